What follows belongs to an exercise in optimizing a design on an open flow for small area, a short achievable clock period and few clock cycles; a production flow would make more cautious choices.
Where RTL was checked, it was by simulation tests only, not by an equivalence proof against the original.
The runs stand in the order in which they began. Some may have run side by side, so a run need not build on the results above it, and the first need not be the original design.
The series may have gaps, and a smaller design here may also do less where the tests do not look.
Only the layout flow was run in run 2; the RTL was not checked for function there.
Power figures rest on the tool's default switching activity, not on a simulated workload.

File: config.mk
export PLATFORM = sky130hd
export DESIGN_NAME = cpu
export DESIGN_NICKNAME = cpu
export VERILOG_FILES = /design/flow/design.v
export SDC_FILE = /design/flow/constraint.sdc
export NUM_CORES = 4
export LEC_CHECK = 0
export CAP_MARGIN = 20
export CORE_MARGIN = 2
export CORE_UTILIZATION = 40
export SLEW_MARGIN = 20
File: constraint.sdc
create_clock -name core_clock -period 9.0 [get_ports {clk}]
set_input_delay 1.8000 -clock core_clock [delete_from_list [all_inputs] [get_ports {clk}]]
set_output_delay 1.8000 -clock core_clock [all_outputs]
set_load 0.01 [all_outputs]
File: design.v
`timescale 1ns/100ps
package cpu_pkg;
    typedef enum logic [6:0] {
        OP     = 7'b0110011,
        OP_IMM = 7'b0010011,
        LUI    = 7'b0110111,
        LOAD   = 7'b0000011,
        STORE  = 7'b0100011,
        BRANCH = 7'b1100011
    } opcode_e;
    typedef enum logic [3:0] {
        ALU_ADD,
        ALU_SUB,
        ALU_AND,
        ALU_OR,
        ALU_XOR,
        ALU_SLL,
        ALU_SRL,
        ALU_SRA,
        ALU_SLT,
        ALU_SLTU
    } alu_op_e;
    typedef struct packed {
        logic [6:0] funct7;
        logic [4:0] rs2;
        logic [4:0] rs1;
        logic [2:0] funct3;
        logic [4:0] rd;
        opcode_e    opcode;
    } r_inst_t;
    typedef struct packed {
        logic [11:0] imm;
        logic [4:0]  rs1;
        logic [2:0]  funct3;
        logic [4:0]  rd;
        opcode_e     opcode;
    } i_inst_t;
    typedef struct packed {
        logic [6:0] imm_hi;
        logic [4:0] rs2;
        logic [4:0] rs1;
        logic [2:0] funct3;
        logic [4:0] imm_lo;
        opcode_e    opcode;
    } s_inst_t;
    typedef struct packed {
        logic       imm_12;
        logic [5:0] imm_10_5;
        logic [4:0] rs2;
        logic [4:0] rs1;
        logic [2:0] funct3;
        logic [3:0] imm_4_1;
        logic       imm_11;
        opcode_e    opcode;
    } b_inst_t;
    typedef struct packed {
        logic [19:0] imm;
        logic [4:0]  rd;
        opcode_e     opcode;
    } u_inst_t;
    typedef union packed {
        r_inst_t r;
        i_inst_t i;
        s_inst_t s;
        b_inst_t b;
        u_inst_t u;
    } inst_t;
    typedef struct packed {
        logic                 valid;
        alu_op_e              alu_op;
        logic [32-1:0] operand_a;
        logic [32-1:0] operand_b;
        logic [32-1:0] store_data;
        logic                 is_load;
        logic                 is_store;
        logic                 reg_write;
        logic [4:0]           rd;
    } de_reg_t;
    typedef struct packed {
        logic                 valid;
        logic [32-1:0] result;
        logic [32-1:0] store_data;
        logic                 is_load;
        logic                 is_store;
        logic                 reg_write;
        logic [4:0]           rd;
    } em_reg_t;
    typedef struct packed {
        logic                 valid;
        logic [32-1:0] result;
        logic                 is_load;
        logic                 reg_write;
        logic [4:0]           rd;
    } mw_reg_t;
    typedef struct packed {
        logic                 wen;
        logic [4:0]           waddr;
        logic [32-1:0] wdata;
    } wb_req_t;
endpackage
`timescale 1ns/100ps
module fetch_stage (
    input  logic                  clk,
    input  logic                  arst_n,
    input  logic                  stall,
    input  logic                  branch_taken,
    input  logic [32-1:0]  branch_target,
    output logic [14-1:0] isram_addr,
    input  cpu_pkg::inst_t                 isram_dataout,
    output cpu_pkg::inst_t                 inst,
    output logic [32-1:0]  inst_pc,
    output logic                  inst_valid
);
    logic [32-1:0] pc;
    logic [32-1:0] f2_pc;
    logic                 f2_valid;
    assign isram_addr = stall ? f2_pc[14+1:2] : pc[14+1:2];
    always_ff @(posedge clk or negedge arst_n) begin
        if (!arst_n) begin
            pc         <= 0;
            f2_valid   <= 1'b0;
            inst_valid <= 1'b0;
        end else if (branch_taken) begin
            pc         <= branch_target;
            f2_valid   <= 1'b0;
            inst_valid <= 1'b0;
        end else if (!stall) begin
            pc         <= pc + 'd4;
            f2_valid   <= 1'b1;
            inst_valid <= f2_valid;
        end
    end
    always_ff @(posedge clk) begin
        if (!stall) begin
            f2_pc   <= pc;
            inst    <= isram_dataout;
            inst_pc <= f2_pc;
        end
    end
endmodule
`timescale 1ns/100ps
module decode_stage (
    input  logic                 clk,
    input  logic                 arst_n,
    input  cpu_pkg::inst_t                inst,
    input  logic [32-1:0] inst_pc,
    input  logic                 inst_valid,
    input  logic                 stall,
    input  cpu_pkg::wb_req_t              wb,
    input  logic [32-1:0] fwd_rs1,
    input  logic [32-1:0] fwd_rs2,
    input  logic [1:0]           fwd_en,
    output logic [4:0]           rs1,
    output logic [4:0]           rs2,
    output logic [1:0]           uses_rs,
    output logic                 branch_taken,
    output logic [32-1:0] branch_target,
    output cpu_pkg::de_reg_t              de
);
    logic [32-1:0] regs [32];
    logic                 is_op, is_op_imm, is_lui, is_load, is_store, is_branch;
    logic                 reg_write;
    logic [32-1:0] imm;
    logic [32-1:0] b_imm;
    logic [32-1:0] rf_rs1, rf_rs2;
    logic [32-1:0] rs1_val, rs2_val;
    cpu_pkg::alu_op_e              alu_op;
    assign is_op     = inst.r.opcode == cpu_pkg::OP;
    assign is_op_imm = inst.i.opcode == cpu_pkg::OP_IMM;
    assign is_lui    = inst.u.opcode == cpu_pkg::LUI;
    assign is_load   = inst.i.opcode == cpu_pkg::LOAD;
    assign is_store  = inst.s.opcode == cpu_pkg::STORE;
    assign is_branch = inst.b.opcode == cpu_pkg::BRANCH;
    assign reg_write = is_op | is_op_imm | is_lui | is_load;
    assign rs1     = inst.r.rs1;
    assign rs2     = inst.r.rs2;
    assign uses_rs = {is_op | is_store | is_branch,
                      is_op | is_op_imm | is_load | is_store | is_branch};
    always_comb begin
        if (is_lui) begin
            imm = {inst.u.imm, 12'b0};
        end else if (is_store) begin
            imm = {{20{inst.s.imm_hi[6]}}, inst.s.imm_hi, inst.s.imm_lo};
        end else begin
            imm = {{20{inst.i.imm[11]}}, inst.i.imm};
        end
    end
    always_comb begin
        alu_op = cpu_pkg::ALU_ADD;
        if (is_op || is_op_imm) begin
            case (inst.r.funct3)
                3'd0: alu_op = (is_op && inst.r.funct7[5]) ? cpu_pkg::ALU_SUB : cpu_pkg::ALU_ADD;
                3'd1: alu_op = cpu_pkg::ALU_SLL;
                3'd2: alu_op = cpu_pkg::ALU_SLT;
                3'd3: alu_op = cpu_pkg::ALU_SLTU;
                3'd4: alu_op = cpu_pkg::ALU_XOR;
                3'd5: alu_op = inst.r.funct7[5] ? cpu_pkg::ALU_SRA : cpu_pkg::ALU_SRL;
                3'd6: alu_op = cpu_pkg::ALU_OR;
                3'd7: alu_op = cpu_pkg::ALU_AND;
            endcase
        end
    end
    always_ff @(posedge clk) begin
        if (wb.wen) begin
            regs[wb.waddr] <= wb.wdata;
        end
    end
    assign rf_rs1  = (rs1 == 5'd0) ? '0 : regs[rs1];
    assign rf_rs2  = (rs2 == 5'd0) ? '0 : regs[rs2];
    assign rs1_val = fwd_en[0] ? fwd_rs1 : rf_rs1;
    assign rs2_val = fwd_en[1] ? fwd_rs2 : rf_rs2;
    assign b_imm = {{19{inst.b.imm_12}}, inst.b.imm_12, inst.b.imm_11,
                    inst.b.imm_10_5, inst.b.imm_4_1, 1'b0};
    assign branch_target = inst_pc + b_imm;
    assign branch_taken  = inst_valid & ~stall & is_branch & (inst.b.funct3[2:1] == 2'b00)
                         & ((rs1_val == rs2_val) ^ inst.b.funct3[0]);
    always_ff @(posedge clk or negedge arst_n) begin
        if (!arst_n) begin
            de <= '0;
        end else if (stall || !inst_valid) begin
            de <= '0;
        end else begin
            de.valid      <= 1'b1;
            de.alu_op     <= alu_op;
            de.operand_a  <= is_lui ? '0 : rs1_val;
            de.operand_b  <= is_op ? rs2_val : imm;
            de.store_data <= rs2_val;
            de.is_load    <= is_load;
            de.is_store   <= is_store;
            de.reg_write  <= reg_write;
            de.rd         <= inst.r.rd;
        end
    end
endmodule
`timescale 1ns/100ps
module execute_stage (
    input  logic                 clk,
    input  logic                 arst_n,
    input  cpu_pkg::de_reg_t              de,
    output logic [32-1:0] alu_result,
    output cpu_pkg::em_reg_t              em
);
    logic [32-1:0] a, b;
    assign a = de.operand_a;
    assign b = de.operand_b;
    always_comb begin
        case (de.alu_op)
            cpu_pkg::ALU_ADD:  alu_result = a + b;
            cpu_pkg::ALU_SUB:  alu_result = a - b;
            cpu_pkg::ALU_AND:  alu_result = a & b;
            cpu_pkg::ALU_OR:   alu_result = a | b;
            cpu_pkg::ALU_XOR:  alu_result = a ^ b;
            cpu_pkg::ALU_SLL:  alu_result = a << b[4:0];
            cpu_pkg::ALU_SRL:  alu_result = a >> b[4:0];
            cpu_pkg::ALU_SRA:  alu_result = $signed(a) >>> b[4:0];
            cpu_pkg::ALU_SLT:  alu_result = 32'($signed(a) < $signed(b));
            cpu_pkg::ALU_SLTU: alu_result = 32'(a < b);
            default:  alu_result = a + b;
        endcase
    end
    always_ff @(posedge clk or negedge arst_n) begin
        if (!arst_n) begin
            em <= '0;
        end else begin
            em.valid      <= de.valid;
            em.result     <= alu_result;
            em.store_data <= de.store_data;
            em.is_load    <= de.is_load;
            em.is_store   <= de.is_store;
            em.reg_write  <= de.reg_write;
            em.rd         <= de.rd;
        end
    end
endmodule
`timescale 1ns/100ps
module memory_stage (
    input  logic                   clk,
    input  logic                   arst_n,
    input  cpu_pkg::em_reg_t                em,
    output logic [14-1:0] dsram_addr,
    output logic [3:0]             dsram_wen,
    output logic [32-1:0]   dsram_datain,
    input  logic [32-1:0]   dsram_dataout,
    output cpu_pkg::mw_reg_t                m2_fwd,
    output cpu_pkg::wb_req_t                wb
);
    cpu_pkg::mw_reg_t m2_q;
    cpu_pkg::mw_reg_t wb_q;
    assign dsram_addr   = em.result[14+1:2];
    assign dsram_wen    = {4{em.valid & em.is_store}};
    assign dsram_datain = em.store_data;
    always_comb begin
        m2_fwd = m2_q;
        if (m2_q.is_load) begin
            m2_fwd.result = dsram_dataout;
        end
    end
    always_ff @(posedge clk or negedge arst_n) begin
        if (!arst_n) begin
            m2_q <= '0;
            wb_q <= '0;
        end else begin
            m2_q.valid     <= em.valid;
            m2_q.result    <= em.result;
            m2_q.is_load   <= em.is_load;
            m2_q.reg_write <= em.reg_write;
            m2_q.rd        <= em.rd;
            wb_q           <= m2_fwd;
        end
    end
    assign wb.wen   = wb_q.valid & wb_q.reg_write & (wb_q.rd != 5'd0);
    assign wb.waddr = wb_q.rd;
    assign wb.wdata = wb_q.result;
endmodule
`timescale 1ns/100ps
module hazard_unit (
    input  logic [4:0]           rs1,
    input  logic [4:0]           rs2,
    input  logic [1:0]           uses_rs,
    input  cpu_pkg::de_reg_t              de,
    input  logic [32-1:0] alu_result,
    input  cpu_pkg::em_reg_t              em,
    input  cpu_pkg::mw_reg_t              m2_fwd,
    input  cpu_pkg::wb_req_t              wb,
    output logic [32-1:0] fwd_rs1,
    output logic [32-1:0] fwd_rs2,
    output logic [1:0]           fwd_en,
    output logic                 stall
);
    logic                 hit1, hit2;
    logic                 stall1, stall2;
    logic [32-1:0] value1, value2;
    always_comb begin
        hit1   = 1'b0;
        stall1 = 1'b0;
        value1 = '0;
        if (uses_rs[0] && rs1 != 5'd0) begin
            if (de.valid && de.reg_write && de.rd == rs1) begin
                hit1   = 1'b1;
                stall1 = de.is_load;
                value1 = alu_result;
            end else if (em.valid && em.reg_write && em.rd == rs1) begin
                hit1   = 1'b1;
                stall1 = em.is_load;
                value1 = em.result;
            end else if (m2_fwd.valid && m2_fwd.reg_write && m2_fwd.rd == rs1) begin
                hit1   = 1'b1;
                value1 = m2_fwd.result;
            end else if (wb.wen && wb.waddr == rs1) begin
                hit1   = 1'b1;
                value1 = wb.wdata;
            end
        end
    end
    always_comb begin
        hit2   = 1'b0;
        stall2 = 1'b0;
        value2 = '0;
        if (uses_rs[1] && rs2 != 5'd0) begin
            if (de.valid && de.reg_write && de.rd == rs2) begin
                hit2   = 1'b1;
                stall2 = de.is_load;
                value2 = alu_result;
            end else if (em.valid && em.reg_write && em.rd == rs2) begin
                hit2   = 1'b1;
                stall2 = em.is_load;
                value2 = em.result;
            end else if (m2_fwd.valid && m2_fwd.reg_write && m2_fwd.rd == rs2) begin
                hit2   = 1'b1;
                value2 = m2_fwd.result;
            end else if (wb.wen && wb.waddr == rs2) begin
                hit2   = 1'b1;
                value2 = wb.wdata;
            end
        end
    end
    assign fwd_rs1 = value1;
    assign fwd_rs2 = value2;
    assign fwd_en  = {hit2, hit1};
    assign stall   = stall1 | stall2;
endmodule
`timescale 1ns/100ps
module cpu (
    input  logic                   clk,
    input  logic                   arst_n,
    output logic [14-1:0] isram_addr,
    input  logic [32-1:0]   isram_dataout,
    output logic [14-1:0] dsram_addr,
    output logic [3:0]             dsram_wen,
    output logic [32-1:0]   dsram_datain,
    input  logic [32-1:0]   dsram_dataout
);
    cpu_pkg::inst_t                inst;
    logic [32-1:0] inst_pc;
    logic                 inst_valid;
    logic                 stall;
    logic                 branch_taken;
    logic [32-1:0] branch_target;
    logic [4:0]           rs1, rs2;
    logic [1:0]           uses_rs;
    logic [32-1:0] fwd_rs1, fwd_rs2;
    logic [1:0]           fwd_en;
    cpu_pkg::de_reg_t              de;
    logic [32-1:0] alu_result;
    cpu_pkg::em_reg_t              em;
    cpu_pkg::mw_reg_t              m2_fwd;
    cpu_pkg::wb_req_t              wb;
    fetch_stage i_fetch_stage (
        .clk(clk),
        .arst_n(arst_n),
        .stall(stall),
        .branch_taken(branch_taken),
        .branch_target(branch_target),
        .isram_addr(isram_addr),
        .isram_dataout(isram_dataout),
        .inst(inst),
        .inst_pc(inst_pc),
        .inst_valid(inst_valid)
    );
    decode_stage i_decode_stage (
        .clk(clk),
        .arst_n(arst_n),
        .inst(inst),
        .inst_pc(inst_pc),
        .inst_valid(inst_valid),
        .stall(stall),
        .wb(wb),
        .fwd_rs1(fwd_rs1),
        .fwd_rs2(fwd_rs2),
        .fwd_en(fwd_en),
        .rs1(rs1),
        .rs2(rs2),
        .uses_rs(uses_rs),
        .branch_taken(branch_taken),
        .branch_target(branch_target),
        .de(de)
    );
    execute_stage i_execute_stage (
        .clk(clk),
        .arst_n(arst_n),
        .de(de),
        .alu_result(alu_result),
        .em(em)
    );
    memory_stage i_memory_stage (
        .clk(clk),
        .arst_n(arst_n),
        .em(em),
        .dsram_addr(dsram_addr),
        .dsram_wen(dsram_wen),
        .dsram_datain(dsram_datain),
        .dsram_dataout(dsram_dataout),
        .m2_fwd(m2_fwd),
        .wb(wb)
    );
    hazard_unit i_hazard_unit (
        .rs1(rs1),
        .rs2(rs2),
        .uses_rs(uses_rs),
        .de(de),
        .alu_result(alu_result),
        .em(em),
        .m2_fwd(m2_fwd),
        .wb(wb),
        .fwd_rs1(fwd_rs1),
        .fwd_rs2(fwd_rs2),
        .fwd_en(fwd_en),
        .stall(stall)
    );
endmodule
File: run.sh
#!/bin/bash
# synth_recipe.tcl (not shown) runs the flow's synth.tcl, then flattens the netlist and writes it again
# the make line also repeats each setting of config.mk as NAME=value (left out here)
make -C /OpenROAD-flow-scripts/flow DESIGN_CONFIG=/design/flow/config.mk WORK_HOME=/design/flow/orfs CLKGATE_MAP_FILE= SYNTH_SCRIPT=/design/flow/synth_recipe.tcl finish
==> out/metrics.csv, run 1 <==
metric;value;unit
critPathMaxFanout;48;
antenna_found_initial;13;
slew_headroom;19.5;%
syn_inst;5024;
power.density;209;nW/um^2
vdd_drop_max;213;uV
finalHoldViolations;0;
clockPowerShare;35.2;%
yosys_most_used_dff;edfxtp_1;
p_switching;0.00510;W
fp.dieW;434;um
cp_cell_sequence;buf_4, mux2i_1, mux4_2, mux2_2, nor2_1, or3b_2, a221oi_1, nand4_1, a21oi_1, xnor2_1, nand4_1, nor4_2, nand4_1, o31a_1, nor2_4, mux2_1;
start_util;40.3;%
tns;0;ns
cts_root_buf;clkbuf_16;
yosys_warnings;5;
synth.distinct_cells;105;
final_antenna_net_count;0;
finalNonFillerCells;7632;
area_growth;12.1;%
htree_levels;4;
portBuffers;129;
wl;272;mm
synth_area_per_cell;14.7;sq um
utilization;45.2;%
endpoint_kind;register;
grt_overflow;0;
clock.fmax;133;MHz
critPathTopFamily;simple AND/OR/NAND/NOR gates;
total_leakage_power;28.0;nW
die_y;434;um
arrival;8.24;ns
slowest_stage;dfrtp_4;
cts.path.max_buffers;3;
cts_tree;built;
fin_nets;5228;
synth-edff-count;1086;
numCtsBuffers;146;
worst_pin_slew;1.19;ns
drive_above_1_share;24.9;%
async_reset_ff_share;20.2;%
cp_common_cell;nand4_1;
ys_seq_elements;1374;
post_cts_buffers;0;
start_kind;register;
cts.sinks;1374;
setup_viol;0;
p_int;0.0122;W
clk_latency;0.82;ns
hold_path.class;reg -> reg;
track_usage;28.7;%
dieArea;188000;sq um
grt_max_degree;146;
rows;157;
layout_worst_path_cycle_share;83.8;%
drt-pass1-iter-count;7;
max_stage_delay;0.98;ns
fin_crit;7.54;ns
synth_area;74000;sq um
placed_cells;7363;
ioPinCount;130;
rsz0062_at_grt;false;
cts_hold_buf;0;
wl_per_cell;35.6;um
gp_congestion;1.01;
crit_type;reg -> reg;
grt_pass1_vias;49876;
drc;0;
p_comb_share;15.4;%
finalClockSkew;0.0352;ns
via_count;50485;
cts_resized;0;
p_sw_share;29.5;%
rrSetupSlack;1.46;ns
maxCapViolCount;0;
yosysSeqAreaShare;53.7;%
outcome;timing/DRC/antenna clean;
drt_iter0_drc;6146;
drv_slew;0;
core_region_area;183000;sq um
seq_power_share;49.4;%
path_buf_inv;1;
grt_pass1_wl;381;mm
path_clk_slew;0.07;ns
via_per_inst;6.61;
hpwlAfterDp;179;mm
cp.required;9.70;ns
-- cells in the mapped netlist (31+ instances only) --
library cell / n / area share (%)
buf_1: 58 / 0.29
a221o_1: 31 / 0.42
nor2b_1: 43 / 0.36
a21oi_1: 222 / 1.5
inv_1: 136 / 0.69
a22oi_1: 66 / 0.67
a31oi_1: 37 / 0.31
o211ai_1: 37 / 0.38
dfrtp_1: 278 / 9.4
nor3_1: 82 / 0.55
mux4_2: 684 / 21
o21ai_0: 119 / 0.80
nand2_1: 205 / 1.0
xnor2_1: 61 / 0.72
clkbuf_1: 235 / 1.2
a211oi_1: 57 / 0.58
mux2_2: 85 / 1.3
nand4_1: 36 / 0.30
buf_4: 69 / 0.70
buf_2: 77 / 0.52
ha_1: 112 / 1.9
edfxtp_1: 1086 / 44
nor2_1: 322 / 1.6
mux2i_1: 127 / 1.7
o22ai_1: 32 / 0.27
a221oi_1: 52 / 0.62
nand3_1: 87 / 0.59
-- cells in the final DEF, fill, tap and decap left out, drive strengths merged, types with 24 or more instances in the layout --
master / instances
clkdlybuf4s50: 128
a221oi: 52
clkbuf: 172
inv: 151
a21o: 28
o21ai: 137
clkinv: 66
a21oi: 222
nand2: 205
nand3: 87
dfrtp: 278
and3: 30
o22ai: 32
a211oi: 57
conb: 32
xnor2: 61
a31oi: 37
mux2: 93
nor4: 24
a22oi: 66
mux4: 684
a221o: 31
edfxtp: 1086
xor2: 30
o211ai: 37
mux2i: 127
ha: 112
nor2: 324
nand2b: 25
nand4: 36
and2: 25
buf: 162
nor2b: 43
nor3: 87
-- final cells by class --
class	instances	area, sq um
repair buffers	290	2590
inverters	143	537
fillers	16148	101000
clock inverters	93	980
clock buffers	172	3840
well taps	2464	3080
multi-input cells	3092	32000
flip-flops and latches	1374	39800
diodes	4	10.0
-- power by group through the flow --
stage | Sequential (W) | Clock, W | Combinational, W
final | 0.00856 | 0.00609 | 0.00267
after global routing | 0.00863 | 0.00643 | 0.00280
after CTS | 0.00854 | 0.00619 | 0.00262
after detailed placement | 0.00867 | 0 | 0.00261
after global placement | 0.00864 | 0 | 0.00261
after floorplan | 0.00816 | 0 | 0.00176
-- sequential cells by signal, indices dropped and copies added (netlist names), 32 cells and up, named ones only --
signal,flops
i_fetch_stage.inst,32
i_memory_stage.m2_q,40
i_execute_stage.em,73
i_decode_stage.regs,1024
i_memory_stage.wb_q,39
i_decode_stage.de,109
-- cell families after synthesis --
logic type | count (synthesis) | synth area share (%)
AOI/OAI and AO/OA | 958 | 9.10
xor gates and xnor gates | 91 | 1.08
adders and majority gates | 115 | 1.98
buffers and inverters | 589 | 3.54
DFF | 1374 | 53.7
muxes | 904 | 24.0
other | 1 | 0.00507
and+or+nand+nor | 992 | 6.61
-- stage by stage --
step	cell area, sq um	setup slack, ns	hold WS, ns	total power (W)
2_1_floorplan	74100	3.07	0.331	0.00992
3_3_place_gp	78000	1.62	0.334	0.0113
3_5_place_dp	78100	1.60	0.335	0.0113
4_1_cts	82900	1.59	0.334	0.0174
5_1_grt	82900	1.35	0.350	0.0179
6_report	82900	1.46	0.335	0.0173
-- worst paths after layout --
| check | from | cells after the start | to |
|---|---|---|---|
| worst max-delay path | i_decode_stage.de[40] | 16 | i_fetch_stage.pc[1] |
| worst min-delay path | i_decode_stage.de[15] | 0 | i_execute_stage.em[15] |
| worst max register to register | i_decode_stage.de[40] | 16 | i_fetch_stage.pc[1] |
| worst min register to register | i_decode_stage.de[15] | 0 | i_execute_stage.em[15] |
| max in group asynchronous | arst_n | 2 | i_decode_stage.de[40] |
| min in group asynchronous | arst_n | 1 | i_memory_stage.wb_q[15] |
-- per-layer routing --
layer	up-vias	GRT usage [%]	part of all wire [%]
li1	20372	-	-
met1	26355	36.3	37
met2	3002	45.5	47
met3	750	5.20	8.4
met4	6	18.6	7.5
met5	-	0	0.015
Testbench counts, summed over its fixed seeds: cycles 84,975.
==> run 2: changes to the inputs <==
==> design.v (replaced) <==
`timescale 1ns/100ps
module cpu (
    input  logic                   clk,
    input  logic                   arst_n,
    output logic [14-1:0] isram_addr,
    input  logic [32-1:0]   isram_dataout,
    output logic [14-1:0] dsram_addr,
    output logic [3:0]             dsram_wen,
    output logic [32-1:0]   dsram_datain,
    input  logic [32-1:0]   dsram_dataout
);
    localparam logic [6:0] OPC_OP     = 7'b0110011;
    localparam logic [6:0] OPC_OP_IMM = 7'b0010011;
    localparam logic [6:0] OPC_LUI    = 7'b0110111;
    localparam logic [6:0] OPC_LOAD   = 7'b0000011;
    localparam logic [6:0] OPC_STORE  = 7'b0100011;
    localparam logic [6:0] OPC_BRANCH = 7'b1100011;
    logic [15:1] fpc;        
    logic [15:1] ipc;        
    logic        ivalid;     
    logic [31:0] ir;         
    logic        dvalid;
    logic        dpred;      
    logic [15:1] dalt;       
    logic        stall_q;    
    logic        fe1, fe2;   
    logic        fm1, fm2;   
    logic        evalid;
    logic [31:0] opa, opb;
    logic [15:2] eaddr;      
    logic        ewen;       
    logic [4:0]  erd;
    logic        ewr, eload, ebranch, ebne, epred;
    logic [15:1] ealt;       
    logic        esub, esra;
    logic        s_add, s_slt, s_sltu, s_xor, s_or, s_and, s_sll, s_sr;
    logic        mwr, mload;
    logic [4:0]  mrd;
    logic [31:0] mres;
    logic [31:0] rf [1:31];
    logic [31:0] iw;
    logic        i_op, i_opimm, i_lui, i_load, i_store, i_branch;
    logic        i_use1, i_use2, i_pred;
    logic [15:1] i_tgt, i_alt;
    assign iw       = isram_dataout;
    assign i_op     = iw[6:0] == OPC_OP;
    assign i_opimm  = iw[6:0] == OPC_OP_IMM;
    assign i_lui    = iw[6:0] == OPC_LUI;
    assign i_load   = iw[6:0] == OPC_LOAD;
    assign i_store  = iw[6:0] == OPC_STORE;
    assign i_branch = iw[6:0] == OPC_BRANCH;
    assign i_use1   = i_op | i_opimm | i_load | i_store | i_branch;
    assign i_use2   = i_op | i_store | i_branch;
    assign i_pred   = i_branch & ((iw[19:15] == iw[24:20]) ? ~iw[12] : (iw[31] | iw[12]));
    assign i_tgt    = ipc + {{3{iw[31]}}, iw[31], iw[7], iw[30:25], iw[11:8]};
    assign i_alt    = i_pred ? ipc + 15'd2 : i_tgt;
    logic       d_op, d_opimm, d_lui, d_load, d_store, d_branch;
    logic       d_use2, d_wr, d_ar;
    logic [4:0] d_rs1, d_rs2, d_rd;
    logic [2:0] d_f3;
    assign d_op     = ir[6:0] == OPC_OP;
    assign d_opimm  = ir[6:0] == OPC_OP_IMM;
    assign d_lui    = ir[6:0] == OPC_LUI;
    assign d_load   = ir[6:0] == OPC_LOAD;
    assign d_store  = ir[6:0] == OPC_STORE;
    assign d_branch = ir[6:0] == OPC_BRANCH;
    assign d_use2   = d_op | d_store | d_branch;
    assign d_ar     = d_op | d_opimm;
    assign d_rs1    = ir[19:15];
    assign d_rs2    = ir[24:20];
    assign d_rd     = ir[11:7];
    assign d_f3     = ir[14:12];
    assign d_wr     = (d_ar | d_lui | d_load) & (d_rd != 5'd0);
    logic [31:0] bx, sum, shin, shout, alu_res;
    logic [32:0] shx;
    logic        lt, ltu, eq, mispred;
    assign bx  = opb ^ {32{esub}};
    assign sum = opa + bx + {31'd0, esub};
    assign lt  = (opa[31] ^ opb[31]) ? opa[31] : sum[31];
    assign ltu = (opa[31] ^ opb[31]) ? opb[31] : sum[31];
    always_comb begin
        for (int k = 0; k < 32; k++) shin[k] = s_sll ? opa[31-k] : opa[k];
    end
    assign shx   = $signed({esra & opa[31], shin}) >>> opb[4:0];
    assign shout = shx[31:0];
    always_comb begin
        alu_res = ({32{s_add}} & sum)
                | ({32{s_xor}} & (opa ^ opb))
                | ({32{s_or}}  & (opa | opb))
                | ({32{s_and}} & (opa & opb))
                | ({32{s_sr}}  & shout)
                | {31'd0, (s_slt & lt) | (s_sltu & ltu)};
        for (int k = 0; k < 32; k++) alu_res[k] = alu_res[k] | (s_sll & shout[31-k]);
    end
    assign eq      = opa == opb;
    assign mispred = evalid & ebranch & ((eq ^ ebne) ^ epred);
    assign dsram_addr   = eaddr;
    assign dsram_wen    = {4{ewen}};
    assign dsram_datain = opb;
    logic [31:0] mval;
    assign mval = mload ? dsram_dataout : mres;
    always_ff @(posedge clk) begin
        for (int k = 1; k < 32; k++) begin
            if (mwr && mrd == 5'(k)) rf[k] <= mval;
        end
    end
    logic [31:0] rf1, rf2, d_imm, opa_n, opb_n, base;
    logic [15:0] addr_n;
    always_comb begin
        rf1 = '0;
        rf2 = '0;
        for (int k = 1; k < 32; k++) begin
            rf1 = rf1 | ({32{d_rs1 == 5'(k)}} & rf[k]);
            rf2 = rf2 | ({32{d_rs2 == 5'(k)}} & rf[k]);
        end
    end
    assign d_imm = d_lui ? {ir[31:12], 12'd0} : {{20{ir[31]}}, ir[31:20]};
    assign opa_n = fe1 ? alu_res : fm1 ? mval : (d_lui ? 32'd0 : rf1);
    assign opb_n = fe2 ? alu_res : fm2 ? mval : (d_use2 ? rf2 : d_imm);
    assign base   = fm1 ? mval : rf1;
    assign addr_n = base[15:0] + (d_store ? {{4{ir[31]}}, ir[31:25], ir[11:7]}
                                          : {{4{ir[31]}}, ir[31:20]});
    logic accept, stall_n;
    assign accept  = ivalid & ~stall_q & ~mispred;
    assign stall_n = accept & dvalid & d_wr
                   & ((d_load & ((i_use1 & (iw[19:15] == d_rd)) | (i_use2 & (iw[24:20] == d_rd))))
                    | ((i_load | i_store) & (iw[19:15] == d_rd)));
    assign isram_addr = fpc[15:2];
    always_ff @(posedge clk or negedge arst_n) begin
        if (!arst_n) begin
            fpc     <= '0;
            ivalid  <= 1'b0;
            dvalid  <= 1'b0;
            stall_q <= 1'b0;
            evalid  <= 1'b0;
            ewen    <= 1'b0;
            mwr     <= 1'b0;
        end else begin
            if (mispred) begin
                fpc    <= ealt;
                ivalid <= 1'b0;
            end else if (accept && i_pred) begin
                fpc    <= i_tgt;
                ivalid <= 1'b0;
            end else begin
                if (!stall_n) fpc <= fpc + 15'd2;
                ivalid <= 1'b1;
            end
            dvalid  <= ~mispred & (stall_q ? dvalid : ivalid);
            stall_q <= stall_n;
            evalid  <= dvalid & ~stall_q & ~mispred;
            ewen    <= dvalid & ~stall_q & ~mispred & d_store;
            mwr     <= evalid & ewr;
        end
    end
    always_ff @(posedge clk) begin
        ipc <= fpc;
        if (!stall_q) begin
            ir    <= iw;
            dpred <= i_pred;
            dalt  <= i_alt;
        end
        fe1 <= ~stall_q & dvalid & d_wr & i_use1 & (iw[19:15] == d_rd);
        fe2 <= ~stall_q & dvalid & d_wr & i_use2 & (iw[24:20] == d_rd);
        fm1 <= stall_q ? (evalid & ewr & (d_rs1 == erd) & ~d_lui)
                       : (evalid & ewr & i_use1 & (iw[19:15] == erd));
        fm2 <= stall_q ? (evalid & ewr & (d_rs2 == erd) & d_use2)
                       : (evalid & ewr & i_use2 & (iw[24:20] == erd));
        opa     <= opa_n;
        opb     <= opb_n;
        eaddr   <= addr_n[15:2];
        erd     <= d_rd;
        ewr     <= d_wr;
        eload   <= d_load;
        ebranch <= d_branch;
        ebne    <= d_f3[0];
        epred   <= dpred;
        ealt    <= dalt;
        esub    <= d_ar & ((d_f3 == 3'd0 & d_op & ir[30]) | d_f3 == 3'd2 | d_f3 == 3'd3);
        esra    <= ir[30] & (d_f3 == 3'd5);
        s_add   <= ~d_ar | (d_f3 == 3'd0);
        s_sll   <= d_ar & (d_f3 == 3'd1);
        s_slt   <= d_ar & (d_f3 == 3'd2);
        s_sltu  <= d_ar & (d_f3 == 3'd3);
        s_xor   <= d_ar & (d_f3 == 3'd4);
        s_sr    <= d_ar & (d_f3 == 3'd5);
        s_or    <= d_ar & (d_f3 == 3'd6);
        s_and   <= d_ar & (d_f3 == 3'd7);
        mload <= eload;
        mrd   <= erd;
        mres  <= alu_res;
    end
endmodule
==> run 2 against run 1 <==
Net effect: critical endpoint is now eaddr[12]; core utilization grew 1.0 points; via count is 1.2% lower; global-route usage grew 8.7 points; synthesized area shrank 21%; power down 10%; clock skew up 0.014 ns.
==> out/metrics.csv, run 2 <==
metric;value;unit
area_growth;14.4;%
yosysSeqAreaShare;60.5;%
die_y;385;um
max_stage_delay;0.88;ns
grt_pass1_vias;46068;
ioPinCount;130;
synth.distinct_cells;95;
setup_ws;3.19;ns
hpwlAfterDp;172;mm
gp_congestion;0.987;
synth_top_area_share;53.7;%
cp_cell_sequence;nand3b_1, nor2_4, buf_4, a22oi_1, nand4_1, nor3_1, a22oi_1, ha_1, o21a_1, o21ai_0, o21bai_1, nor3_1, o21ai_1, and3_1, a41oi_1, o21bai_1, xor2_1;
yosys_most_used_dff;edfxtp_1;
layout_commonest_cell;edfxtp_1;
slowest_stage;nor2_4;
finalClockSkew;0.0487;ns
syn_inst;4807;
finish.instance_area;66500;sq um
yosys_warnings;2;
wl;285;mm
path_buf_inv;1;
synth_area_per_cell;12.1;sq um
hold_path.class;reg -> reg;
power.density;234;nW/um^2
via_per_inst;7.23;
path_clk_slew;0.06;ns
rsz0062_at_grt;false;
vdd_drop_max;166;uV
arrival;6.48;ns
synth-edff-count;1040;
cts.path.max_buffers;3;
drt-pass1-iter-count;14;
fin_crit;5.81;ns
synthTopCellsByCount;edfxtp_1 (1040), a22oi_1 (904), nand2_1 (525), clkbuf_1 (261), nor2_1 (223);
cts.sinks;1231;
slew_headroom;11.1;%
cts_tree;built;
drc;0;
setup_viol;0;
antenna_found_initial;11;
endpoint_kind;register;
post_cts_buffers;0;
largest_register_ffs;992;
placed_cells;6642;
critPathMaxFanout;18;
clk_latency;0.82;ns
fp.dieW;385;um
largest-register;rf;
dieArea;148000;sq um
rows;139;
final_antenna_net_count;0;
htree_levels;4;
register_area;35200;sq um
finalHoldViolations;0;
maxCapViolCount;0;
grt_max_degree;52;
multi_input_area;21700;sq um
cts_resized;0;
cts_hold_buf;0;
place_area;62200;sq um
drt_iter0_drc;11092;
total_power;0.0156;W
crit_type;reg -> reg;
grt_overflow;0;
portBuffers;129;
final_cell_mix;edfxtp_1 (1040), a22oi_1 (904), nand2_1 (525);
synth_top_cell_by_area;edfxtp_1;
numCtsBuffers;134;
via_count;49869;
outcome;timing/DRC/antenna clean;
cp.required;9.66;ns
total_leakage_power;23.1;nW
finalNonFillerCells;6894;
layout_worst_path_cycle_share;64.6;%
drive_above_1_share;11.0;%
grt_pass1_wl;382;mm
drv_slew;0;
critPathTopFamily;simple AND/OR/NAND/NOR gates;
synth.most_common_cell;edfxtp_1;
tns;0;ns
clock.fmax;172;MHz
synth_area_leaders;edfxtp_1 (54%), a22oi_1 (12%), dfxtp_1 (5.9%);
synth_area;58100;sq um
start_util;40.4;%
track_usage;37.4;%
fillerInstances;12863;
fin_nets;5067;
wl_per_cell;41.3;um
worst_pin_slew;1.32;ns
async_reset_ff_share;1.71;%
cts_root_buf;clkbuf_16;
core_region_area;144000;sq um
ys_seq_elements;1231;
start_kind;register;
dp_slack;3.45;ns
## run 2: cell types whose count changed after synthesis, sizes merged, moves of 52 or more
cell	previous run	this run
dfrtp	278	21
mux4	684	35
nor2	324	223
mux2i	127	62
nand2	205	525
dfxtp	10	170
buf	211	75
a22oi	66	904
a21oi	222	170
## run 2: final timing paths
path	cells past startpoint	end	from	slack, ns
max in group asynchronous	2	fpc[13]	arst_n	7.32
min in group asynchronous	2	fpc[6]	arst_n	1.38
hold / removal	0	mload	eload	0.32
setup / recovery	17	eaddr[12]	ir[19]	3.19
hold reg to reg	0	mload	eload	0.32
setup reg to reg	17	eaddr[12]	ir[19]	3.19
## run 2: cells by family (layout without fill, tap and decap cells)
logic type	count (synthesis)	after routing	synth area share, %
flip-flops	1231	1231	60.5
adder cells (fa/ha/maj)	126	126	2.74
AO/OA/AOI/OAI	1548	1548	19.1
other	0	7	0
AND/OR/NAND/NOR	1150	1150	9.02
buffers and inverters	476	653	3.34
multiplexers	141	141	3.31
XOR/XNOR	135	135	2.03
## run 2: metrics by stage
step | utilization (%) | hold WS, ns
2_1_floorplan | - | 0.310
3_3_place_gp | 43.2 | 0.311
3_5_place_dp | 43.2 | 0.312
4_1_cts | 46.2 | 0.325
5_1_grt | 46.2 | 0.343
6_report | 46.2 | 0.324
## run 2: cell type report
class | count | share of cell area (%)
multi-input cells | 3100 | 32.7
clock buffers | 164 | 5.28
clock inverters | 81 | 1.19
diodes | 7 | 0.0263
well taps | 1903 | 3.58
flip-flops and latches | 1231 | 52.9
inverters | 140 | 0.794
repair buffers | 268 | 3.51
## run 2: report_power, final
part	internal [W]	switching, W	total [W]
clock	0.00307	0.00241	0.00549
sequential	0.00706	0.000274	0.00733
combinational	0.000821	0.00193	0.00275
total	0.0110	0.00461	0.0156
## run 2: layer usage
metal	vias to the layer above	part of all wire (%)	track usage, %
li1	19048	-	-
met1	24282	35	46.8
met2	5163	41	53.6
met3	1364	16	16.0
met4	12	7.5	21.7
met5	-	0.075	0.845
## run 2: worst reg2reg max path: stages, from the launching register on
cell and delay (ns):
edfxtp_1 0.80, nand3b_1 0.57, nor2_4 0.88, buf_4 0.55, a22oi_1 0.21, nand4_1 0.14, nor3_1 0.06, a22oi_1 0.51
ha_1 0.40, o21a_1 0.11, o21ai_0 0.23, o21bai_1 0.14, nor3_1 0.14, o21ai_1 0.12, and3_1 0.25, a41oi_1 0.31
o21bai_1 0.11, xor2_1 0.15
==> run 3: changes to the inputs <==
--- a/design.v
+++ b/design.v
@@ -25,6 +25,7 @@
     logic        stall_q;    
     logic        fe1, fe2;   
     logic        fm1, fm2;   
+    logic [31:1] sel1, sel2;  
     logic        evalid;
     logic [31:0] opa, opb;
     logic [15:2] eaddr;      
@@ -104,22 +105,22 @@
             if (mwr && mrd == 5'(k)) rf[k] <= mval;
         end
     end
-    logic [31:0] rf1, rf2, d_imm, opa_n, opb_n, base;
-    logic [15:0] addr_n;
+    logic [31:0] rf1, rf2, d_imm, opa_n, opb_n;
+    logic [15:0] d_off, addr_rf, addr_m;
     always_comb begin
         rf1 = '0;
         rf2 = '0;
         for (int k = 1; k < 32; k++) begin
-            rf1 = rf1 | ({32{d_rs1 == 5'(k)}} & rf[k]);
-            rf2 = rf2 | ({32{d_rs2 == 5'(k)}} & rf[k]);
+            rf1 = rf1 | ({32{sel1[k]}} & rf[k]);
+            rf2 = rf2 | ({32{sel2[k]}} & rf[k]);
         end
     end
-    assign d_imm = d_lui ? {ir[31:12], 12'd0} : {{20{ir[31]}}, ir[31:20]};
-    assign opa_n = fe1 ? alu_res : fm1 ? mval : (d_lui ? 32'd0 : rf1);
-    assign opb_n = fe2 ? alu_res : fm2 ? mval : (d_use2 ? rf2 : d_imm);
-    assign base   = fm1 ? mval : rf1;
-    assign addr_n = base[15:0] + (d_store ? {{4{ir[31]}}, ir[31:25], ir[11:7]}
-                                          : {{4{ir[31]}}, ir[31:20]});
+    assign d_imm = d_use2 ? 32'd0 : d_lui ? {ir[31:12], 12'd0} : {{20{ir[31]}}, ir[31:20]};
+    assign opa_n = fe1 ? alu_res : fm1 ? mval : rf1;
+    assign opb_n = fe2 ? alu_res : fm2 ? mval : (rf2 | d_imm);
+    assign d_off   = d_store ? {{4{ir[31]}}, ir[31:25], ir[11:7]} : {{4{ir[31]}}, ir[31:20]};
+    assign addr_rf = rf1[15:0] + d_off;
+    assign addr_m  = mval[15:0] + d_off;
     logic accept, stall_n;
     assign accept  = ivalid & ~stall_q & ~mispred;
     assign stall_n = accept & dvalid & d_wr
@@ -159,6 +160,10 @@
             ir    <= iw;
             dpred <= i_pred;
             dalt  <= i_alt;
+            for (int k = 1; k < 32; k++) begin
+                sel1[k] <= i_use1 & (iw[19:15] == 5'(k));
+                sel2[k] <= i_use2 & (iw[24:20] == 5'(k));
+            end
         end
         fe1 <= ~stall_q & dvalid & d_wr & i_use1 & (iw[19:15] == d_rd);
         fe2 <= ~stall_q & dvalid & d_wr & i_use2 & (iw[24:20] == d_rd);
@@ -168,7 +173,7 @@
                        : (evalid & ewr & i_use2 & (iw[24:20] == erd));
         opa     <= opa_n;
         opb     <= opb_n;
-        eaddr   <= addr_n[15:2];
+        eaddr   <= fm1 ? addr_m[15:2] : addr_rf[15:2];
         erd     <= d_rd;
         ewr     <= d_wr;
         eload   <= d_load;
--- a/config.mk
+++ b/config.mk
@@ -8,4 +8,8 @@
 export CAP_MARGIN = 20
 export CORE_MARGIN = 2
 export CORE_UTILIZATION = 40
+export CTS_CLUSTER_DIAMETER = 100
+export CTS_CLUSTER_SIZE = 20
+export SETUP_SLACK_MARGIN = 5
 export SLEW_MARGIN = 20
+export TNS_END_PERCENT = 100
==> run 3 against run 2 <==
Net effect: critical path type unchanged; maximum frequency rose by 45%; sequential power fell by 5.0%; still clean on timing, DRC and antenna; worst setup slack improved by 1.8 ns.
==> out/metrics.csv, run 3 <==
metric;value;unit
outcome;timing/DRC/antenna clean;
layout_worst_path_cycle_share;44.4;%
r2r-end;eaddr[14];
cts.sinks;1293;
synth.most_common_cell;edfxtp_1;
crit-reg2reg-launch;sel1[27];
synth_area_leaders;edfxtp_1 (56%), a22oi_1 (6.3%), dfxtp_1 (5.7%);
crit_path_end;eaddr[14];
finalNonFillerCells;6653;
via_per_inst;7.50;
min_from;eload;
drive_above_1_share;9.85;%
cts.path.max_buffers;3;
setup_viol;0;
synthTopCellsByCount;edfxtp_1 (1102), a22oi_1 (498), a221oi_1 (259), clkbuf_1 (258), nor2_1 (238);
dieArea;152000;sq um
grt_max_degree;88;
fin_nets;4874;
arrival;4.62;ns
hpwlAfterDp;159;mm
grt_pass1_wl;380;mm
yosysSeqAreaShare;62.2;%
core_region_area;148000;sq um
placed_cells;6506;
die_y;390;um
hold_path_depth;0;
cp.required;9.62;ns
clk_latency;0.77;ns
tns;0;ns
track_usage;36.1;%
power.density;178;nW/um^2
r2r_cells;14;
grtUsageMet1;45.5;%
path_clk_slew;0.09;ns
use_met3;14.6;%
cts_root_buf;clkbuf_16;
rows;141;
start_util;40.3;%
rsz0062_at_grt;true;
drt_iter0_drc;11311;
start_kind;register;
ys_seq_elements;1293;
synth.distinct_cells;79;
drv_slew;0;
synth-edff-count;1102;
htree_levels;3;
synth_area;59500;sq um
clock.fmax;250;MHz
slew_headroom;2.20;%
rrSetupSlack;5.00;ns
fin_crit;4.00;ns
total_leakage_power;22.2;nW
wl;283;mm
finalClockSkew;0.0552;ns
async_reset_ff_share;1.62;%
final_antenna_net_count;0;
yosys_warnings;2;
vdd_drop_max;168;uV
critPathMaxFanout;30;
use_met2;50.1;%
antenna_found_initial;10;
area_growth;11.6;%
numCtsBuffers;75;
cts_hold_buf;0;
via_count;49888;
drc;0;
synth_area_per_cell;12.9;sq um
drt-pass1-iter-count;10;
worst_pin_slew;1.46;ns
crit_type;reg -> reg;
endpoint_kind;register;
portBuffers;129;
maxCapViolCount;0;
synth_top_cell_by_area;edfxtp_1;
hold_path.class;reg -> reg;
largest-register;rf;
syn_inst;4604;
fp.dieW;390;um
wl_per_cell;42.6;um
cp-startpoint;sel1[27];
gp_congestion;0.970;
largest_register_ffs;992;
ioPinCount;130;
layout_commonest_cell;edfxtp_1;
grt_overflow;0;
finalHoldViolations;0;
final_cell_mix;edfxtp_1 (1102), a22oi_1 (498), a221oi_1 (256);
grt_pass1_vias;45965;
busiest_layer;met2;
yosys_most_used_dff;edfxtp_1;
cts_tree;built;
synth_top_area_share;55.6;%
-- run 3: cell types whose count changed after synthesis, moves of 20 or more --
cell	delta
nand3_1	+70
a221oi_1	+240
nand4_1	+74
nor3_1	-33
a22o_1	+211
nor4_1	-23
edfxtp_1	+62
a222oi_1	-40
buf_2	-20
a21o_1	+26
o21ai_0	-30
a22oi_1	-406
nand2_1	-362
a21oi_1	+44
-- run 3: cell type report --
type / count / area [sq um]
Clock inverter: 11 / 144
Tap cell: 1930 / 2410
Inverter: 145 / 554
Timing Repair Buffer: 319 / 2950
Sequential cell: 1293 / 37000
Antenna cell: 11 / 27.5
Fill cell: 13185 / 81300
Clock buffer: 97 / 1980
Multi-Input combinational cell: 2847 / 21300
-- run 3: where the power goes --
| group | switching [W] | internal, W |
|---|---|---|
| logic | 0.000763 | 0.000459 |
| clock network | 0.00206 | 0.00157 |
| registers | 0.000184 | 0.00678 |
-- run 3: metrics by stage --
stage | hold slack, ns | worst slack (ns) | power, W | util (%) | area [sq um]
6_report | 0.332 | 5.00 | 0.0118 | 45.0 | 66400
3_3_place_gp | 0.312 | 3.71 | 0.00825 | 43.0 | 63500
3_5_place_dp | 0.316 | 3.75 | 0.00826 | 43.0 | 63600
5_1_grt | 0.334 | 4.91 | 0.0121 | 45.0 | 66400
4_1_cts | 0.332 | 5.01 | 0.0117 | 44.7 | 65900
2_1_floorplan | 0.310 | 4.95 | 0.00776 | - | 59500
-- run 3: logic make-up (layout without fill, tap and decap cells) --
group	after synthesis	in the layout	synth area share, %
fa+ha+maj	127	127	2.70
flops	1293	1293	62.2
compound gates	1568	1568	19.5
buf+inv	464	572	3.08
xor+xnor	132	132	1.94
simple gates	876	876	7.25
other cells	0	11	0
mux	144	144	3.29
-- run 3: worst min path at each step --
stage | end | slack, ns
2_1_floorplan | mload | 0.31
3_3_place_gp | mload | 0.31
3_5_place_dp | mload | 0.32
4_1_cts | mload | 0.33
5_1_grt | mload | 0.33
6_report | mload | 0.33
-- run 3: worst max-delay path, cell delays in order, from the launching register on --
cell      delay [ns]
edfxtp_1        0.50
buf_6           0.35
a221oi_1        0.40
nand3_1         0.18
nor3_2          0.25
buf_4           0.24
a21oi_1         0.08
ha_1            0.38
a21boi_0        0.14
o2111a_2        0.21
o21ai_2         0.17
a21oi_2         0.12
o211ai_1        0.23
or4b_1          0.45
o311ai_0        0.10
-- run 3: what timing repair did --
item,in CTS,in global routing
setup buffers,14,12
pin swaps,6,18
cloned,0,2
resized for setup,39,66
setup endpoints to repair,39,44
-- run 3: metal layers --
metal	share of wire [%]	vias up
met5	0.032	-
met1	34	24215
li1	-	18744
met3	16	1505
met4	9.2	10
met2	40	5414
Testbench counts for the RTL of run 3, summed over its fixed seeds: cycles 82,486.
==> run 4: changes to the inputs <==
==> flow/run.sh (new file) <==
#!/bin/bash
# The standard layout (standard.sh, unchanged synthesis and steps),
# with setup repair asked to leave 5.5 ns of slack at the 9 ns clock.
set -euo pipefail
bash standard.sh SETUP_SLACK_MARGIN=5.5 finish > standard.log 2>&1
==> standard.sh (new file) <==
#!/bin/bash
# synth_recipe.tcl (not shown) runs the flow's synth.tcl, then flattens the netlist and writes it again
# the make line also repeats each setting of config.mk as NAME=value (left out here)
make -C /OpenROAD-flow-scripts/flow DESIGN_CONFIG=/design/flow/config.mk WORK_HOME=/design/flow/orfs CLKGATE_MAP_FILE= SYNTH_SCRIPT=/design/flow/synth_recipe.tcl "${@:-finish}"
--- a/config.mk
+++ b/config.mk
@@ -10,6 +10,5 @@
 export CORE_UTILIZATION = 40
 export CTS_CLUSTER_DIAMETER = 100
 export CTS_CLUSTER_SIZE = 20
-export SETUP_SLACK_MARGIN = 5
 export SLEW_MARGIN = 20
 export TNS_END_PERCENT = 100
removed: run.sh
==> run 4 against run 3 <==
Net effect: clock power hardly changed; clock skew is 0.011 ns higher; combinational power is 12% higher; largest cell class unchanged; synthesized area stayed put; synthesized cell count stayed put; global-route usage is 0.68 points higher.
==> out/metrics.csv, run 4 <==
metric;value;unit
outcome;timing/DRC/antenna clean;
vdd_drop_max;170;uV
slowest_stage;nor3_4;
rows;141;
cts_hold_buf;0;
track_usage;36.8;%
hpwlAfterDp;162;mm
drive_above_1_share;14.9;%
drc;0;
async_reset_ff_share;1.62;%
antenna_found_initial;19;
grt_pass1_wl;386;mm
final_antenna_net_count;0;
setup_ws;5.07;ns
synth-compound-area-share;19.5;%
utilization;46.5;%
synth_area_leaders;edfxtp_1 (56%), a22oi_1 (6.3%), dfxtp_1 (5.7%);
largest_register_ffs;992;
synth_top_area_share;55.6;%
ioPinCount;130;
wl_per_cell;42.7;um
synth_area_per_cell;12.9;sq um
area_growth;15.3;%
total_power;0.0119;W
tns;0;ns
fp.dieW;390;um
clk_latency;0.76;ns
start_util;40.3;%
yosysSeqAreaShare;62.2;%
via_count;50947;
hold_path.class;reg -> reg;
yosys_most_used_dff;edfxtp_1;
fin_crit;3.93;ns
cts_root_buf;clkbuf_16;
core_region_area;148000;sq um
cts_tree;built;
synth_mux_area_share;3.29;%
synthTopCellsByCount;edfxtp_1 (1102), a22oi_1 (498), a221oi_1 (259), clkbuf_1 (258), nor2_1 (238);
synth_area;59500;sq um
htree_levels;3;
via_per_inst;7.53;
synth_xor_area_share;1.94;%
max_stage_delay;0.68;ns
arrival;4.56;ns
endpoint_kind;register;
layout_worst_path_cycle_share;43.6;%
cts.sinks;1293;
dieArea;152000;sq um
synth_top_cell_by_area;edfxtp_1;
grt_overflow;0;
largest-register;rf;
cts.path.max_buffers;3;
worst_pin_slew;1.26;ns
dp_slack;3.86;ns
placed_cells;6511;
drv_slew;0;
finalHoldViolations;0;
drt_iter0_drc;10898;
rsz0062_at_grt;true;
grt_pass1_vias;46746;
synth_adder_area_share;2.70;%
grt_max_degree;77;
die_y;390;um
slew_headroom;15.6;%
finalClockSkew;0.0664;ns
syn_inst;4604;
ys_seq_elements;1293;
crit_type;reg -> reg;
drt-pass1-iter-count;10;
synth-edff-count;1102;
numCtsBuffers;75;
total_leakage_power;23.2;nW
layout_commonest_cell;edfxtp_1;
setup_viol;0;
power.density;174;nW/um^2
wl;289;mm
final_cell_mix;edfxtp_1 (1102), a22oi_1 (497), a221oi_1 (238);
yosys_warnings;2;
synth_comb_area_leader;compound AO/OA/AOI/OAI gates;
synthSimpleGateAreaFrac;7.25;%
maxCapViolCount;0;
cp_cell_sequence;buf_4, buf_12, a22oi_1, nand4_1, nor3_4, a21oi_2, ha_4, a21o_1, a21o_1, a21oi_4, a21oi_4, o211ai_1, or4b_1, o311ai_1;
synth.distinct_cells;79;
path_clk_slew;0.10;ns
critPathMaxFanout;22;
portBuffers;129;
clock.fmax;255;MHz
start_kind;register;
finalNonFillerCells;6770;
fin_nets;4991;
gp_congestion;0.971;
synth.most_common_cell;edfxtp_1;
cp.required;9.63;ns
run 4: cell counts after synthesis:
No cell type changed its count.
run 4: metrics by stage:
| step | hold WS [ns] | instance area [sq um] |
|---|---|---|
| global placement | 0.316 | 63600 |
| global route | 0.343 | 68600 |
| CTS | 0.331 | 67700 |
| finish | 0.334 | 68600 |
| detailed placement | 0.315 | 63600 |
| floorplan | 0.310 | 59700 |
run 4: worst paths after layout:
path / startpoint / end / slack [ns] / depth (start not counted)
hold / removal: eload / mload / 0.33 / 0
hold reg to reg: eload / mload / 0.33 / 0
max in group asynchronous: arst_n / fpc[13] / 7.25 / 2
setup reg to reg: sel1[27] / eaddr[14] / 5.07 / 14
min in group asynchronous: arst_n / ewen / 1.45 / 2
setup / recovery: sel1[27] / eaddr[14] / 5.07 / 14
run 4: final cells by class:
type                       count  area (sq um)
inverter                     145           567
fill                       13069         79100
clock buffer                 100          1970
timing repair buffer         433          4330
sequential                  1293         37100
tap                         1930          2410
multi-input combinational   2848         22000
antenna                       12          30.0
timing repair inverter         2          10.0
clock inverter                 7           105
run 4: where the power goes:
group / total (W) / switching [W] / internal, W
sequential: 0.00697 / 0.000185 / 0.00678
combinational: 0.00137 / 0.000829 / 0.000538
clock: 0.00361 / 0.00206 / 0.00155
total: 0.0119 / 0.00307 / 0.00888
run 4: logic make-up (layout without fill, tap and decap cells):
group,after synthesis,count (layout)
xor gates and xnor gates,132,132
AOI/OAI and AO/OA,1568,1568
other,0,12
adders and majority gates,127,127
and+or+nand+nor,876,877
muxes,144,144
buffers and inverters,464,687
DFF,1293,1293
run 4: timing repair:
action	4_1_cts	5_1_grt
cloned	10	3
setup buffers	86	39
gates resized for setup	299	128
endpoints found under the setup margin	209	158
pin swaps	50	52
run 4: routing by layer:
| layer | GRT usage [%] | share of wire (%) | vias to the layer above |
|---|---|---|---|
| met5 | 0 | 0.12 | - |
| met4 | 25.9 | 9.4 | 24 |
| met3 | 15.8 | 17 | 1542 |
| met2 | 52.1 | 41 | 5464 |
| met1 | 45.0 | 33 | 24896 |
| li1 | - | - | 19021 |
run 4: critical path, delay by kind of cell, from the launching register on:
kind                       cells  cell delay, ns
adders and majority gates      1            0.28
buffers and inverters          2            0.54
and+or+nand+nor                3            1.31
AOI/OAI and AO/OA              8            1.23
DFF                            1            0.37
==> run 5: changes to the inputs <==
--- a/design.v
+++ b/design.v
@@ -56,7 +56,7 @@
     assign i_tgt    = ipc + {{3{iw[31]}}, iw[31], iw[7], iw[30:25], iw[11:8]};
     assign i_alt    = i_pred ? ipc + 15'd2 : i_tgt;
     logic       d_op, d_opimm, d_lui, d_load, d_store, d_branch;
-    logic       d_use2, d_wr, d_ar;
+    logic       d_use1, d_use2, d_wr, d_ar;
     logic [4:0] d_rs1, d_rs2, d_rd;
     logic [2:0] d_f3;
     assign d_op     = ir[6:0] == OPC_OP;
@@ -65,6 +65,7 @@
     assign d_load   = ir[6:0] == OPC_LOAD;
     assign d_store  = ir[6:0] == OPC_STORE;
     assign d_branch = ir[6:0] == OPC_BRANCH;
+    assign d_use1   = d_op | d_opimm | d_load | d_store | d_branch;
     assign d_use2   = d_op | d_store | d_branch;
     assign d_ar     = d_op | d_opimm;
     assign d_rs1    = ir[19:15];
@@ -160,14 +161,14 @@
             ir    <= iw;
             dpred <= i_pred;
             dalt  <= i_alt;
-            for (int k = 1; k < 32; k++) begin
-                sel1[k] <= i_use1 & (iw[19:15] == 5'(k));
-                sel2[k] <= i_use2 & (iw[24:20] == 5'(k));
-            end
+        end
+        for (int k = 1; k < 32; k++) begin
+            sel1[k] <= stall_q ? (d_use1 & (d_rs1 == 5'(k))) : (i_use1 & (iw[19:15] == 5'(k)));
+            sel2[k] <= stall_q ? (d_use2 & (d_rs2 == 5'(k))) : (i_use2 & (iw[24:20] == 5'(k)));
         end
         fe1 <= ~stall_q & dvalid & d_wr & i_use1 & (iw[19:15] == d_rd);
         fe2 <= ~stall_q & dvalid & d_wr & i_use2 & (iw[24:20] == d_rd);
-        fm1 <= stall_q ? (evalid & ewr & (d_rs1 == erd) & ~d_lui)
+        fm1 <= stall_q ? (evalid & ewr & (d_rs1 == erd) & d_use1)
                        : (evalid & ewr & i_use1 & (iw[19:15] == erd));
         fm2 <= stall_q ? (evalid & ewr & (d_rs2 == erd) & d_use2)
                        : (evalid & ewr & i_use2 & (iw[24:20] == erd));
==> run.sh (new file) <==
#!/bin/bash
# synth_recipe.tcl (not shown) runs the flow's synth.tcl, then flattens the netlist and writes it again
# the make line also repeats each setting of config.mk as NAME=value (left out here)
make -C /OpenROAD-flow-scripts/flow DESIGN_CONFIG=/design/flow/config.mk WORK_HOME=/design/flow/orfs CLKGATE_MAP_FILE= SYNTH_SCRIPT=/design/flow/synth_recipe.tcl finish
--- a/config.mk
+++ b/config.mk
@@ -10,5 +10,7 @@
 export CORE_UTILIZATION = 40
 export CTS_CLUSTER_DIAMETER = 100
 export CTS_CLUSTER_SIZE = 20
+export PLACE_DENSITY = 0.72
+export SETUP_SLACK_MARGIN = 5
 export SLEW_MARGIN = 20
 export TNS_END_PERCENT = 100
removed: flow/run.sh
removed: standard.sh
==> run 5 against run 4 <==
Net effect: core utilization decreased by 1.9 points; critical path type unchanged; still clean on timing, DRC and antenna; maximum frequency down 5.3%; largest cell class unchanged; final area shrank 4.5%; register-to-register slack worse by 0.22 ns.
==> out/metrics.csv, run 5 <==
metric;value;unit
cts_hold_buf;0;
synth_top_cell_by_area;edfxtp_1;
syn_inst;4572;
rsz0062_at_grt;true;
core_region_area;147000;sq um
setup_viol;0;
fin_nets;4791;
layout_worst_path_cycle_share;46.1;%
hold_path.class;reg -> reg;
cp_cell_sequence;buf_4, a22o_1, a221oi_1, nand4_1, nor3_4, a21oi_1, ha_1, a21o_1, a21oi_1, nand2_1, a21oi_2, mux2i_1, a2111oi_2;
synthTopCellsByCount;edfxtp_1 (1040), a22oi_1 (422), a221oi_1 (285), a22o_1 (266), clkbuf_1 (238);
power.density;179;nW/um^2
clock.fmax;241;MHz
hold_path_depth;0;
place_area;62800;sq um
wl_per_cell;40.6;um
arrival;4.73;ns
synth_adder_area_share;2.71;%
yosysSeqAreaShare;61.6;%
layout_commonest_cell;edfxtp_1;
gp_congestion;1.05;
crit_type;reg -> reg;
finish.instance_area;65500;sq um
finalClockSkew;0.0466;ns
grt_overflow;0;
crit_path_end;eaddr[15];
track_usage;33.8;%
async_reset_ff_share;1.62;%
worst_pin_slew;1.44;ns
synth_comb_area_leader;compound AO/OA/AOI/OAI gates;
synth.most_common_cell;edfxtp_1;
slew_headroom;3.07;%
wl;267;mm
outcome;timing/DRC/antenna clean;
cts_tree;built;
total_leakage_power;21.9;nW
antenna_found_initial;19;
rows;141;
drive_above_1_share;10.4;%
via_per_inst;7.69;
fin_crit;4.15;ns
drv_slew;0;
rrSetupSlack;4.85;ns
grt_pass1_vias;46945;
via_count;50562;
endpoint_kind;register;
synth_xor_area_share;2.16;%
final_antenna_net_count;0;
total_power;0.0118;W
synth_mux_area_share;3.56;%
largest_register_ffs;992;
max_stage_delay;0.56;ns
dieArea;151000;sq um
hpwlAfterDp;153;mm
fp.dieW;388;um
start_util;40.2;%
synth.distinct_cells;79;
cts.sinks;1293;
start_kind;register;
clk_latency;0.72;ns
fillerInstances;13137;
slowest_stage;dfxtp_2;
crit-reg2reg-launch;sel1[11];
largest-register;rf;
r2r_cells;13;
cp.required;9.58;ns
ys_seq_elements;1293;
yosys_warnings;2;
synth_top_area_share;52.9;%
maxCapViolCount;0;
grt_pass1_wl;361;mm
drc;0;
cts_root_buf;clkbuf_16;
synthSimpleGateAreaFrac;6.80;%
drt-pass1-iter-count;11;
synth_area;59100;sq um
cp-startpoint;sel1[11];
cp_common_cell;a21oi_1;
grt_max_degree;65;
synth_area_leaders;edfxtp_1 (53%), dfxtp_1 (7.9%), a22oi_1 (5.4%);
r2r-end;eaddr[15];
synth_area_per_cell;12.9;sq um
synth-edff-count;1040;
drt_iter0_drc;12240;
cts.path.max_buffers;3;
tns;0;ns
die_y;388;um
critPathMaxFanout;22;
finalHoldViolations;0;
portBuffers;129;
final_cell_mix;edfxtp_1 (1040), a22oi_1 (422), a221oi_1 (283);
ioPinCount;130;
numCtsBuffers;75;
path_clk_slew;0.09;ns
yosys_most_used_dff;edfxtp_1;
synth-compound-area-share;20.0;%
vdd_drop_max;151;uV
htree_levels;3;
area_growth;10.9;%
[run 5: cell types whose count changed in the layout (fill, tap and decap cells not counted), sizes merged, moves of 29 or more]
cell,previous run,this run
a22o,237,266
a22oi,498,422
buf,294,145
clkdlybuf4s50,78,126
dfxtp,170,232
dlygate4sd2,35,1
edfxtp,1102,1040
nand3,140,111
nor2,238,181
o21ai,142,92
o22ai,1,63
[run 5: cell families (layout without fill, tap and decap cells)]
kind of cell             after synthesis  in the layout
multiplexers                         162            162
XOR/XNOR                             146            146
buffers and inverters                465            528
flip-flops                          1293           1293
AND/OR/NAND/NOR                      800            802
adder cells (fa/ha/maj)              127            127
AO/OA/AOI/OAI                       1579           1579
other                                  0             11
[run 5: how the worst min path moves through the flow]
stage	start	end	slack [ns]
final	eload	mload	0.33
after global routing	eload	mload	0.34
after CTS	eload	mload	0.34
after detailed placement	eload	mload	0.32
after global placement	eload	mload	0.31
after floorplan	eload	mload	0.31
[run 5: worst max-delay path, delay by kind of cell (launching register included)]
kind / cells / cell delay (ns)
compound gates: 7 / 1.61
fa+ha+maj: 1 / 0.45
buf+inv: 1 / 0.47
flops: 1 / 0.56
mux: 1 / 0.12
simple gates: 3 / 0.81
[run 5: stage by stage]
stage,instances,util (%),worst slack [ns],hold slack (ns)
2_1_floorplan,4572,-,5.01,0.310
3_3_place_gp,6433,42.7,3.84,0.311
3_5_place_dp,6433,42.6,3.84,0.320
4_1_cts,6552,44.3,5.00,0.335
5_1_grt,6569,44.5,4.89,0.345
6_report,6578,44.5,4.85,0.334
[run 5: metal layers]
layer	share of wire [%]	GRT usage (%)	vias up
met3	20	17.9	1850
met5	0.21	1.75	-
li1	-	-	18572
met4	10	24.6	42
met2	38	45.2	6096
met1	32	41.0	24002
[run 5: timing repair]
item                                    in CTS  in global routing
pin swaps                                    5                 13
setup buffers                                1                 13
resized for setup                           46                 55
endpoints found under the setup margin      32                 35
cloned                                       2                  0
[run 5: power by group]
group | internal, W | switching, W
Sequential | 0.00674 | 0.000188
Clock | 0.00162 | 0.00200
Combinational | 0.000465 | 0.000739
[run 5: cell type report]
class,count,area [sq um],area share [%]
Antenna cell,11,27.5,0.0420
Clock buffer,110,2070,3.16
Clock inverter,6,85.1,0.130
Inverter,138,527,0.804
Multi-Input combinational cell,2816,21400,32.6
Sequential cell,1293,36500,55.7
Tap cell,1930,2410,3.68
Timing Repair Buffer,274,2520,3.85
Testbench counts for the RTL of run 5, summed over its fixed seeds: cycles 82,486.
==> run 6: changes to the inputs <==
==> flow/run.sh (new file) <==
#!/bin/bash
# The standard layout (standard.sh, unchanged synthesis and steps),
# with setup repair asked to leave 5.5 ns of slack at the 9 ns clock.
set -euo pipefail
bash standard.sh SETUP_SLACK_MARGIN=5.5 finish > standard.log 2>&1
==> standard.sh (new file) <==
#!/bin/bash
# synth_recipe.tcl (not shown) runs the flow's synth.tcl, then flattens the netlist and writes it again
# the make line also repeats each setting of config.mk as NAME=value (left out here)
make -C /OpenROAD-flow-scripts/flow DESIGN_CONFIG=/design/flow/config.mk WORK_HOME=/design/flow/orfs CLKGATE_MAP_FILE= SYNTH_SCRIPT=/design/flow/synth_recipe.tcl "${@:-finish}"
--- a/config.mk
+++ b/config.mk
@@ -11,6 +11,5 @@
 export CTS_CLUSTER_DIAMETER = 100
 export CTS_CLUSTER_SIZE = 20
 export PLACE_DENSITY = 0.72
-export SETUP_SLACK_MARGIN = 5
 export SLEW_MARGIN = 20
 export TNS_END_PERCENT = 100
removed: run.sh
==> run 6 against run 5 <==
Net effect: still clean; synthesized area unchanged; global-route usage grew 1.0 points; power up 1.2%; clock skew decreased by 0.016 ns; clock power is essentially flat; clock-buffer cell count rose by 1; first-iteration DRC count increased by 6.3%; hold slack better by 0.0041 ns; final cell count rose by 2.2%; synthesized cell count unchanged; sequential power is essentially flat; highest routed layer unchanged.
==> out/metrics.csv, run 6 <==
metric;value;unit
outcome;timing/DRC/antenna clean;
synth-edff-count;1040;
grt_max_degree;65;
arrival;4.22;ns
hold_end;mload;
hold_path.class;reg -> reg;
p_switching;0.00299;W
drive_above_1_share;16.1;%
topRoutingLayerUsed;met5;
via_per_inst;7.69;
start_util;40.2;%
path_clk_slew;0.08;ns
clk_latency;0.71;ns
htree_levels;3;
r2r_cells;13;
rrSetupSlack;5.41;ns
cts.path.max_buffers;3;
finalClockSkew;0.0309;ns
setup_ws;5.41;ns
seq_power_share;58.2;%
critPathMaxFanout;22;
finalHoldViolations;0;
fin_nets;4925;
synth_area_per_cell;12.9;sq um
final_cell_mix;edfxtp_1 (1040), a22oi_1 (421), a22o_1 (266);
async_reset_ff_share;1.62;%
ioPinCount;130;
synth_comb_area_leader;compound AO/OA/AOI/OAI gates;
clockPowerShare;30.4;%
yosys_most_used_dff;edfxtp_1;
routed-wl-met2;106;mm
syn_inst;4572;
synthSimpleGateAreaFrac;6.80;%
crit-reg2reg-launch;sel1[8];
synth_mux_area_share;3.56;%
rows;141;
largest-register;rf;
gp_congestion;1.00;
wl;276;mm
ys_seq_elements;1293;
drt-pass1-iter-count;14;
core_region_area;147000;sq um
wl_met1;88.8;mm
layout_commonest_cell;edfxtp_1;
synthTopCellsByCount;edfxtp_1 (1040), a22oi_1 (422), a221oi_1 (285), a22o_1 (266), clkbuf_1 (238);
slew_headroom;10.2;%
endpoint_kind;register;
wl_per_cell;41.1;um
cts_tree;built;
total_leakage_power;23.1;nW
fp.dieW;388;um
largest_register_ffs;992;
start_kind;register;
portBuffers;129;
drt_iter0_drc;13008;
drc;0;
tns;0;ns
area_growth;15.4;%
cts_root_buf;clkbuf_16;
clock.fmax;278;MHz
wl_met3;54.2;mm
grt_pass1_vias;47476;
rsz0062_at_grt;true;
power.density;174;nW/um^2
drv_slew;0;
layout_worst_path_cycle_share;39.9;%
hold_path_depth;0;
synth_top_cell_by_area;edfxtp_1;
synth_area;59100;sq um
fin_crit;3.59;ns
setup_viol;0;
fillerInstances;12833;
p_sw_share;25.1;%
via_count;51707;
utilization;46.4;%
synth_xor_area_share;2.16;%
grt_overflow;0;
synth_adder_area_share;2.71;%
numCtsBuffers;75;
vdd_drop_max;231;uV
crit_type;reg -> reg;
synth_area_leaders;edfxtp_1 (53%), dfxtp_1 (7.9%), a22oi_1 (5.4%);
dp_slack;3.64;ns
maxCapViolCount;0;
r2r-end;eaddr[11];
yosys_warnings;2;
yosysSeqAreaShare;61.6;%
hpwlAfterDp;154;mm
cts.sinks;1293;
p_int;0.00891;W
track_usage;34.9;%
antenna_found_initial;10;
grt_pass1_wl;370;mm
cts_hold_buf;0;
dieArea;151000;sq um
min_from;eload;
worst_pin_slew;1.35;ns
synth.most_common_cell;edfxtp_1;
synth_top_area_share;52.9;%
final_antenna_net_count;0;
p_comb_share;11.4;%
cp.required;9.63;ns
die_y;388;um
synth.distinct_cells;79;
synth-compound-area-share;20.0;%
run 6: cell count changes in the layout (fill, tap and decap cells not counted), sizes merged, moves of 5 or more:
cell	change
diode	+6
clkbuf	+5
dlygate4sd2	+34
clkdlybuf4s50	-54
buf	+126
dlymetal6s2s	+15
bufbuf	+6
run 6: worst max path at each step:
stage | cells after the start | startpoint | slack, ns | to
finish | 13 | sel1[8] | 5.41 | eaddr[11]
global route | 15 | sel1[23] | 5.38 | eaddr[15]
CTS | 12 | opb[0] | 5.34 | fpc[14]
detailed placement | 10 | isram_dataout[19] | 3.64 | fpc[14]
global placement | 10 | isram_dataout[19] | 3.66 | fpc[14]
floorplan | 12 | isram_dataout[8] | 5.11 | dalt[15]
run 6: cell type report:
type	instances	area (sq um)	area share, %
clock inverters	7	91.3	0.134
diodes	17	42.5	0.0624
multi-input cells	2817	22200	32.6
well taps	1930	2410	3.54
clock buffers	111	2080	3.04
flip-flops and latches	1293	36600	53.7
repair buffers	407	4190	6.15
inverters	138	529	0.776
run 6: metrics by stage:
stage               area [sq um]  hold WS (ns)  total power (W)  instances
floorplan                  59400         0.310          0.00777       4572
global placement           63000         0.312          0.00820       6442
detailed placement         63000         0.327          0.00821       6442
CTS                        66800         0.340           0.0118       6630
global route               68200         0.345           0.0122       6705
finish                     68200         0.338           0.0119       6720
run 6: logic make-up after synthesis:
family / Yosys count
multiplexers: 162
flip-flops: 1293
adder cells (fa/ha/maj): 127
XOR/XNOR: 146
buffers and inverters: 465
AND/OR/NAND/NOR: 800
AO/OA/AOI/OAI: 1579
run 6: power groups by stage:
stage / Sequential, W / Clock [W] / Combinational, W
5_1_grt: 0.00694 / 0.00379 / 0.00146
6_report: 0.00692 / 0.00362 / 0.00136
3_5_place_dp: 0.00706 / 0 / 0.00115
4_1_cts: 0.00691 / 0.00358 / 0.00127
2_1_floorplan: 0.00698 / 0 / 0.000789
3_3_place_gp: 0.00706 / 0 / 0.00114
run 6: per-layer routing:
metal	GRT usage, %	up-vias
met5	1.40	-
met4	24.0	22
met3	17.9	1832
met2	47.2	6407
met1	42.7	24570
li1	-	18876
run 6: worst max-delay path: stages (launching register included):
cell	delay, ns
dfxtp_2	0.79
buf_4	0.68
a22oi_1	0.21
nand4_1	0.23
nor3_4	0.09
a21oi_2	0.18
ha_2	0.32
o21a_1	0.15
o21ai_4	0.16
a21oi_4	0.05
buf_4	0.14
a21o_1	0.19
a21oi_2	0.16
xnor2_1	0.14
run 6: timing repair:
action | CTS | global route
gates resized for setup | 279 | 158
setup buffers | 62 | 69
endpoints found under the setup margin | 150 | 122
gates cloned | 8 | 4
pin swaps | 30 | 53
==> run 7: changes to the inputs <==
--- a/design.v
+++ b/design.v
@@ -54,7 +54,7 @@
     assign i_use2   = i_op | i_store | i_branch;
     assign i_pred   = i_branch & ((iw[19:15] == iw[24:20]) ? ~iw[12] : (iw[31] | iw[12]));
     assign i_tgt    = ipc + {{3{iw[31]}}, iw[31], iw[7], iw[30:25], iw[11:8]};
-    assign i_alt    = i_pred ? ipc + 15'd2 : i_tgt;
+    assign i_alt    = i_pred ? fpc : i_tgt;
     logic       d_op, d_opimm, d_lui, d_load, d_store, d_branch;
     logic       d_use1, d_use2, d_wr, d_ar;
     logic [4:0] d_rs1, d_rs2, d_rd;
==> flow/run.sh (replaced) <==
#!/bin/bash
# The standard layout (standard.sh, unchanged synthesis and steps),
# with setup repair asked to leave 5.7 ns of slack at the 9 ns clock.
set -euo pipefail
bash standard.sh SETUP_SLACK_MARGIN=5.7 finish > standard.log 2>&1
==> run 7 against run 6 <==
Net effect: synthesized area barely moved; clock skew rose by 0.035 ns; core utilization rose by 0.74 points; register-to-register slack got worse by 0.39 ns; non-clock buffer count rose by 29; largest power group unchanged; maximum frequency fell by 9.8%; wire length rose by 0.16%; final cell count rose by 0.48%; highest routed layer unchanged; clock-buffer cell count fell by 10; sequential cell count did not move; still clean on timing, DRC and antenna.
==> out/metrics.csv, run 7 <==
metric;value;unit
rsz0062_at_grt;true;
ioPinCount;130;
wl;277;mm
synth-edff-count;1040;
place_area;63000;sq um
ys_seq_elements;1293;
wl_per_cell;41.0;um
dieArea;151000;sq um
largest_register_ffs;992;
synth.distinct_cells;83;
start_util;40.4;%
crit_path_end;eaddr[14];
largest-register;rf;
r2r_cells;16;
hold_path.class;reg -> reg;
track_usage;34.9;%
cts.sinks;1293;
fin_crit;3.98;ns
async_reset_ff_share;1.62;%
maxCapViolCount;0;
finalHoldViolations;0;
synth_area;59000;sq um
tns;0;ns
via_count;51980;
clock.fmax;251;MHz
power.density;172;nW/um^2
core_region_area;146000;sq um
drt-pass1-iter-count;13;
gp_congestion;1.03;
grt_max_degree;67;
endpoint_kind;register;
synth_area_leaders;edfxtp_1 (53%), dfxtp_1 (7.9%), a22oi_1 (6.4%);
synth_top_area_share;52.9;%
cts_root_buf;clkbuf_16;
drt_iter0_drc;12152;
r2r-end;eaddr[14];
yosys_warnings;2;
syn_inst;4597;
fp.dieW;388;um
drc;0;
yosys_most_used_dff;edfxtp_1;
via_per_inst;7.70;
drive_above_1_share;18.5;%
cp-startpoint;sel1[16];
grt_pass1_vias;47631;
portBuffers;129;
grt_overflow;0;
crit_type;reg -> reg;
finalClockSkew;0.0657;ns
path_clk_slew;0.09;ns
drv_slew;0;
clk_latency;0.74;ns
cp.required;9.59;ns
yosysSeqAreaShare;61.6;%
finish.instance_area;68800;sq um
layout_commonest_cell;edfxtp_1;
synth_area_per_cell;12.8;sq um
synth_top_cell_by_area;edfxtp_1;
slew_headroom;10.9;%
cts_hold_buf;0;
numCtsBuffers;75;
cts.path.max_buffers;3;
multi_input_area;22500;sq um
antenna_found_initial;13;
cts_tree;built;
synthTopCellsByCount;edfxtp_1 (1040), a22oi_1 (503), a221oi_1 (260), a22o_1 (236), clkbuf_1 (233);
fillerInstances;12650;
holdWs;0.325;ns
register_area;36700;sq um
critPathMaxFanout;18;
setup_viol;0;
final_cell_mix;edfxtp_1 (1040), a22oi_1 (499), a221oi_1 (246);
synth.most_common_cell;edfxtp_1;
worst_pin_slew;1.32;ns
fin_nets;4979;
start_kind;register;
die_y;388;um
arrival;4.57;ns
vdd_drop_max;218;uV
htree_levels;3;
final_antenna_net_count;0;
rrSetupSlack;5.02;ns
hpwlAfterDp;151;mm
total_leakage_power;23.1;nW
layout_worst_path_cycle_share;44.2;%
grt_pass1_wl;372;mm
area_growth;16.5;%
outcome;timing/DRC/antenna clean;
rows;140;
crit-reg2reg-launch;sel1[16];
## run 7: kinds of logic after synthesis
logic type               synth area share (%)
multiplexers                             3.30
AND/OR/NAND/NOR                          7.12
buffers and inverters                    3.28
flip-flops                               61.6
XOR/XNOR                                 1.78
adder cells (fa/ha/maj)                  2.70
AO/OA/AOI/OAI                            20.2
## run 7: layout make-up
class / instances / share of cell area, %
inverter: 149 / 0.907
multi-input combinational: 2828 / 32.7
sequential: 1293 / 53.3
timing repair buffer: 436 / 6.50
timing repair inverter: 4 / 0.0491
clock buffer: 101 / 2.90
tap: 1917 / 3.49
clock inverter: 7 / 0.144
antenna: 17 / 0.0618
## run 7: power by group
group | internal, W | leakage, nW | switching [W] | total (W)
logic | 0.000526 | 10.5 | 0.000807 | 0.00133
registers | 0.00674 | 11.6 | 0.000138 | 0.00688
clock network | 0.00157 | 1.01 | 0.00202 | 0.00359
## run 7: critical path, cell delays in order, from the launching register on
cell and delay [ns]:
dfxtp_4 0.52, buf_6 0.33, a22oi_1 0.20, nand3_1 0.14, nor3_4 0.49, a21oi_4 0.12
ha_4 0.32, nand2_1 0.04, mux2_4 0.29, a211oi_4 0.25, o2111ai_2 0.16, buf_4 0.17
a211o_1 0.33, buf_6 0.14, a21oi_4 0.15, nor3_2 0.05, nand3b_1 0.14
## run 7: worst min-delay path by stage
stage / from / to / slack (ns) / cells after the start
floorplan: eload / mload / 0.31 / 0
global placement: eload / mload / 0.31 / 0
detailed placement: eload / mload / 0.31 / 0
CTS: eload / mload / 0.33 / 0
global route: eload / mload / 0.34 / 0
finish: eload / mload / 0.32 / 0
## run 7: repair_timing
item | CTS | global route
setup buffers | 86 | 62
pin swaps | 80 | 96
gates resized for setup | 424 | 212
cloned | 13 | 10
setup endpoints to repair | 360 | 252
## run 7: layer usage
layer	routed length, um	GRT usage, %	vias up	share of wire (%)
li1	-	-	18992	-
met5	89	0.351	-	0.032
met2	107000	47.7	6294	39
met4	28700	24.2	9	10
met3	53100	18.4	1998	19
met1	87100	42.1	24687	32
## run 7: through the flow
| step | std cells | setup slack [ns] | power, W | util, % |
|---|---|---|---|---|
| 2_1_floorplan | 4597 | 5.05 | 0.00770 | - |
| 3_3_place_gp | 6453 | 4.11 | 0.00810 | 43.1 |
| 3_5_place_dp | 6454 | 4.11 | 0.00812 | 43.1 |
| 4_1_cts | 6661 | 5.35 | 0.0116 | 46.0 |
| 5_1_grt | 6736 | 5.07 | 0.0121 | 47.1 |
| 6_report | 6752 | 5.02 | 0.0118 | 47.1 |
Testbench counts for the RTL of run 7, summed over its fixed seeds: cycles 82,486.
==> run 8: changes to the inputs <==
--- a/design.v
+++ b/design.v
@@ -52,7 +52,8 @@
     assign i_branch = iw[6:0] == OPC_BRANCH;
     assign i_use1   = i_op | i_opimm | i_load | i_store | i_branch;
     assign i_use2   = i_op | i_store | i_branch;
-    assign i_pred   = i_branch & ((iw[19:15] == iw[24:20]) ? ~iw[12] : (iw[31] | iw[12]));
+    assign i_pred   = i_branch & (iw[14:13] == 2'b00)
+                    & ((iw[19:15] == iw[24:20]) ? ~iw[12] : (iw[31] | iw[12]));
     assign i_tgt    = ipc + {{3{iw[31]}}, iw[31], iw[7], iw[30:25], iw[11:8]};
     assign i_alt    = i_pred ? fpc : i_tgt;
     logic       d_op, d_opimm, d_lui, d_load, d_store, d_branch;
@@ -122,11 +123,14 @@
     assign d_off   = d_store ? {{4{ir[31]}}, ir[31:25], ir[11:7]} : {{4{ir[31]}}, ir[31:20]};
     assign addr_rf = rf1[15:0] + d_off;
     assign addr_m  = mval[15:0] + d_off;
-    logic accept, stall_n;
-    assign accept  = ivalid & ~stall_q & ~mispred;
-    assign stall_n = accept & dvalid & d_wr
+    logic take, stall_c, stall_n;
+    logic [15:1] fpc_seq;
+    assign take    = ivalid & ~stall_q;
+    assign stall_c = take & dvalid & d_wr
                    & ((d_load & ((i_use1 & (iw[19:15] == d_rd)) | (i_use2 & (iw[24:20] == d_rd))))
                     | ((i_load | i_store) & (iw[19:15] == d_rd)));
+    assign stall_n = stall_c & ~mispred;
+    assign fpc_seq = (take & i_pred) ? i_tgt : stall_c ? fpc : fpc + 15'd2;
     assign isram_addr = fpc[15:2];
     always_ff @(posedge clk or negedge arst_n) begin
         if (!arst_n) begin
@@ -138,16 +142,8 @@
             ewen    <= 1'b0;
             mwr     <= 1'b0;
         end else begin
-            if (mispred) begin
-                fpc    <= ealt;
-                ivalid <= 1'b0;
-            end else if (accept && i_pred) begin
-                fpc    <= i_tgt;
-                ivalid <= 1'b0;
-            end else begin
-                if (!stall_n) fpc <= fpc + 15'd2;
-                ivalid <= 1'b1;
-            end
+            fpc     <= mispred ? ealt : fpc_seq;
+            ivalid  <= ~mispred & ~(take & i_pred);
             dvalid  <= ~mispred & (stall_q ? dvalid : ivalid);
             stall_q <= stall_n;
             evalid  <= dvalid & ~stall_q & ~mispred;
@@ -178,7 +174,7 @@
         erd     <= d_rd;
         ewr     <= d_wr;
         eload   <= d_load;
-        ebranch <= d_branch;
+        ebranch <= d_branch & (d_f3[2:1] == 2'b00);    
         ebne    <= d_f3[0];
         epred   <= dpred;
         ealt    <= dalt;
==> flow/run.sh (replaced) <==
#!/bin/bash
# The standard layout (standard.sh, unchanged synthesis and steps),
# with setup repair asked to leave 5.5 ns of slack at the 9 ns clock.
set -euo pipefail
bash standard.sh SETUP_SLACK_MARGIN=5.5 finish > standard.log 2>&1
==> run 8 against run 7 <==
Net effect: wire length rose by 0.45%; critical path type unchanged; non-clock buffer count fell by 43; sequential power barely moved; largest power group unchanged; final cell count barely moved; sequential cell count did not move; sequential share of layout area rose by 0.64 points.
==> out/metrics.csv, run 8 <==
metric;value;unit
cts.sinks;1293;
cts_root_buf;clkbuf_16;
setup_viol;0;
grt_max_degree;65;
finalHoldViolations;0;
drc;0;
path_clk_slew;0.09;ns
drt-pass1-iter-count;13;
wl;278;mm
cts.path.max_buffers;3;
tns;0;ns
clock.fmax;270;MHz
via_per_inst;7.78;
synth_top_cell_by_area;edfxtp_1;
critPathMaxFanout;20;
synth.distinct_cells;73;
grt_pass1_vias;47817;
cp.required;9.61;ns
core_region_area;146000;sq um
fp.dieW;388;um
synth_area_per_cell;12.7;sq um
worst_pin_slew;1.44;ns
finish.instance_area;67900;sq um
finalNonFillerCells;6747;
outcome;timing/DRC/antenna clean;
yosys_most_used_dff;edfxtp_1;
clk_latency;0.71;ns
rows;140;
finalClockSkew;0.0418;ns
utilization;46.5;%
grt_overflow;0;
numCtsBuffers;75;
use_met3;21.4;%
fin_crit;3.71;ns
total_leakage_power;22.8;nW
layout_worst_path_cycle_share;41.2;%
synth_top_area_share;53.1;%
synth.most_common_cell;edfxtp_1;
fin_nets;4965;
wl_per_cell;41.2;um
largest-register;rf;
start_kind;register;
final_cell_mix;edfxtp_1 (1040), a22oi_1 (526), a221oi_1 (223);
syn_inst;4630;
ioPinCount;130;
drv_slew;0;
start_util;40.3;%
crit_type;reg -> reg;
synthTopCellsByCount;edfxtp_1 (1040), a22oi_1 (529), clkbuf_1 (257), a221oi_1 (247), dfxtp_1 (232);
total_power;0.0118;W
portBuffers;129;
hold_path.class;reg -> reg;
die_y;388;um
ys_seq_elements;1293;
synth_area_leaders;edfxtp_1 (53%), dfxtp_1 (7.9%), a22oi_1 (6.7%);
use_met2;46.4;%
grt_pass1_wl;372;mm
area_growth;15.4;%
synth_area;58900;sq um
via_count;52518;
async_reset_ff_share;1.62;%
drive_above_1_share;16.0;%
arrival;4.32;ns
maxCapViolCount;0;
busiest_layer;met2;
fillerInstances;12598;
cts_hold_buf;0;
largest_register_ffs;992;
slew_headroom;2.81;%
htree_levels;3;
yosys_warnings;2;
final_antenna_net_count;0;
drt_iter0_drc;13433;
track_usage;35.1;%
placed_cells;6492;
gp_congestion;1.03;
rsz0062_at_grt;true;
power.density;174;nW/um^2
antenna_found_initial;19;
vdd_drop_max;186;uV
endpoint_kind;register;
dieArea;150000;sq um
place_area;62900;sq um
hpwlAfterDp;154;mm
grtUsageMet1;40.4;%
cts_tree;built;
layout_commonest_cell;edfxtp_1;
yosysSeqAreaShare;61.8;%
synth-edff-count;1040;
-- run 8: changes by cell type after synthesis, moves of 13 or more --
| cell | change |
|---|---|
| nor2_1 | +29 |
| a22o_1 | -15 |
| a22oi_1 | +26 |
| nand2_1 | -15 |
| clkbuf_1 | +24 |
| a221oi_1 | -13 |
| a21oi_1 | +14 |
| xor2_1 | +14 |
| o21ai_0 | +19 |
-- run 8: worst max-delay path, cell delays in order, from the launching register on --
cell,delay (ns)
dfxtp_2,0.32
buf_4,0.30
buf_6,0.30
a221oi_1,0.34
nand3_1,0.18
nor3_4,0.45
a21oi_2,0.12
ha_1,0.40
a21o_1,0.21
a211o_1,0.28
o21ai_0,0.16
o311ai_2,0.16
a31oi_1,0.22
xnor2_1,0.13
-- run 8: final cells by class --
cell class              instances  area (sq um)  area share (%)
diodes                         18          45.0          0.0663
clock buffers                 109          2070            3.05
clock inverters                 7          92.6           0.136
inverters                     143           552           0.813
multi-input cells            2865         22100            32.5
flip-flops and latches       1293         36600            53.9
well taps                    1917          2400            3.53
repair buffers                393          4050            5.97
repair inverters                2          10.0          0.0147
-- run 8: stage by stage --
step	hold WS, ns	setup WS [ns]
after detailed placement	0.321	4.26
after floorplan	0.310	5.14
after CTS	0.341	5.41
final	0.338	5.29
after global placement	0.312	4.25
after global routing	0.349	5.25
-- run 8: worst paths after layout --
check	endpoint	start	slack (ns)	cells past startpoint
min in group asynchronous	stall_q	arst_n	1.10	1
min reg2reg	mload	eload	0.34	0
max	eaddr[15]	sel1[18]	5.29	13
max in group asynchronous	fpc[2]	arst_n	7.49	1
min	mload	eload	0.34	0
max reg2reg	eaddr[15]	sel1[18]	5.29	13
-- run 8: per-layer routing --
metal / up-vias / wire length, um
met1: 24591 / 83900
li1: 18953 / -
met5: - / 733
met2: 6749 / 105000
met3: 2186 / 57000
met4: 39 / 31500
-- run 8: cells by family (layout without fill, tap and decap cells) --
family	Yosys count	in the layout	share of synthesized area [%]
AO/OA/AOI/OAI	1622	1622	20.2
flip-flops	1293	1293	61.8
AND/OR/NAND/NOR	861	861	7.25
buffers and inverters	472	654	3.15
XOR/XNOR	129	129	1.92
multiplexers	127	127	2.90
adder cells (fa/ha/maj)	126	126	2.70
other	0	18	0
-- run 8: report_power, final --
group	internal (W)	switching [W]
sequential	0.00673	0.000153
combinational	0.000491	0.000787
clock	0.00161	0.00202
-- run 8: timing repair --
| action | CTS | global route |
|---|---|---|
| setup buffers | 66 | 32 |
| endpoints found under the hold margin | 0 | 0 |
| gates cloned | 11 | 6 |
| setup endpoints to repair | 171 | 162 |
| pin swaps | 37 | 71 |
| resized for setup | 234 | 185 |
Testbench counts for the RTL of run 8, summed over its fixed seeds: cycles 82,486.
==> run 9: changes to the inputs <==
--- a/design.v
+++ b/design.v
@@ -26,6 +26,7 @@
     logic        fe1, fe2;   
     logic        fm1, fm2;   
     logic [31:1] sel1, sel2;  
+    logic [31:1] sel1h;       
     logic        evalid;
     logic [31:0] opa, opb;
     logic [15:2] eaddr;      
@@ -113,7 +114,7 @@
         rf1 = '0;
         rf2 = '0;
         for (int k = 1; k < 32; k++) begin
-            rf1 = rf1 | ({32{sel1[k]}} & rf[k]);
+            rf1 = rf1 | ({sel1h[k] ? 16'hffff : 16'h0000, sel1[k] ? 16'hffff : 16'h0000} & rf[k]);
             rf2 = rf2 | ({32{sel2[k]}} & rf[k]);
         end
     end
@@ -159,7 +160,9 @@
             dalt  <= i_alt;
         end
         for (int k = 1; k < 32; k++) begin
-            sel1[k] <= stall_q ? (d_use1 & (d_rs1 == 5'(k))) : (i_use1 & (iw[19:15] == 5'(k)));
+            sel1[k]  <= stall_q ? (d_use1 & (d_rs1 == 5'(k))) : (i_use1 & (iw[19:15] == 5'(k)));
+            sel1h[k] <= stall_q ? (d_ar & (d_rs1 == 5'(k)) | d_branch & (d_rs1 == 5'(k)))
+                                : ((i_op | i_opimm | i_branch) & (iw[19:15] == 5'(k)));
             sel2[k] <= stall_q ? (d_use2 & (d_rs2 == 5'(k))) : (i_use2 & (iw[24:20] == 5'(k)));
         end
         fe1 <= ~stall_q & dvalid & d_wr & i_use1 & (iw[19:15] == d_rd);
==> run 9 against run 8 <==
Net effect: still clean on timing, DRC and antenna; sequential cell count rose by 31; maximum frequency rose by 4.4%; global-route usage fell by 0.79 points; worst setup slack improved by 0.15 ns; critical path depth rose by 1; final area rose by 0.63%; final cell count rose by 2.6%; first-iteration DRC count fell by 4.3%; combinational power fell by 9%; wire length fell by 1.2%; sequential share of layout area rose by 0.53 points; largest cell class unchanged; highest routed layer unchanged.
==> out/metrics.csv, run 9 <==
metric;value;unit
start_kind;register;
clockPowerShare;31.1;%
via_per_inst;7.52;
synth_area_per_cell;12.6;sq um
grt_pass1_vias;48028;
setup_viol;0;
worst_pin_slew;1.34;ns
rsz0062_at_grt;true;
max_stage_delay;0.57;ns
yosys_most_used_dff;edfxtp_1;
layout_commonest_cell;edfxtp_1;
final_cell_mix;edfxtp_1 (1040), a22oi_1 (523), a221oi_1 (242);
multi_input_area;22200;sq um
clk_latency;0.72;ns
cts_tree;built;
r2r_cells;14;
p_comb_share;9.9;%
largest_register_ffs;992;
cts_hold_buf;0;
finalClockSkew;0.0345;ns
outcome;timing/DRC/antenna clean;
drc;0;
p_sw_share;24.5;%
register_area;37200;sq um
antenna_found_initial;14;
wl;274;mm
arrival;4.13;ns
grt_max_degree;66;
slowest_stage;nor3_1;
drt_iter0_drc;12858;
seq_power_share;59.0;%
hpwlAfterDp;153;mm
hold_path.class;reg -> reg;
ys_seq_elements;1324;
slew_headroom;10.0;%
endpoint_kind;register;
clock.fmax;281;MHz
p_int;0.00892;W
synthTopCellsByCount;edfxtp_1 (1040), a22oi_1 (523), clkbuf_1 (316), dfxtp_1 (263), a221oi_1 (249);
wl_per_cell;39.6;um
cts.path.max_buffers;3;
path_clk_slew;0.09;ns
synth-edff-count;1040;
syn_inst;4764;
area_growth;13.9;%
async_reset_ff_share;1.59;%
yosys_warnings;2;
fin_nets;5045;
total_leakage_power;23.0;nW
hold_path_depth;0;
cts_root_buf;clkbuf_16;
cp_cell_sequence;buf_4, a22o_1, a221oi_1, nand4_1, nor3_1, a21oi_2, buf_4, ha_1, or2_2, a21oi_1, inv_1, a31o_1, a21oi_2, xnor2_1;
synth.most_common_cell;edfxtp_1;
drive_above_1_share;14.5;%
fin_crit;3.55;ns
power.density;173;nW/um^2
synth_top_area_share;52.0;%
finalHoldViolations;0;
via_count;52078;
final_antenna_net_count;0;
portBuffers;129;
gp_congestion;1.03;
fp.dieW;391;um
p_switching;0.00290;W
htree_levels;3;
dp_slack;3.77;ns
ioPinCount;130;
synth_area_leaders;edfxtp_1 (52%), dfxtp_1 (8.8%), a22oi_1 (6.5%);
largest-register;rf;
maxCapViolCount;0;
synth_area;60000;sq um
cp.required;9.58;ns
grt_overflow;0;
vdd_drop_max;178;uV
core_region_area;149000;sq um
rows;142;
fillerInstances;13140;
synth_top_cell_by_area;edfxtp_1;
tns;0;ns
crit_type;reg -> reg;
yosysSeqAreaShare;61.7;%
setup_ws;5.45;ns
track_usage;34.3;%
drt-pass1-iter-count;11;
grt_pass1_wl;369;mm
critPathMaxFanout;16;
dieArea;153000;sq um
numCtsBuffers;76;
synth.distinct_cells;83;
layout_worst_path_cycle_share;39.5;%
drv_slew;0;
die_y;391;um
start_util;40.2;%
cts.sinks;1324;
-- run 9: area by class of cell --
type | count | share of cell area (%)
Timing Repair Buffer | 384 | 5.16
Clock buffer | 113 | 3.09
Clock inverter | 5 | 0.0970
Antenna cell | 16 | 0.0586
Sequential cell | 1324 | 54.5
Multi-Input combinational cell | 2909 | 32.6
Tap cell | 2016 | 3.69
Inverter | 158 | 0.883
-- run 9: through the flow --
step | cell area (sq um) | cells | power (W) | hold WS (ns) | util [%]
6_report | 68300 | 6925 | 0.0118 | 0.335 | 45.7
5_1_grt | 68300 | 6911 | 0.0120 | 0.341 | 45.7
4_1_cts | 67400 | 6863 | 0.0116 | 0.335 | 45.1
3_5_place_dp | 64200 | 6708 | 0.00806 | 0.319 | 42.9
3_3_place_gp | 64100 | 6708 | 0.00804 | 0.311 | 42.9
2_1_floorplan | 60200 | 4764 | 0.00765 | 0.310 | -
-- run 9: what timing repair did --
item / in CTS / in global routing
setup buffers: 31 / 43
hold endpoints to repair: 0 / 0
gates resized for setup: 238 / 127
endpoints found under the setup margin: 215 / 138
pin swaps: 44 / 54
cloned: 6 / 1
-- run 9: worst paths after layout --
kind,from,to,slack (ns)
setup / recovery,sel1[16],eaddr[15],5.45
setup reg to reg,sel1[16],eaddr[15],5.45
hold reg to reg,eload,mload,0.34
max in group asynchronous,arst_n,fpc[14],7.53
hold / removal,eload,mload,0.34
min in group asynchronous,arst_n,fpc[9],1.08
-- run 9: power groups by stage --
stage / Combinational, W / Sequential, W / Clock, W
floorplan: 0.000606 / 0.00704 / 0
global placement: 0.000940 / 0.00710 / 0
detailed placement: 0.000954 / 0.00711 / 0
CTS: 0.00105 / 0.00697 / 0.00362
global route: 0.00123 / 0.00698 / 0.00383
finish: 0.00117 / 0.00697 / 0.00367
-- run 9: cell families after synthesis --
| kind of cell | count (synthesis) | synth area share (%) |
|---|---|---|
| adder cells (fa/ha/maj) | 126 | 2.65 |
| buffers and inverters | 531 | 3.49 |
| multiplexers | 121 | 2.76 |
| flip-flops | 1324 | 61.7 |
| AO/OA/AOI/OAI | 1677 | 20.5 |
| AND/OR/NAND/NOR | 860 | 7.11 |
| XOR/XNOR | 125 | 1.82 |
-- run 9: critical path, delay by kind of cell, from the launching register on --
| family | cells | cell delay (ns) |
|---|---|---|
| adder cells (fa/ha/maj) | 1 | 0.34 |
| AND/OR/NAND/NOR | 3 | 1.05 |
| flip-flops | 1 | 0.31 |
| XOR/XNOR | 1 | 0.07 |
| AO/OA/AOI/OAI | 6 | 1.12 |
| buffers and inverters | 3 | 0.54 |
-- run 9: layer usage --
layer  wire length (um)  part of all wire, %  GRT usage [%]  vias to the layer above
met5                126                0.046         0.0638                        -
met3              52900                   19           17.6                     1878
met1              86600                   32           41.4                    24642
met2             107000                   39           46.6                     6239
met4              28100                   10           24.5                       14
li1                   -                    -              -                    19305
Testbench counts for the RTL of run 9, summed over its fixed seeds: cycles 82,486.

[separate check: timing with driven ports]
Ports are ideal in the flow. The routed layouts listed here were re-timed in OpenROAD. Step 1 assumes that a clkbuf_16 drives the clock port and a buf_2 every other input. Step 2 also shifts input and output timing later by t, the mid clock arrival at the registers, as if the neighbouring blocks saw the same clock. Slacks: ideal / step 1 / step 2; pairs: ideal / step 1.
run	t, ns	setup WS [ns]	worst hold slack (ns)	latest minus earliest clock arrival (ns)	slew at the worst register clock pin (ns)
run 1	0.886	1.462 / 1.462 / 1.462	0.335 / 0.335 / 0.335	0.035 / 0.036	0.07 / 0.07
run 2	0.881	3.186 / 3.186 / 3.186	0.324 / 0.324 / 0.324	0.049 / 0.049	0.07 / 0.07
run 3	0.828	5.001 / 5.000 / 4.255	0.332 / 0.332 / 0.332	0.069 / 0.069	0.10 / 0.10
run 4	0.801	5.073 / 5.073 / 4.422	0.334 / 0.334 / 0.334	0.067 / 0.067	0.10 / 0.10
run 5	0.771	4.853 / 4.853 / 4.402	0.334 / 0.334 / 0.334	0.056 / 0.056	0.09 / 0.09
run 6	0.782	5.409 / 5.409 / 4.720	0.338 / 0.338 / 0.338	0.039 / 0.039	0.09 / 0.09
run 7	0.788	5.018 / 5.018 / 4.549	0.325 / 0.325 / 0.325	0.066 / 0.066	0.10 / 0.10
run 8	0.780	5.292 / 5.292 / 4.587	0.338 / 0.338 / 0.338	0.046 / 0.047	0.10 / 0.10
run 9	0.772	5.447 / 5.424 / 4.755	0.335 / 0.335 / 0.335	0.041 / 0.041	0.09 / 0.09
After both steps every run listed still meets setup and hold. For run 3, which loses most, drivers alone change the setup slack by -0.001 ns; drivers and shift together by -0.746 ns.
